From an optimization exercise on the open Yosys and OpenROAD flow, aimed at a short achievable clock period and few clock cycles; shortcuts taken in it are not production practice.
The RTL was checked by simulation tests, not by an equivalence proof against the original design.
The runs stand in the order in which they began. Some may have run side by side, so a run need not build on the results above it, and the first need not be the original design.
Some runs may be left out. An edit can pass the tests and still lose a function that they never use.
No activity file was given, so power comes from the tool's default toggle rates.

**design.v**
```verilog
package mips_pkg;
    localparam int data_width     = 32;
    localparam int reg_addr_width = 5;
    localparam int ctrl_width = 13;
    localparam logic [5:0] op_rtype = 6'b000000;
    localparam logic [5:0] op_lw    = 6'b100011;
    localparam logic [5:0] op_sw    = 6'b101011;
    localparam logic [5:0] op_beq   = 6'b000100;
    localparam logic [5:0] op_bne   = 6'b000101;
    localparam logic [5:0] op_addi  = 6'b001000;
    localparam logic [5:0] op_addiu = 6'b001001;
    localparam logic [5:0] op_andi  = 6'b001100;
    localparam logic [5:0] op_ori   = 6'b001101;
    localparam logic [5:0] op_xori  = 6'b001110;
    localparam logic [5:0] op_slti  = 6'b001010;
    localparam logic [5:0] op_lui   = 6'b001111;
    localparam logic [5:0] op_j     = 6'b000010;
    localparam logic [5:0] op_jal   = 6'b000011;
    localparam logic [5:0] funct_add = 6'b100000;
    localparam logic [5:0] funct_sub = 6'b100010;
    localparam logic [5:0] funct_and = 6'b100100;
    localparam logic [5:0] funct_or  = 6'b100101;
    localparam logic [5:0] funct_slt = 6'b101010;
    localparam logic [5:0] funct_jr  = 6'b001000;
    localparam logic [3:0] aluop_add   = 4'd0;
    localparam logic [3:0] aluop_sub   = 4'd1;
    localparam logic [3:0] aluop_and   = 4'd2;
    localparam logic [3:0] aluop_or    = 4'd3;
    localparam logic [3:0] aluop_xor   = 4'd4;
    localparam logic [3:0] aluop_slt   = 4'd5;
    localparam logic [3:0] aluop_lui   = 4'd6;
    localparam logic [3:0] aluop_funct = 4'd7;  
    localparam logic [3:0] alu_add = 4'd0;
    localparam logic [3:0] alu_sub = 4'd1;
    localparam logic [3:0] alu_and = 4'd2;
    localparam logic [3:0] alu_or  = 4'd3;
    localparam logic [3:0] alu_xor = 4'd4;
    localparam logic [3:0] alu_slt = 4'd5;
    localparam logic [3:0] alu_lui = 4'd6;
endpackage
`timescale 1ns/1ps
module alu (
    input  logic [mips_pkg::data_width-1:0] a,
    input  logic [mips_pkg::data_width-1:0] b,
    input  logic [3:0]                      alu_control,
    output logic [mips_pkg::data_width-1:0] result,
    output logic                            zero
);
    logic less;  
    assign less = $signed(a) < $signed(b);
    always_comb begin
        case (alu_control)
            mips_pkg::alu_add:
                result = a + b;
            mips_pkg::alu_sub:
                result = a - b;
            mips_pkg::alu_and:
                result = a & b;
            mips_pkg::alu_or:
                result = a | b;
            mips_pkg::alu_xor:
                result = a ^ b;
            mips_pkg::alu_slt:
                result = {{(mips_pkg::data_width-1){1'b0}}, less};
            mips_pkg::alu_lui:
                result = b << 16;  
            default:
                result = '0;
        endcase
    end
    assign zero = (result == '0);
endmodule
`timescale 1ns/1ps
module alu_decoder (
    input  logic [3:0] aluop,
    input  logic [5:0] funct,
    output logic [3:0] alu_control
);
    logic [3:0] funct_control;
    always_comb begin
        case (funct)
            mips_pkg::funct_add: funct_control = mips_pkg::alu_add;
            mips_pkg::funct_sub: funct_control = mips_pkg::alu_sub;
            mips_pkg::funct_and: funct_control = mips_pkg::alu_and;
            mips_pkg::funct_or:  funct_control = mips_pkg::alu_or;
            mips_pkg::funct_slt: funct_control = mips_pkg::alu_slt;
            default:             funct_control = mips_pkg::alu_add;
        endcase
    end
    always_comb begin
        case (aluop)
            mips_pkg::aluop_add:   alu_control = mips_pkg::alu_add;
            mips_pkg::aluop_sub:   alu_control = mips_pkg::alu_sub;
            mips_pkg::aluop_and:   alu_control = mips_pkg::alu_and;
            mips_pkg::aluop_or:    alu_control = mips_pkg::alu_or;
            mips_pkg::aluop_xor:   alu_control = mips_pkg::alu_xor;
            mips_pkg::aluop_slt:   alu_control = mips_pkg::alu_slt;
            mips_pkg::aluop_lui:   alu_control = mips_pkg::alu_lui;
            mips_pkg::aluop_funct: alu_control = funct_control;
            default:               alu_control = mips_pkg::alu_add;
        endcase
    end
endmodule
`timescale 1ns/1ps
module main_decoder (
    input  logic [5:0] op,
    input  logic [5:0] funct,
    output logic       regwrite,
    output logic       regdst,
    output logic       alusrc,
    output logic       branch,
    output logic       ne,
    output logic       memwrite,
    output logic       memtoreg,
    output logic       jump,
    output logic       jr,
    output logic       link,
    output logic [3:0] aluop
);
    logic [mips_pkg::ctrl_width-1:0] controls;
    assign jr = (op == mips_pkg::op_rtype) && (funct == mips_pkg::funct_jr);
    assign {regwrite, regdst, alusrc, branch, ne, memwrite,
            memtoreg, jump, link, aluop} = controls;
    always_comb begin
        if (jr) begin
            controls = '0;  
        end else begin
            case (op)
                mips_pkg::op_rtype:
                    controls = {9'b110000000, mips_pkg::aluop_funct};
                mips_pkg::op_lw:
                    controls = {9'b101000100, mips_pkg::aluop_add};
                mips_pkg::op_sw:
                    controls = {9'b001001000, mips_pkg::aluop_add};
                mips_pkg::op_beq:
                    controls = {9'b000100000, mips_pkg::aluop_sub};
                mips_pkg::op_bne:
                    controls = {9'b000110000, mips_pkg::aluop_sub};
                mips_pkg::op_addi, mips_pkg::op_addiu:
                    controls = {9'b101000000, mips_pkg::aluop_add};
                mips_pkg::op_andi:
                    controls = {9'b101000000, mips_pkg::aluop_and};
                mips_pkg::op_ori:
                    controls = {9'b101000000, mips_pkg::aluop_or};
                mips_pkg::op_xori:
                    controls = {9'b101000000, mips_pkg::aluop_xor};
                mips_pkg::op_slti:
                    controls = {9'b101000000, mips_pkg::aluop_slt};
                mips_pkg::op_lui:
                    controls = {9'b101000000, mips_pkg::aluop_lui};
                mips_pkg::op_j:
                    controls = {9'b000000010, mips_pkg::aluop_add};
                mips_pkg::op_jal:
                    controls = {9'b100000011, mips_pkg::aluop_add};  
                default:
                    controls = '0;  
            endcase
        end
    end
endmodule
`timescale 1ns/1ps
module register_file (
    input  logic                                clk,
    input  logic                                rst,
    input  logic [mips_pkg::reg_addr_width-1:0] ra1,
    input  logic [mips_pkg::reg_addr_width-1:0] ra2,
    input  logic [mips_pkg::reg_addr_width-1:0] wa,
    input  logic [mips_pkg::data_width-1:0]     wd,
    input  logic                                we,
    output logic [mips_pkg::data_width-1:0]     rd1,
    output logic [mips_pkg::data_width-1:0]     rd2
);
    logic [mips_pkg::data_width-1:0] regs [2**mips_pkg::reg_addr_width];
    always_ff @(posedge clk) begin
        if (rst) begin
            for (int i = 0; i < 2**mips_pkg::reg_addr_width; i++) begin
                regs[i] <= '0;
            end
        end else if (we && (wa != '0)) begin  
            regs[wa] <= wd;
        end
    end
    assign rd1 = (ra1 == '0) ? '0 : regs[ra1];
    assign rd2 = (ra2 == '0) ? '0 : regs[ra2];
endmodule
`timescale 1ns/1ps
module datapath (
    input  logic                            clk,
    input  logic                            rst,
    input  logic                            regwrite,
    input  logic                            regdst,
    input  logic                            alusrc,
    input  logic                            branch,
    input  logic                            ne,
    input  logic                            memtoreg,
    input  logic                            jump,
    input  logic                            jr,
    input  logic                            link,
    input  logic [3:0]                      alu_control,
    input  logic [mips_pkg::data_width-1:0] instr,
    input  logic [mips_pkg::data_width-1:0] data_rdata,
    output logic [mips_pkg::data_width-1:0] instr_addr,
    output logic [mips_pkg::data_width-1:0] data_addr,
    output logic [mips_pkg::data_width-1:0] data_wdata
);
    logic [mips_pkg::data_width-1:0]     pc, pc_plus4, pc_branch, pc_jump, pc_next;
    logic [mips_pkg::data_width-1:0]     imm_ext, srcb, alu_result, rd1, rd2, wd;
    logic [mips_pkg::reg_addr_width-1:0] wa;
    logic                                zero, zero_ext, take_branch;
    always_ff @(posedge clk) begin
        if (rst) begin
            pc <= '0;
        end else begin
            pc <= pc_next;
        end
    end
    assign pc_plus4 = pc + 32'd4;
    assign zero_ext = (instr[31:26] == mips_pkg::op_andi) ||
                      (instr[31:26] == mips_pkg::op_ori) ||
                      (instr[31:26] == mips_pkg::op_xori);
    assign imm_ext = zero_ext ? {16'b0, instr[15:0]} : {{16{instr[15]}}, instr[15:0]};
    assign pc_branch   = pc_plus4 + {imm_ext[29:0], 2'b00};
    assign pc_jump     = {pc_plus4[31:28], instr[25:0], 2'b00};
    assign take_branch = branch & (zero ^ ne);  
    always_comb begin
        if (jr) begin
            pc_next = rd1;
        end else if (jump) begin
            pc_next = pc_jump;
        end else if (take_branch) begin
            pc_next = pc_branch;
        end else begin
            pc_next = pc_plus4;
        end
    end
    always_comb begin
        if (link) begin
            wa = 5'd31;  
        end else if (regdst) begin
            wa = instr[15:11];
        end else begin
            wa = instr[20:16];
        end
    end
    assign wd   = link ? pc_plus4 : (memtoreg ? data_rdata : alu_result);
    assign srcb = alusrc ? imm_ext : rd2;
    register_file i_register_file (
        .clk (clk),
        .rst (rst),
        .ra1 (instr[25:21]),
        .ra2 (instr[20:16]),
        .wa  (wa),
        .wd  (wd),
        .we  (regwrite),
        .rd1 (rd1),
        .rd2 (rd2)
    );
    alu i_alu (
        .a           (rd1),
        .b           (srcb),
        .alu_control (alu_control),
        .result      (alu_result),
        .zero        (zero)
    );
    assign instr_addr = pc;
    assign data_addr  = alu_result;
    assign data_wdata = rd2;
endmodule
`timescale 1ns/1ps
module mips_core (
    input  logic                            clk,
    input  logic                            rst,
    input  logic [mips_pkg::data_width-1:0] instr,
    input  logic [mips_pkg::data_width-1:0] data_rdata,
    output logic [mips_pkg::data_width-1:0] instr_addr,
    output logic [mips_pkg::data_width-1:0] data_addr,
    output logic [mips_pkg::data_width-1:0] data_wdata,
    output logic                            data_we
);
    logic       regwrite, regdst, alusrc, branch, ne;
    logic       memtoreg, jump, jr, link;
    logic [3:0] aluop, alu_control;
    main_decoder i_main_decoder (
        .op       (instr[31:26]),
        .funct    (instr[5:0]),
        .regwrite (regwrite),
        .regdst   (regdst),
        .alusrc   (alusrc),
        .branch   (branch),
        .ne       (ne),
        .memwrite (data_we),  
        .memtoreg (memtoreg),
        .jump     (jump),
        .jr       (jr),
        .link     (link),
        .aluop    (aluop)
    );
    alu_decoder i_alu_decoder (
        .aluop       (aluop),
        .funct       (instr[5:0]),
        .alu_control (alu_control)
    );
    datapath i_datapath (
        .clk         (clk),
        .rst         (rst),
        .regwrite    (regwrite),
        .regdst      (regdst),
        .alusrc      (alusrc),
        .branch      (branch),
        .ne          (ne),
        .memtoreg    (memtoreg),
        .jump        (jump),
        .jr          (jr),
        .link        (link),
        .alu_control (alu_control),
        .instr       (instr),
        .data_rdata  (data_rdata),
        .instr_addr  (instr_addr),
        .data_addr   (data_addr),
        .data_wdata  (data_wdata)
    );
endmodule
```
**run.sh**
```bash
#!/bin/bash
# synth_recipe.tcl (not shown) runs the flow's synth.tcl, then flattens the netlist and writes it again
# the make line also repeats each setting of config.mk as NAME=value (left out here)
make -C /OpenROAD-flow-scripts/flow DESIGN_CONFIG=/design/flow/config.mk WORK_HOME=/design/flow/orfs CLKGATE_MAP_FILE= SYNTH_SCRIPT=/design/flow/synth_recipe.tcl finish
```
**config.mk**
```make
export PLATFORM = sky130hd
export DESIGN_NAME = mips_core
export DESIGN_NICKNAME = mips_core
export VERILOG_FILES = /design/flow/design.v
export SDC_FILE = /design/flow/constraint.sdc
export NUM_CORES = 4
export LEC_CHECK = 0
export CAP_MARGIN = 20
export CORE_MARGIN = 2
export CORE_UTILIZATION = 40
export SETUP_SLACK_MARGIN = 0.3
export SLEW_MARGIN = 20
```
**constraint.sdc**
```tcl
create_clock -name core_clock -period 11.0 [get_ports {clk}]
set_input_delay 2.2000 -clock core_clock [delete_from_list [all_inputs] [get_ports {clk}]]
set_output_delay 2.2000 -clock core_clock [all_outputs]
set_load 0.01 [all_outputs]
```
==> out/qor.yml, run 1 <==
multiInputGateArea_mm2: 0.0295
critical_path_class: "input pin to primary output"
r2r-end: "i_datapath.pc[3]$_SDFF_PP0_"
drv_cap: 0
worst_slew_pin_slew_ns: 1.19
setup_viol: 0
finalPower_w: 0.0118
nets: 5411
synth.most_common_cell: "nor2_1"
endpoint_kind: "primary output"
yosysSeqAreaShare: 0.503
synthTopCellsByCount: "nor2_1, edfxtp_1, mux4_2, clkbuf_1, nand2_1"
cp.required_ns: 8.80
synth_edf_count: 1024
hpwl_um: 170000
synth_area_leader_cell: "edfxtp_1"
fill_cells: 13900
ant_nets: 0
power_density_mw_per_mm2: 164
min_to: "i_datapath.pc[1]$_SDFFE_PP0P_"
cts_tree: "built"
async_flop_share: 0
min_period_ns: 10.51
syn_inst: 5024
start_kind: "input pin"
reg2regPathDepth: 23
die_area_mm2: 0.159
grt_usage: 0.331
avgSynthCellArea_um2: 12.4
clock-sinks: 1056
finalHoldViolCount: 0
setup-tns-final_ns: 0
ios: 163
cts.htree.levels: 3
syn2layout_area_growth_pct: 15.5
slew_headroom: 0.203
cp_max_fo: 52
num_vias: 48700
regArea_mm2: 0.0314
viasPerCell: 6.61
fp.coreArea_mm2: 0.156
yosysWarnings: 5
p_leak_nw: 26.1
grt_first_pass_wirelength_um: 368000
min_path_type: "flop to flop"
routabilityCongestion: 0.998
outcome: "complete, no violations"
die_w_um: 399
cts_buffers: 112
io_buffers: 162
dr.pass1.iters: 6
grt_max_degree: 83
min_path_cells: 2
final_util: 0.464
ir_drop_v: 0.000147
slew_violations: 0
r2r_setup_slack_ns: 3.01
synth-main-ff-cell: "edfxtp_1"
clkLatencyLatePin_ns: 0.76
clock-root-buffer: "clkbuf_16"
remaining_drc_errors: 0
row_count: 145
drtIter0Drc: 7899
syn_area_mm2: 0.0625
die_y_um: 399
synthTopCellsByArea: "edfxtp_1, mux4_2, nor2_1"
initial_utilization: 0.401
min_period_over_period: 0.955
synth.distinct_cells: 100
r2r-start: "i_datapath.i_register_file.regs[26][1]$_SDFFCE_PN0P_"
cts.path.max_buffers: 3
wl_per_cell_um: 36.0
routed_wl_um: 266000
gr-total-overflow: 0
clock_skew_ns: 0.0415
grt_antenna_before_repair: 11
drive_gt1_frac: 0.241
path_clk_slew_ns: 0.06
fmax_mhz: 95.2
hp-start: "i_datapath.pc[1]$_SDFFE_PP0P_"
grt_pass1_vias: 47300
critPathArrivalTime_ns: 8.31
ys_ff_latch: 1056
grt_setup_unrepaired: "false"
synthDominantCellAreaShare: 0.492
-- cell families (layout without fill, tap and decap cells) --
family          after synthesis  count (layout)  share of synthesized area
compound gates              676             676                     0.0736
simple gates               1805            1805                      0.122
other cells                   1              34                  0.0000600
xor+xnor                     62              62                    0.00869
buf+inv                     577             836                     0.0360
mux                         722             722                      0.231
fa+ha+maj                   125             125                     0.0254
flops                      1056            1056                      0.503
-- cell usage in the layout (no fill, tap or decap), types with 57 or more instances in the layout --
cell	synthesis	routed
mux2i_1	134	132
a22oi_1	59	59
ha_1	122	121
nor2_1	1230	1224
clkdlybuf4s50_1	0	150
mux4_2	576	576
a21oi_1	143	135
clkbuf_16	0	113
nand3_1	59	57
buf_4	6	319
edfxtp_1	1024	1024
inv_1	123	121
o21ai_0	131	105
nand2_1	227	165
-- flip-flops by register name, summed over array words and instances (netlist names) --
signal	flops
i_datapath.pc	32
i_datapath.i_register_file.regs	1024
-- per-stage QoR --
stage	std cells	instance area (um2)	hold slack [ns]	setup WS, ns
3_3_place_gp	7164	68400	0.588	0.294
3_5_place_dp	7164	68400	0.576	0.334
5_1_grt	7372	72200	0.598	0.299
2_1_floorplan	5055	62600	0.501	0.315
4_1_cts	7372	72100	0.586	0.309
6_report	7374	72200	0.584	0.493
-- layout make-up --
cell class | count | share of cell area
inverters | 125 | 0.00668
multi-input cells | 3422 | 0.409
flip-flops and latches | 1056 | 0.435
clock buffers | 133 | 0.0402
repair buffers | 503 | 0.0625
diodes | 2 | 0.0000694
well taps | 2058 | 0.0357
clock inverters | 75 | 0.0113
-- report_power, final --
part | internal [W] | leakage, nW | switching, W
clock network | 0.00222 | 1.81 | 0.00170
registers | 0.00456 | 10.8 | 0.0000776
logic | 0.00113 | 13.5 | 0.00214
-- per-layer routing --
metal  routed length (um)  share of wire  up-vias  global-route usage
met5                   94        0.00035        -             0.00212
met4                17100          0.064       10               0.179
met3                34000           0.13      798              0.0797
met2               120000           0.45     3741               0.512
met1                94500           0.36    24700               0.430
li1                     -              -    19400                   -
-- what timing repair did --
| item | 4_1_cts | 5_1_grt |
|---|---|---|
| gates resized for setup | 0 | 17 |
| hold buffers | 0 | 0 |
| setup buffers | 0 | 0 |
| endpoints found under the setup margin | 0 | 5 |
| hold endpoints to repair | 0 | 0 |
-- worst max path at each step --
stage,startpoint,to,slack [ns],depth (start not counted)
2_1_floorplan,instr[16],data_addr[30],0.31,23
3_3_place_gp,instr[16],data_addr[30],0.29,20
3_5_place_dp,instr[27],data_addr[30],0.33,21
4_1_cts,instr[27],data_addr[30],0.31,21
5_1_grt,instr[31],data_addr[30],0.30,20
6_report,instr[22],data_addr[30],0.49,19
-- worst max-delay path: stages --
cell,delay [ns]
buf_8,0.44
buf_4,0.36
mux4_2,0.24
mux4_2,0.22
mux2i_1,0.15
nor2_1,0.43
inv_1,0.14
fa_1,0.44
o21ba_2,0.25
a2111o_1,0.48
a2111o_1,0.49
a2111oi_1,0.48
or3b_2,0.26
o21ai_0,0.13
a21oi_1,0.28
o21ai_0,0.11
a211o_1,0.32
and2_1,0.23
clkdlybuf4s50_1,0.51
Testbench counts, summed over its fixed seeds: cycles 21,988.
==> inputs of run 2 (changes only) <==
==> design.v (replaced) <==
package mips_pkg;
    localparam int data_width     = 32;
    localparam int reg_addr_width = 5;
    localparam int ctrl_width = 13;
    localparam logic [5:0] op_rtype = 6'b000000;
    localparam logic [5:0] op_lw    = 6'b100011;
    localparam logic [5:0] op_sw    = 6'b101011;
    localparam logic [5:0] op_beq   = 6'b000100;
    localparam logic [5:0] op_bne   = 6'b000101;
    localparam logic [5:0] op_addi  = 6'b001000;
    localparam logic [5:0] op_addiu = 6'b001001;
    localparam logic [5:0] op_andi  = 6'b001100;
    localparam logic [5:0] op_ori   = 6'b001101;
    localparam logic [5:0] op_xori  = 6'b001110;
    localparam logic [5:0] op_slti  = 6'b001010;
    localparam logic [5:0] op_lui   = 6'b001111;
    localparam logic [5:0] op_j     = 6'b000010;
    localparam logic [5:0] op_jal   = 6'b000011;
    localparam logic [5:0] funct_add = 6'b100000;
    localparam logic [5:0] funct_sub = 6'b100010;
    localparam logic [5:0] funct_and = 6'b100100;
    localparam logic [5:0] funct_or  = 6'b100101;
    localparam logic [5:0] funct_slt = 6'b101010;
    localparam logic [5:0] funct_jr  = 6'b001000;
    localparam logic [3:0] aluop_add   = 4'd0;
    localparam logic [3:0] aluop_sub   = 4'd1;
    localparam logic [3:0] aluop_and   = 4'd2;
    localparam logic [3:0] aluop_or    = 4'd3;
    localparam logic [3:0] aluop_xor   = 4'd4;
    localparam logic [3:0] aluop_slt   = 4'd5;
    localparam logic [3:0] aluop_lui   = 4'd6;
    localparam logic [3:0] aluop_funct = 4'd7;  
    localparam logic [3:0] alu_add = 4'd0;
    localparam logic [3:0] alu_sub = 4'd1;
    localparam logic [3:0] alu_and = 4'd2;
    localparam logic [3:0] alu_or  = 4'd3;
    localparam logic [3:0] alu_xor = 4'd4;
    localparam logic [3:0] alu_slt = 4'd5;
    localparam logic [3:0] alu_lui = 4'd6;
endpackage
`timescale 1ns/1ps
module mips_core (
    input  logic        clk,
    input  logic        rst,
    input  logic [31:0] instr,
    input  logic [31:0] data_rdata,
    output logic [31:0] instr_addr,
    output logic [31:0] data_addr,
    output logic [31:0] data_wdata,
    output logic        data_we
);
    logic [31:0] pc_f, pc_f4;
    assign pc_f4 = pc_f + 32'd4;
    logic        valid_d, pred_d;
    logic [31:0] ir_d, pc_d, pc4_d;
    logic [31:0] rs_oh, rt_oh;           
    logic        valid_e;
    logic [31:0] a_e, b_e, sd_e;        
    logic        fwd_sdl_e;             
    logic        op_add_e, op_sub_e, op_and_e, op_or_e, op_xor_e, op_slt_e;
    logic        we_e, ld_e, st_e, br_e, bne_e, jr_e, pt_e;
    logic [4:0]  wa_e;
    logic [31:0] alt_e;                 
    logic        we_m, ld_m;
    logic [4:0]  wa_m;
    logic [31:0] res_m, sd_m;
    logic        st_m;
    logic [31:0] rf [1:31];
    logic [31:0] wd_m;
    assign wd_m = ld_m ? data_rdata : res_m;
    always_ff @(posedge clk) begin
        for (int i = 1; i < 32; i++) begin
            if (rst) rf[i] <= '0;
            else if (we_m && wa_m == 5'(i)) rf[i] <= wd_m;
        end
    end
    logic [5:0]  op, fn;
    logic [4:0]  rs, rt, rd;
    logic [15:0] imm;
    assign op  = ir_d[31:26];
    assign rs  = ir_d[25:21];
    assign rt  = ir_d[20:16];
    assign rd  = ir_d[15:11];
    assign fn  = ir_d[5:0];
    assign imm = ir_d[15:0];
    logic d_rtype, d_jr, d_lw, d_sw, d_beq, d_bne, d_addi, d_andi, d_ori, d_xori;
    logic d_slti, d_lui, d_j, d_jal, d_alu_r;
    assign d_rtype = op == 6'b000000;
    assign d_jr    = d_rtype && fn == 6'b001000;
    assign d_alu_r = d_rtype && fn != 6'b001000;
    assign d_lw    = op == 6'b100011;
    assign d_sw    = op == 6'b101011;
    assign d_beq   = op == 6'b000100;
    assign d_bne   = op == 6'b000101;
    assign d_addi  = op == 6'b001000 || op == 6'b001001;
    assign d_andi  = op == 6'b001100;
    assign d_ori   = op == 6'b001101;
    assign d_xori  = op == 6'b001110;
    assign d_slti  = op == 6'b001010;
    assign d_lui   = op == 6'b001111;
    assign d_j     = op == 6'b000010;
    assign d_jal   = op == 6'b000011;
    logic       d_we;
    logic [4:0] d_wa;
    logic       d_use_rs, d_use_rt_alu, d_use_rt_sd;
    assign d_we = (d_alu_r || d_lw || d_addi || d_andi || d_ori || d_xori || d_slti ||
                   d_lui || d_jal) && d_wa != 5'd0;
    assign d_wa = d_jal ? 5'd31 : (d_rtype ? rd : rt);
    assign d_use_rs     = d_rtype || d_lw || d_sw || d_beq || d_bne || d_addi || d_andi ||
                          d_ori || d_xori || d_slti;
    assign d_use_rt_alu = d_alu_r || d_beq || d_bne;
    assign d_use_rt_sd  = d_sw;
    logic [31:0] rs_val, rt_val;
    logic [31:0] rs_rf, rt_rf;
    always_comb begin
        rs_rf = '0;
        rt_rf = '0;
        for (int i = 1; i < 32; i++) begin
            rs_rf = rs_rf | ({32{rs_oh[i]}} & rf[i]);
            rt_rf = rt_rf | ({32{rt_oh[i]}} & rf[i]);
        end
    end
    assign rs_val = (we_m && wa_m == rs) ? wd_m : rs_rf;
    assign rt_val = (we_m && wa_m == rt) ? wd_m : rt_rf;
    logic fwd_a, fwd_b, fwd_s;
    assign fwd_a = valid_e && we_e && !ld_e && wa_e == rs && !d_lui && !d_jal;
    assign fwd_b = valid_e && we_e && !ld_e && wa_e == rt && (d_alu_r || d_beq || d_bne);
    assign fwd_s = valid_e && we_e && !ld_e && wa_e == rt;
    logic stall;
    assign stall = valid_d && valid_e && ld_e &&
                   ((d_use_rs && wa_e == rs) || (d_use_rt_alu && wa_e == rt));
    logic [31:0] sext, zext;
    assign sext = {{16{imm[15]}}, imm};
    assign zext = {16'b0, imm};
    logic [31:0] btgt_d, jtgt_d;
    assign btgt_d = pc4_d + {sext[29:0], 2'b00};
    assign jtgt_d = {pc4_d[31:28], ir_d[25:0], 2'b00};
    logic d_br, d_pt;
    assign d_br = (d_beq || d_bne) && imm != 16'd0;    
    assign d_pt = (d_beq && rs == rt) || (d_bne && rs != rt);
    logic [31:0] ras;
    logic d_lz, e_zero, d_take;
    assign d_lz   = valid_e && we_e && op_add_e && !ld_e && wa_e == rs && rt == 5'd0;
    assign e_zero = (a ^ b) == {a[30:0] | b[30:0], 1'b0};
    assign d_take = d_lz ? (d_bne ? !e_zero : e_zero) : d_pt;
    logic        redirect_d;
    logic [31:0] target_d;
    assign redirect_d = valid_d && !stall &&
                        ((!pred_d && (d_j || d_jal || d_jr)) || (d_br && d_take != pred_d));
    assign target_d   = d_jr ? ras : ((d_j || d_jal) ? jtgt_d : (d_take ? btgt_d : pc4_d));
    logic [5:0]  f_op, f_fn;
    logic [4:0]  f_rs, f_rt;
    logic [15:0] f_imm;
    assign f_op  = instr[31:26];
    assign f_rs  = instr[25:21];
    assign f_rt  = instr[20:16];
    assign f_fn  = instr[5:0];
    assign f_imm = instr[15:0];
    logic f_j, f_jal, f_jr, f_beq, f_bne, f_short, f_br, f_pred;
    assign f_j     = f_op == 6'b000010;
    assign f_jal   = f_op == 6'b000011;
    assign f_jr    = f_op == 6'b000000 && f_fn == 6'b001000;
    assign f_beq   = f_op == 6'b000100;
    assign f_bne   = f_op == 6'b000101;
    assign f_short = f_imm[15:5] == {11{f_imm[5]}} && f_imm != 16'd0;
    assign f_br    = f_short && ((f_beq && f_rs == f_rt) || (f_bne && f_rs != f_rt));
    assign f_pred  = f_j || f_jal || f_jr || f_br;
    logic [23:0] f_hi, f_hi_p, f_hi_m;
    logic [6:0]  f_lo;
    logic [31:0] f_btgt, target_f;
    assign f_hi   = pc_f4[31:8];
    assign f_hi_p = pc_f4[31:8] + 24'd1;
    assign f_hi_m = pc_f4[31:8] - 24'd1;
    assign f_lo   = {1'b0, pc_f4[7:2]} + {1'b0, f_imm[5:0]};
    assign f_btgt = {(f_lo[6] == f_imm[5]) ? f_hi : (f_lo[6] ? f_hi_p : f_hi_m), f_lo[5:0], 2'b00};
    assign target_f = f_jr ? ras :
                      (f_j || f_jal) ? {pc_f4[31:28], instr[25:0], 2'b00} : f_btgt;
    logic [31:0] a, b, sum, dif, res;
    logic        less, eq, taken, redirect_e;
    logic [31:0] target_e;
    assign a = a_e;
    assign b = b_e;
    assign sum  = a + b;
    assign dif  = a - b;
    assign less = (a[31] != b[31]) ? a[31] : dif[31];
    assign eq   = a == b;
    assign res = ({32{op_add_e}} & sum) |
                 ({32{op_sub_e}} & dif) |
                 ({32{op_and_e}} & (a & b)) |
                 ({32{op_or_e}}  & (a | b)) |
                 ({32{op_xor_e}} & (a ^ b)) |
                 ({32{op_slt_e}} & {31'b0, less});
    assign taken      = bne_e ? !eq : eq;
    assign redirect_e = valid_e && ((br_e && taken != pt_e) || (jr_e && a != alt_e));
    assign target_e   = jr_e ? a : alt_e;
    always_ff @(posedge clk) begin
        if (rst) begin
            pc_f    <= '0;
            valid_d <= 1'b0;
            valid_e <= 1'b0;
            we_m    <= 1'b0;
            st_m    <= 1'b0;
            ld_m    <= 1'b0;
            ras     <= '0;
        end else begin
            if (redirect_e)      pc_f <= target_e;
            else if (stall)      pc_f <= pc_f;
            else if (redirect_d) pc_f <= target_d;
            else if (f_pred)     pc_f <= target_f;
            else                 pc_f <= pc_f4;
            if (redirect_e || redirect_d) begin
                valid_d <= 1'b0;
            end else if (!stall) begin
                valid_d <= 1'b1;
            end
            if (!redirect_e && !stall && !redirect_d && f_jal) ras <= pc_f4;
            valid_e <= valid_d && !stall && !redirect_e;
            we_m <= valid_e && we_e;
            st_m <= valid_e && st_e;
            ld_m <= valid_e && ld_e;
        end
    end
    always_ff @(posedge clk) begin
        if (!stall) begin
            ir_d   <= instr;
            pc_d   <= pc_f;
            pc4_d  <= pc_f4;
            pred_d <= f_pred;
            for (int i = 0; i < 32; i++) begin
                rs_oh[i] <= f_rs == 5'(i);
                rt_oh[i] <= f_rt == 5'(i);
            end
        end
        a_e  <= fwd_a ? res : (d_lui ? 32'd0 : (d_jal ? pc4_d : rs_val));
        b_e  <= fwd_b ? res :
                d_jal ? 32'd0 :
                d_lui ? {imm, 16'b0} :
                (d_alu_r || d_beq || d_bne) ? rt_val :
                (d_andi || d_ori || d_xori) ? zext : sext;
        sd_e <= fwd_s ? res : rt_val;
        fwd_sdl_e <= valid_e && we_e && ld_e && wa_e == rt;
        op_sub_e  <= d_alu_r && fn == 6'b100010;
        op_and_e  <= (d_alu_r && fn == 6'b100100) || d_andi;
        op_or_e   <= (d_alu_r && fn == 6'b100101) || d_ori;
        op_xor_e  <= d_xori;
        op_slt_e  <= (d_alu_r && fn == 6'b101010) || d_slti;
        op_add_e  <= !((d_alu_r && (fn == 6'b100010 || fn == 6'b100100 || fn == 6'b100101 ||
                                    fn == 6'b101010)) || d_andi || d_ori || d_xori || d_slti);
        we_e  <= d_we;
        wa_e  <= d_wa;
        ld_e  <= d_lw;
        st_e  <= d_sw;
        br_e  <= d_br;
        bne_e <= d_bne;
        jr_e  <= d_jr;
        pt_e  <= d_take;
        alt_e <= d_jr ? (pred_d ? pc_f : ras) : (d_take ? pc4_d : btgt_d);
        res_m <= res;
        wa_m  <= wa_e;
        sd_m  <= fwd_sdl_e ? data_rdata : sd_e;
    end
    assign instr_addr = pc_f;
    assign data_addr  = res_m;
    assign data_wdata = sd_m;
    assign data_we    = st_m;
endmodule
==> flow/run.sh (new file) <==
#!/bin/bash
set -euo pipefail
cd "$(dirname "$0")/.."
bash standard.sh SETUP_SLACK_MARGIN=7.5 TNS_END_PERCENT=100 finish > standard.log 2>&1
==> standard.sh (new file) <==
#!/bin/bash
# synth_recipe.tcl (not shown) runs the flow's synth.tcl, then flattens the netlist and writes it again
# the make line also repeats each setting of config.mk as NAME=value (left out here)
make -C /OpenROAD-flow-scripts/flow DESIGN_CONFIG=/design/flow/config.mk WORK_HOME=/design/flow/orfs CLKGATE_MAP_FILE= SYNTH_SCRIPT=/design/flow/synth_recipe.tcl "${@:-finish}"
removed: run.sh
==> out/qor.yml, run 2 <==
reg2regPathDepth: 18  # -22%
die_y_um: 422  # +5.8%
setup_viol: 0  # unchanged
top_register: "rf"
drtIter0Drc: 15100  # +92%
r2r_setup_slack_ns: 5.67  # +2.66 ns
synth.distinct_cells: 92  # -8.0%
cp_common_cell: "a21oi_4"
cp_max_fo: 4  # -92%
final_cell_mix: "nor2_1, dfxtp_1, a211oi_1"
routed_wl_um: 380000  # +43%
endpoint_kind: "flop"
p_leak_nw: 29.6  # +13%
fin_cells: 10600  # +43%
gr-usage-met3: 0.162  # +0.0824
viasPerCell: 7.10  # +7.4%
min_period_ns: 5.55  # -4.96 ns
stdcell_area_mm2: 0.0860  # +19%
syn2layout_area_growth_pct: 22.9
initial_utilization: 0.402  # +0.00116
synth_comb_area_leader: "compound AO/OA/AOI/OAI gates"
cts_hold_buf: 0  # unchanged
avgSynthCellArea_um2: 8.81  # -29%
syn_area_mm2: 0.0699  # +12%
clkLatencyLatePin_ns: 0.85  # +0.09 ns
cpLargestDelayFamily: "compound AO/OA/AOI/OAI gates"
yosys.area_share.simple: 0.134  # +0.0119
placed_cell_area_mm2: 0.0743  # +8.7%
clock-sinks: 1404  # +33%
hpwl_um: 223000  # +31%
path_clk_slew_ns: 0.06  # about the same
async_flop_share: 0  # unchanged
grt_first_pass_wirelength_um: 518000  # +41%
cts_buffers: 157  # +40%
die_w_um: 422  # +5.8%
critPathArrivalTime_ns: 6.24  # -2.07 ns
yosysWarnings: 2  # -3
yosysSeqAreaShare: 0.420  # -0.0826
worst_slew_pin_slew_ns: 1.41  # +0.219 ns
fill_cells: 16200  # +17%
synthTopCellsByCount: "dfxtp_1, nor2_1, a211oi_1, clkbuf_1, a22oi_1"
grt_util_met1: 0.518  # +0.0880
wl_per_cell_um: 36.0  # about the same
synth-main-ff-cell: "dfxtp_1"
syn_inst: 7940  # +58%
ant_nets: 0  # unchanged
dr.pass1.iters: 10  # +4
r2r-start: "pc_f[2]$_SDFFE_PP0P_"
grt_use_met2: 0.547  # +0.0348
synthDominantCellAreaShare: 0.366  # -0.127
grt_pass1_vias: 67600  # +43%
grt_setup_unrepaired: "true"
clock_skew_ns: 0.0434  # +0.00195 ns
hp-start: "wa_e[4]$_DFF_P_"
synth_area_leader_cell: "dfxtp_1"
synth_xor_area_frac: 0.0264  # +0.0177
cts_tree: "built"
gr-total-overflow: 0  # unchanged
fp.coreArea_mm2: 0.174  # +12%
grt_usage: 0.401  # +0.0703
routabilityCongestion: 0.982  # -1.6%
min_path_cells: 0  # -2
num_vias: 74900  # +54%
largest_reg_flops: 992  # -3.1%
final_common_cell: "nor2_1"
outcome: "complete, no violations"
min_period_over_period: 0.504  # -0.451
slew_violations: 0  # unchanged
cp.required_ns: 11.69  # +2.89 ns
synth_edf_count: 127  # -88%
row_count: 153  # +5.5%
grt_antenna_before_repair: 20  # +9
muxShareOfSynthArea: 0.0321  # -0.199
drv_cap: 0  # unchanged
synth.most_common_cell: "dfxtp_1"
ys_ff_latch: 1404  # +33%
power_density_mw_per_mm2: 140  # -14%
min_path_type: "flop to flop"
slowest_stage: "or4b_4"
cts.path.max_buffers: 3  # unchanged
finalHoldViolCount: 0  # unchanged
clock-root-buffer: "clkbuf_16"
slew_headroom: 0.0574  # -0.146
io_buffers: 162  # unchanged
max_stage_delay_ns: 0.47  # -0.04 ns
path_cells: "buf_8 -> ha_4 -> fa_2 -> a21o_1 -> a21oi_4 -> o21bai_1 -> a21o_2 -> clkinvlp_4 -> buf_12 -> ha_4 -> buf_6 -> nand3b_1 -> nor3_4 -> o311ai_4 -> a21oi_4 -> a21oi_4 -> nand4b_1 -> a21o_1 -> nand4_1 -> or4b_4 -> o2111a_1 -> a2111oi_4"
start_kind: "input pin"
drive_gt1_frac: 0.198  # -0.0427
ir_drop_v: 0.000113  # -23%
setup-tns-final_ns: 0  # unchanged
fmax_mhz: 180  # +89%
die_area_mm2: 0.178  # +12%
cts.htree.levels: 4  # +1
grt.busiest_layer: "met2"
ios: 163  # unchanged
dp.cells: 9881  # +38%
finalPower_w: 0.0121  # +2.1%
synthTopCellsByArea: "dfxtp_1, a211oi_1, nor2_1"
grt_max_degree: 115  # +39%
hold_ws_ns: 0.397  # -0.187 ns
r2r-end: "pc_f[31]$_SDFFE_PP0P_"
remaining_drc_errors: 0  # unchanged
synth_fa_ha_area_frac: 0.0291  # +0.00369
nets: 8323  # +54%
min_to: "wa_m[4]$_DFF_P_"
synth_compound_area_frac: 0.307  # +0.233
critical_path_class: "input pin to flop"
worst-path-buf-inv: 4  # unchanged
## run 2: layer usage
metal / vias to the layer above / routed length [um]
met5: - / 565
met4: 26 / 30900
met3: 1857 / 59800
met2: 6791 / 149000
met1: 35600 / 140000
li1: 30600 / -
## run 2: through the flow
step           utilization  setup slack [ns]
2_1_floorplan            -              4.99
3_3_place_gp         0.427              3.75
3_5_place_dp         0.428              3.73
4_1_cts              0.482              5.46
5_1_grt              0.494              5.32
6_report             0.495              5.45
## run 2: final cells by class
cell class	instances	area, um2	share of cell area
Tap cell	2325	2910	0.0338
Multi-Input combinational cell	5605	40400	0.470
Sequential cell	1404	29700	0.345
Inverter	148	594	0.00691
Clock buffer	219	4490	0.0523
Timing Repair inverter	2	13.8	0.000160
Clock inverter	55	584	0.00680
Antenna cell	17	42.5	0.000495
Timing Repair Buffer	780	7210	0.0839
## run 2: worst register-to-register path: stages, from the launching register on
cell	delay [ns]
dfxtp_4	0.40
ha_1	0.20
nand3_1	0.43
nor3_1	0.61
nand3_1	0.27
inv_1	0.19
nand4_1	0.13
xnor2_1	0.67
ha_4	0.34
nand4_1	0.13
nor3_1	0.07
a211o_1	0.30
a31oi_4	0.18
nand4b_1	0.14
a21o_1	0.19
nand4_1	0.10
or4b_4	0.47
o2111a_1	0.17
a2111oi_4	0.20
## run 2: where the power goes
| part | total (W) | internal (W) | switching [W] |
|---|---|---|---|
| Combinational | 0.00144 | 0.000524 | 0.000918 |
| Sequential | 0.00530 | 0.00521 | 0.0000839 |
| Clock | 0.00533 | 0.00300 | 0.00233 |
| Total | 0.0121 | 0.00874 | 0.00333 |
## run 2: logic make-up (layout without fill, tap and decap cells)
family,Yosys count,after routing
AOI/OAI and AO/OA,2867,2867
xor gates and xnor gates,211,211
adders and majority gates,159,159
buffers and inverters,940,1204
DFF,1404,1404
muxes,216,217
other,0,17
and+or+nand+nor,2143,2151
## run 2: what timing repair did
item                                     CTS  global route
setup buffers                            228           131
pin swaps                                151           168
endpoints found under the setup margin  1064           719
cloned                                    17             5
resized for setup                       1149           274
## run 2: worst max path at each step
stage          startpoint                     to  slack, ns  depth (start not counted)
4_1_cts          instr[0]  pc_f[30]$_SDFFE_PP0P_       5.46                         21
3_5_place_dp     instr[0]  pc_f[30]$_SDFFE_PP0P_       3.73                         20
5_1_grt          instr[0]  pc_f[31]$_SDFFE_PP0P_       5.32                         22
3_3_place_gp     instr[0]  pc_f[30]$_SDFFE_PP0P_       3.75                         20
6_report         instr[0]  pc_f[31]$_SDFFE_PP0P_       5.45                         22
2_1_floorplan    instr[0]  pc_f[31]$_SDFFE_PP0P_       4.99                         18
Testbench counts for the RTL of run 2, summed over its fixed seeds: cycles 22,991.
==> inputs of run 3 (changes only) <==
--- a/design.v
+++ b/design.v
@@ -39,4 +39,31 @@
     localparam logic [3:0] alu_lui = 4'd6;
 endpackage
+`timescale 1ns/1ps
+module alu (
+    input  logic [31:0] a,
+    input  logic [31:0] b,
+    input  logic        cin,
+    output logic [31:0] s
+);
+    logic [31:0] g [6];
+    logic [31:0] p [6];
+    always_comb begin
+        p[0] = a ^ b;
+        g[0] = a & b;
+        g[0][0] = (a[0] & b[0]) | ((a[0] ^ b[0]) & cin);
+        for (int l = 0; l < 5; l++) begin
+            for (int i = 0; i < 32; i++) begin
+                if (i >= (1 << l)) begin
+                    g[l+1][i] = g[l][i] | (p[l][i] & g[l][i-(1<<l)]);
+                    p[l+1][i] = p[l][i] & p[l][i-(1<<l)];
+                end else begin
+                    g[l+1][i] = g[l][i];
+                    p[l+1][i] = p[l][i];
+                end
+            end
+        end
+        s = p[0] ^ {g[5][30:0], cin};
+    end
+endmodule
 `timescale 1ns/1ps
 module mips_core (
@@ -121,10 +148,17 @@
         end
     end
-    assign rs_val = (we_m && wa_m == rs) ? wd_m : rs_rf;
-    assign rt_val = (we_m && wa_m == rt) ? wd_m : rt_rf;
+    logic m_rs, m_rt;
+    assign m_rs   = we_m && wa_m == rs;
+    assign m_rt   = we_m && wa_m == rt;
+    assign rs_val = (m_rs && !ld_m) ? res_m : rs_rf;
+    assign rt_val = (m_rt && !ld_m) ? res_m : rt_rf;
     logic fwd_a, fwd_b, fwd_s;
     assign fwd_a = valid_e && we_e && !ld_e && wa_e == rs && !d_lui && !d_jal;
     assign fwd_b = valid_e && we_e && !ld_e && wa_e == rt && (d_alu_r || d_beq || d_bne);
     assign fwd_s = valid_e && we_e && !ld_e && wa_e == rt;
+    logic ld_a, ld_b, ld_s;
+    assign ld_a = !fwd_a && m_rs && ld_m && !d_lui && !d_jal;
+    assign ld_b = !fwd_b && m_rt && ld_m && (d_alu_r || d_beq || d_bne);
+    assign ld_s = !fwd_s && m_rt && ld_m;
     logic stall;
     assign stall = valid_d && valid_e && ld_e &&
@@ -148,5 +182,7 @@
     assign redirect_d = valid_d && !stall &&
                         ((!pred_d && (d_j || d_jal || d_jr)) || (d_br && d_take != pred_d));
-    assign target_d   = d_jr ? ras : ((d_j || d_jal) ? jtgt_d : (d_take ? btgt_d : pc4_d));
+    logic [31:0] bres_d;                   
+    assign bres_d     = ({32{d_take}} & btgt_d) | ({32{!d_take}} & pc4_d);
+    assign target_d   = d_jr ? ras : ((d_j || d_jal) ? jtgt_d : bres_d);
     logic [5:0]  f_op, f_fn;
     logic [4:0]  f_rs, f_rt;
@@ -157,23 +193,27 @@
     assign f_fn  = instr[5:0];
     assign f_imm = instr[15:0];
-    logic f_j, f_jal, f_jr, f_beq, f_bne, f_short, f_br, f_pred;
+    logic f_j, f_jal, f_jr, f_pred;
     assign f_j     = f_op == 6'b000010;
     assign f_jal   = f_op == 6'b000011;
     assign f_jr    = f_op == 6'b000000 && f_fn == 6'b001000;
-    assign f_beq   = f_op == 6'b000100;
-    assign f_bne   = f_op == 6'b000101;
-    assign f_short = f_imm[15:5] == {11{f_imm[5]}} && f_imm != 16'd0;
-    assign f_br    = f_short && ((f_beq && f_rs == f_rt) || (f_bne && f_rs != f_rt));
-    assign f_pred  = f_j || f_jal || f_jr || f_br;
-    logic [23:0] f_hi, f_hi_p, f_hi_m;
-    logic [6:0]  f_lo;
-    logic [31:0] f_btgt, target_f;
-    assign f_hi   = pc_f4[31:8];
-    assign f_hi_p = pc_f4[31:8] + 24'd1;
-    assign f_hi_m = pc_f4[31:8] - 24'd1;
-    assign f_lo   = {1'b0, pc_f4[7:2]} + {1'b0, f_imm[5:0]};
-    assign f_btgt = {(f_lo[6] == f_imm[5]) ? f_hi : (f_lo[6] ? f_hi_p : f_hi_m), f_lo[5:0], 2'b00};
+    assign f_pred  = f_j || f_jal || f_jr;
+    logic [31:0] target_f;
     assign target_f = f_jr ? ras :
-                      (f_j || f_jal) ? {pc_f4[31:28], instr[25:0], 2'b00} : f_btgt;
+                      {pc_f4[31:28], instr[25:0], 2'b00};
+    localparam int NBTB = 8;
+    logic [NBTB-1:0] btb_v, btb_hitv;
+    logic [29:0]     btb_tag [NBTB];
+    logic [29:0]     btb_tgt [NBTB];
+    logic [2:0]      btb_ptr;
+    logic            btb_hit, btb_wr;
+    logic [29:0]     btb_target, btb_wr_tag, btb_wr_tgt;
+    always_comb begin
+        btb_target = '0;
+        for (int i = 0; i < NBTB; i++) begin
+            btb_hitv[i] = btb_v[i] && btb_tag[i] == pc_f[31:2];
+            btb_target  = btb_target | ({30{btb_hitv[i]}} & btb_tgt[i]);
+        end
+    end
+    assign btb_hit = |btb_hitv;
     logic [31:0] a, b, sum, dif, res;
     logic        less, eq, taken, redirect_e;
@@ -181,9 +221,9 @@
     assign a = a_e;
     assign b = b_e;
-    assign sum  = a + b;
-    assign dif  = a - b;
+    alu i_add (.a(a), .b(b),  .cin(1'b0), .s(sum));
+    alu i_sub (.a(a), .b(~b), .cin(1'b1), .s(dif));
     assign less = (a[31] != b[31]) ? a[31] : dif[31];
     assign eq   = a == b;
-    assign res = ({32{op_add_e}} & sum) |
+    assign res = op_add_e ? sum :
                  ({32{op_sub_e}} & dif) |
                  ({32{op_and_e}} & (a & b)) |
@@ -194,4 +234,7 @@
     assign redirect_e = valid_e && ((br_e && taken != pt_e) || (jr_e && a != alt_e));
     assign target_e   = jr_e ? a : alt_e;
+    logic [31:0] pc_nf;
+    assign pc_nf = redirect_e ? target_e : (stall ? pc_f : (redirect_d ? target_d :
+                   (btb_hit ? {btb_target, 2'b00} : pc_f4)));
     always_ff @(posedge clk) begin
         if (rst) begin
@@ -203,10 +246,14 @@
             ld_m    <= 1'b0;
             ras     <= '0;
+            btb_v   <= '0;
+            btb_ptr <= '0;
+            btb_wr  <= 1'b0;
         end else begin
-            if (redirect_e)      pc_f <= target_e;
-            else if (stall)      pc_f <= pc_f;
-            else if (redirect_d) pc_f <= target_d;
-            else if (f_pred)     pc_f <= target_f;
-            else                 pc_f <= pc_f4;
+            pc_f <= (f_pred && !redirect_e && !stall && !redirect_d) ? target_f : pc_nf;
+            btb_wr <= redirect_d && d_br && d_take;
+            if (btb_wr) begin
+                btb_v[btb_ptr] <= 1'b1;
+                btb_ptr        <= btb_ptr + 3'd1;
+            end
             if (redirect_e || redirect_d) begin
                 valid_d <= 1'b0;
@@ -226,5 +273,5 @@
             pc_d   <= pc_f;
             pc4_d  <= pc_f4;
-            pred_d <= f_pred;
+            pred_d <= f_pred || btb_hit;
             for (int i = 0; i < 32; i++) begin
                 rs_oh[i] <= f_rs == 5'(i);
@@ -232,11 +279,17 @@
             end
         end
-        a_e  <= fwd_a ? res : (d_lui ? 32'd0 : (d_jal ? pc4_d : rs_val));
-        b_e  <= fwd_b ? res :
+        btb_wr_tag <= pc_d[31:2];
+        btb_wr_tgt <= btgt_d[31:2];
+        if (btb_wr) begin
+            btb_tag[btb_ptr] <= btb_wr_tag;
+            btb_tgt[btb_ptr] <= btb_wr_tgt;
+        end
+        a_e  <= ld_a ? data_rdata : fwd_a ? res : (d_lui ? 32'd0 : (d_jal ? pc4_d : rs_val));
+        b_e  <= ld_b ? data_rdata : fwd_b ? res :
                 d_jal ? 32'd0 :
                 d_lui ? {imm, 16'b0} :
                 (d_alu_r || d_beq || d_bne) ? rt_val :
                 (d_andi || d_ori || d_xori) ? zext : sext;
-        sd_e <= fwd_s ? res : rt_val;
+        sd_e <= ld_s ? data_rdata : fwd_s ? res : rt_val;
         fwd_sdl_e <= valid_e && we_e && ld_e && wa_e == rt;
         op_sub_e  <= d_alu_r && fn == 6'b100010;
@@ -255,5 +308,5 @@
         jr_e  <= d_jr;
         pt_e  <= d_take;
-        alt_e <= d_jr ? (pred_d ? pc_f : ras) : (d_take ? pc4_d : btgt_d);
+        alt_e <= d_jr ? (pred_d ? pc_f : ras) : (({32{d_take}} & pc4_d) | ({32{!d_take}} & btgt_d));
         res_m <= res;
         wa_m  <= wa_e;
==> out/qor.yml, run 3 <==
min_path_type: "flop to flop"
dr.pass1.iters: 13  # +3
grt_max_degree: 204  # +77%
critPathArrivalTime_ns: 4.64  # -1.60 ns
setup-tns-final_ns: 0  # unchanged
routed_wl_um: 470000  # +24%
final_cell_mix: "nor2_1, dfxtp_1, a211oi_1"
fin_cells: 12700  # +21%
cp_max_fo: 8  # +4
wl_per_cell_um: 36.9  # +2.4%
die_w_um: 480  # +14%
clock-root-buffer: "clkbuf_16"
worst_slew_pin_slew_ns: 1.28  # -0.131 ns
clock-sinks: 1986  # +41%
synth_fa_ha_area_frac: 0.0187  # -0.0104
yosys.area_share.simple: 0.122  # -0.0124
grt_antenna_before_repair: 40  # +100%
syn_inst: 9246  # +16%
remaining_drc_errors: 0  # unchanged
drive_gt1_frac: 0.201  # +0.00229
top_register: "rf"
routabilityCongestion: 1.01  # +3.3%
reg2regPathDepth: 18  # unchanged
r2r_setup_slack_ns: 7.08  # +1.41 ns
critical_path_class: "flop to flop"
io_buffers: 162  # unchanged
viasPerCell: 6.97  # -1.7%
power_density_mw_per_mm2: 149  # +5.9%
slew_headroom: 0.146  # +0.0883
synthDominantCellAreaShare: 0.298  # -0.0678
drtIter0Drc: 18600  # +23%
initial_utilization: 0.403  # +0.000524
syn_area_mm2: 0.0907  # +30%
ant_nets: 0  # unchanged
r2r-end: "ras[21]$_SDFFE_PP0P_"
cts.path.max_buffers: 3  # unchanged
clock_skew_ns: 0.105  # +0.0621 ns
min_period_ns: 3.92  # -1.63 ns
cts_hold_buf: 0  # unchanged
outcome: "complete, no violations"
fill_cells: 20100  # +24%
min_path_cells: 0  # unchanged
synth_area_leader_cell: "dfxtp_1"
nets: 9745  # +17%
fmax_mhz: 255  # +41%
ir_drop_v: 0.000135  # +19%
cts_tree: "built"
clkLatencyLatePin_ns: 0.90  # +0.05 ns
cts_buffers: 208  # +32%
path_clk_slew_ns: 0.07  # about the same
synth.distinct_cells: 94  # +2.2%
ios: 163  # unchanged
finalHoldViolCount: 0  # unchanged
slew_violations: 0  # unchanged
syn2layout_area_growth_pct: 23.8
grt_first_pass_wirelength_um: 636000  # +23%
reg_top3: "rf (992), btb_tag (240), btb_tgt (240)"
min_period_over_period: 0.357  # -0.148
cp.required_ns: 11.72  # +0.03 ns
synthTopCellsByArea: "dfxtp_1, edfxtp_1, a211oi_1"
final_common_cell: "nor2_1"
avgSynthCellArea_um2: 9.81  # +11%
async_flop_share: 0  # unchanged
yosysWarnings: 5  # +3
finalPower_w: 0.0167  # +38%
grt_pass1_vias: 80700  # +19%
dp.cells: 11800  # +20%
p_leak_nw: 38.3  # +29%
synth_comb_area_leader: "compound AO/OA/AOI/OAI gates"
synth_edf_count: 637  # +400%
start_kind: "flop"
r2r-start: "a_e[20]$_DFF_P_"
num_vias: 88900  # +19%
setup_viol: 0  # unchanged
ys_ff_latch: 1986  # +41%
endpoint_kind: "flop"
gr-total-overflow: 0  # unchanged
synth_xor_area_frac: 0.0410  # +0.0146
grt_usage: 0.387  # -0.0141
synthTopCellsByCount: "nor2_1, dfxtp_1, a211oi_1, clkbuf_1, edfxtp_1"
largest_reg_flops: 992  # unchanged
synth-main-ff-cell: "dfxtp_1"
grt_setup_unrepaired: "true"
synth_compound_area_frac: 0.247  # -0.0598
muxShareOfSynthArea: 0.0198  # -0.0123
cts.htree.levels: 4  # unchanged
worstSetupEndpoint: "ras[21]$_SDFFE_PP0P_"
synth.most_common_cell: "nor2_1"
die_area_mm2: 0.231  # +29%
cp-startpoint: "a_e[20]$_DFF_P_"
hpwl_um: 271000  # +21%
fp.coreArea_mm2: 0.225  # +30%
die_y_um: 480  # +14%
row_count: 174  # +14%
drv_cap: 0  # unchanged
yosysSeqAreaShare: 0.509  # +0.0886
## run 3: cell families (layout without fill, tap and decap cells)
logic type	Yosys count	after routing
AND/OR/NAND/NOR	2502	2509
XOR/XNOR	425	425
adder cells (fa/ha/maj)	133	133
buffers and inverters	1024	1495
other	0	29
flip-flops	1986	1986
AO/OA/AOI/OAI	3001	3001
multiplexers	175	175
## run 3: worst min path at each step
stage                             from                     end  slack (ns)
floorplan            pc_d[2]$_DFFE_PN_   btb_wr_tag[0]$_DFF_P_        0.32
global placement    pc_d[11]$_DFFE_PN_   btb_wr_tag[9]$_DFF_P_        0.32
detailed placement  pc_d[19]$_DFFE_PN_  btb_wr_tag[17]$_DFF_P_        0.33
CTS                  pc_d[7]$_DFFE_PN_   btb_wr_tag[5]$_DFF_P_        0.34
global route        pc_d[24]$_DFFE_PN_  btb_wr_tag[22]$_DFF_P_        0.35
finish              pc_d[10]$_DFFE_PN_   btb_wr_tag[8]$_DFF_P_        0.34
## run 3: critical path: stages (launching register included)
cell	delay, ns
dfxtp_4	0.38
inv_2	0.05
ha_4	0.21
or3_4	0.39
or3_4	0.36
buf_6	0.13
buf_6	0.11
nor3_4	0.29
xnor2_1	0.13
a31o_2	0.25
buf_12	0.15
inv_12	0.05
o311ai_4	0.13
nor2_4	0.25
buf_12	0.14
and4_4	0.25
buf_12	0.16
mux2i_2	0.21
nor2_1	0.08
## run 3: routing by layer
metal / part of all wire / up-vias / track usage
met5: 0.00083 / - / 0.00186
li1: - / 35700 / -
met3: 0.16 / 2459 / 0.164
met4: 0.091 / 40 / 0.266
met1: 0.35 / 42300 / 0.488
met2: 0.39 / 8315 / 0.531
## run 3: layout make-up
class / count / area (um2) / area share
Tap cell: 2992 / 3740 / 0.0333
Antenna cell: 29 / 72.6 / 0.000646
Clock buffer: 301 / 6070 / 0.0540
Timing Repair inverter: 3 / 43.8 / 0.000390
Sequential cell: 1986 / 46500 / 0.414
Timing Repair Buffer: 958 / 9560 / 0.0851
Inverter: 146 / 596 / 0.00530
Clock inverter: 87 / 1120 / 0.00999
Multi-Input combinational cell: 6243 / 44600 / 0.398
## run 3: where the power goes
group	switching [W]	leakage, nW	internal [W]
clock network	0.00323	3.53	0.00425
logic	0.000970	17.6	0.000462
registers	0.000137	17.2	0.00765
total	0.00434	38.3	0.0124
## run 3: what timing repair did
item                                    4_1_cts  5_1_grt
resized for setup                          1146      333
setup buffers                               331      142
endpoints found under the setup margin      760      738
pin swaps                                   146      168
gates cloned                                 24        7
## run 3: stage by stage
stage / utilization / worst slack (ns) / cell area (um2) / hold WS [ns]
finish: 0.499 / 7.08 / 112000 / 0.337
global route: 0.499 / 7.02 / 112000 / 0.348
CTS: 0.486 / 7.09 / 109000 / 0.339
detailed placement: 0.427 / 5.64 / 96100 / 0.327
global placement: 0.426 / 5.68 / 95900 / 0.323
floorplan: - / 6.94 / 91100 / 0.323
Testbench counts for the RTL of run 3, summed over its fixed seeds: cycles 23,388.
==> inputs of run 4 (changes only) <==
--- a/design.v
+++ b/design.v
@@ -43,4 +43,5 @@
     input  logic [31:0] a,
     input  logic [31:0] b,
+    input  logic [31:0] px,
     input  logic        cin,
     output logic [31:0] s
@@ -49,7 +50,7 @@
     logic [31:0] p [6];
     always_comb begin
-        p[0] = a ^ b;
+        p[0] = px;
         g[0] = a & b;
-        g[0][0] = (a[0] & b[0]) | ((a[0] ^ b[0]) & cin);
+        g[0][0] = (a[0] & b[0]) | (px[0] & cin);
         for (int l = 0; l < 5; l++) begin
             for (int i = 0; i < 32; i++) begin
@@ -84,4 +85,5 @@
     logic        valid_e;
     logic [31:0] a_e, b_e, sd_e;        
+    logic [31:0] x_e;                   
     logic        fwd_sdl_e;             
     logic        op_add_e, op_sub_e, op_and_e, op_or_e, op_xor_e, op_slt_e;
@@ -176,5 +178,5 @@
     logic d_lz, e_zero, d_take;
     assign d_lz   = valid_e && we_e && op_add_e && !ld_e && wa_e == rs && rt == 5'd0;
-    assign e_zero = (a ^ b) == {a[30:0] | b[30:0], 1'b0};
+    assign e_zero = x_e == {a[30:0] | b[30:0], 1'b0};
     assign d_take = d_lz ? (d_bne ? !e_zero : e_zero) : d_pt;
     logic        redirect_d;
@@ -221,13 +223,13 @@
     assign a = a_e;
     assign b = b_e;
-    alu i_add (.a(a), .b(b),  .cin(1'b0), .s(sum));
-    alu i_sub (.a(a), .b(~b), .cin(1'b1), .s(dif));
+    alu i_add (.a(a), .b(b),  .px(x_e),  .cin(1'b0), .s(sum));
+    alu i_sub (.a(a), .b(~b), .px(~x_e), .cin(1'b1), .s(dif));
     assign less = (a[31] != b[31]) ? a[31] : dif[31];
-    assign eq   = a == b;
+    assign eq   = x_e == 32'd0;
     assign res = op_add_e ? sum :
                  ({32{op_sub_e}} & dif) |
                  ({32{op_and_e}} & (a & b)) |
                  ({32{op_or_e}}  & (a | b)) |
-                 ({32{op_xor_e}} & (a ^ b)) |
+                 ({32{op_xor_e}} & x_e) |
                  ({32{op_slt_e}} & {31'b0, less});
     assign taken      = bne_e ? !eq : eq;
@@ -237,4 +239,11 @@
     assign pc_nf = redirect_e ? target_e : (stall ? pc_f : (redirect_d ? target_d :
                    (btb_hit ? {btb_target, 2'b00} : pc_f4)));
+    logic [31:0] a_nx, b_nx;               
+    assign a_nx = ld_a ? data_rdata : fwd_a ? res : (d_lui ? 32'd0 : (d_jal ? pc4_d : rs_val));
+    assign b_nx = ld_b ? data_rdata : fwd_b ? res :
+                  d_jal ? 32'd0 :
+                  d_lui ? {imm, 16'b0} :
+                  (d_alu_r || d_beq || d_bne) ? rt_val :
+                  (d_andi || d_ori || d_xori) ? zext : sext;
     always_ff @(posedge clk) begin
         if (rst) begin
@@ -285,10 +294,7 @@
             btb_tgt[btb_ptr] <= btb_wr_tgt;
         end
-        a_e  <= ld_a ? data_rdata : fwd_a ? res : (d_lui ? 32'd0 : (d_jal ? pc4_d : rs_val));
-        b_e  <= ld_b ? data_rdata : fwd_b ? res :
-                d_jal ? 32'd0 :
-                d_lui ? {imm, 16'b0} :
-                (d_alu_r || d_beq || d_bne) ? rt_val :
-                (d_andi || d_ori || d_xori) ? zext : sext;
+        a_e  <= a_nx;
+        b_e  <= b_nx;
+        x_e  <= a_nx ^ b_nx;
         sd_e <= ld_s ? data_rdata : fwd_s ? res : rt_val;
         fwd_sdl_e <= valid_e && we_e && ld_e && wa_e == rt;
==> out/qor.yml, run 4 <==
synth-main-ff-cell: "dfxtp_1"
dr.pass1.iters: 13  # unchanged
cp.required_ns: 11.75  # +0.03 ns
grt_pass1_vias: 81000  # +0.36%
netSwitchingFraction: 0.258  # -0.00150
slew_headroom: 0.123  # -0.0225
critPathArrivalTime_ns: 4.80  # +0.16 ns
cts.path.max_buffers: 3  # unchanged
switching_power_w: 0.00438  # +1.1%
final_common_cell: "nor2_1"
p_seq_frac: 0.470  # +0.004
synthDominantCellAreaShare: 0.302  # +0.00395
num_vias: 89900  # +1.2%
r2r-start: "pc_f[11]$_SDFFE_PP0P_"
row_count: 175  # +0.57%
slowest_stage: "or4_4"
critical_path_class: "flop to flop"
cts_hold_buf: 0  # unchanged
clock-sinks: 2018  # +1.6%
hpwl_um: 268000  # -0.99%
r2r-end: "pc_f[11]$_SDFFE_PP0P_"
min_to: "btb_wr_tag[9]$_DFF_P_"
clock-root-buffer: "clkbuf_16"
drv_cap: 0  # unchanged
multiInputGateArea_mm2: 0.0441  # -1.2%
wl_per_cell_um: 36.6  # -0.77%
outcome: "complete, no violations"
syn_area_mm2: 0.0916  # +1.0%
grt_antenna_before_repair: 40  # unchanged
io_buffers: 162  # unchanged
die_w_um: 483  # +0.51%
max_stage_delay_ns: 0.57  # +0.18 ns
grt_usage: 0.381  # -0.00564
fmax_mhz: 247  # -3.1%
dp.cells: 11900  # +0.69%
top_register: "rf"
drive_gt1_frac: 0.195  # -0.00539
clock_power_share: 0.452  # +0.004
ir_drop_v: 0.000133  # -0.91%
hold_ws_ns: 0.340  # +0.00361 ns
cts_buffers: 213  # +2.4%
worst_slew_pin_slew_ns: 1.32  # +0.0338 ns
remaining_drc_errors: 0  # unchanged
synthTopCellsByCount: "dfxtp_1, nor2_1, a211oi_1, clkbuf_1, edfxtp_1"
hp-start: "pc_d[11]$_DFFE_PN_"
routed_wl_um: 469000  # -0.22%
nets: 9695  # -0.51%
fill_cells: 20400  # +1.5%
ios: 163  # unchanged
synth.distinct_cells: 98  # +4.3%
min_period_ns: 4.05  # +0.127 ns
setup_viol: 0  # unchanged
cts_tree: "built"
path_clk_slew_ns: 0.07  # about the same
pwr-share-comb: 0.078  # -0.008
cpLargestDelayFamily: "simple AND/OR/NAND/NOR gates"
internal_power_w: 0.0126  # +1.9%
clkLatencyLatePin_ns: 0.90  # about the same
grt_max_degree: 111  # -46%
yosysSeqAreaShare: 0.510  # +0.00179
drtIter0Drc: 17800  # -4.6%
routabilityCongestion: 0.999  # -1.6%
finalHoldViolCount: 0  # unchanged
ant_nets: 0  # unchanged
synth_area_leader_cell: "dfxtp_1"
largest_reg_flops: 992  # unchanged
ys_ff_latch: 2018  # +1.6%
avgSynthCellArea_um2: 9.77  # -0.42%
min_path_cells: 0  # unchanged
final_cell_mix: "nor2_1, dfxtp_1, a211oi_1"
finalPower_w: 0.0170  # +1.7%
fin_cells: 12800  # +0.56%
cp_max_fo: 5  # -3
initial_utilization: 0.403  # about the same
grt_first_pass_wirelength_um: 633000  # -0.52%
die_y_um: 483  # +0.51%
slew_violations: 0  # unchanged
p_leak_nw: 38.3  # about the same
fp.coreArea_mm2: 0.227  # +1.1%
synth_edf_count: 637  # unchanged
worst-path-buf-inv: 7  # unchanged
gr-total-overflow: 0  # unchanged
min_path_type: "flop to flop"
syn_inst: 9381  # +1.5%
die_area_mm2: 0.233  # +1.0%
grt_setup_unrepaired: "true"
viasPerCell: 7.02  # +0.62%
yosysWarnings: 5  # unchanged
regArea_mm2: 0.0471  # +1.3%
clock_skew_ns: 0.0987  # -0.00680 ns
synth.most_common_cell: "dfxtp_1"
reg_top3: "rf (992), btb_tag (240), btb_tgt (240)"
r2r_setup_slack_ns: 6.95  # -0.13 ns
async_flop_share: 0  # unchanged
start_kind: "flop"
cts.htree.levels: 4  # unchanged
power_density_mw_per_mm2: 151  # +1.5%
path_cells: "buf_12 -> buf_4 -> buf_12 -> xnor2_2 -> nand4_1 -> or4_4 -> nor4_4 -> clkbuf_16 -> buf_12 -> buf_4 -> buf_4 -> a222oi_1 -> nand4_1 -> a21oi_2 -> o211ai_1 -> a311oi_1 -> a2111oi_2"
synthTopCellsByArea: "dfxtp_1, edfxtp_1, a211oi_1"
setup-tns-final_ns: 0  # unchanged
reg2regPathDepth: 17  # -1
syn2layout_area_growth_pct: 22.7
min_period_over_period: 0.368  # +0.0115
endpoint_kind: "flop"
[run 4: cell count changes in the layout (fill, tap and decap cells not counted), moves of 22 or more]
cell / previous run / this run
clkbuf_16: 217 / 239
a21o_1: 22 / 49
inv_1: 126 / 74
ha_4: 38 / 2
nand2b_1: 22 / 47
nor3_1: 87 / 125
buf_4: 598 / 549
nand3_1: 123 / 148
o21a_1: 21 / 53
ha_1: 90 / 30
a22oi_1: 455 / 480
nor2_1: 1312 / 1286
dfxtp_2: 65 / 100
[run 4: timing repair]
action | 4_1_cts | 5_1_grt
setup endpoints to repair | 959 | 650
gates resized for setup | 1054 | 421
gates cloned | 17 | 14
setup buffers | 304 | 139
pin swaps | 83 | 200
[run 4: worst max-delay path by stage]
stage,cells past startpoint,to,startpoint
after CTS,2,instr_addr[2],pc_f[2]$_SDFFE_PP0P_
after detailed placement,14,ras[16]$_SDFFE_PP0P_,op_add_e$_DFF_P_
after floorplan,3,btb_tag[5][0]$_DFFE_PP_,btb_ptr[2]$_SDFFE_PP0P_
after global placement,5,rf[26][0]$_SDFFE_PP0P_,rst
final,17,pc_f[11]$_SDFFE_PP0P_,pc_f[11]$_SDFFE_PP0P_
after global routing,17,pc_f[11]$_SDFFE_PP0P_,pc_f[6]$_SDFFE_PP0P_
[run 4: power by group through the flow]
stage | logic, W | clock network [W] | registers [W]
CTS | 0.00117 | 0.00765 | 0.00797
finish | 0.00133 | 0.00767 | 0.00798
global route | 0.00133 | 0.00795 | 0.00798
floorplan | 0.000551 | 0 | 0.00804
global placement | 0.000972 | 0 | 0.00816
detailed placement | 0.000977 | 0 | 0.00817
[run 4: cells by family after synthesis]
logic type	synth area share
adders and majority gates	0.00541
muxes	0.0201
xor gates and xnor gates	0.0398
DFF	0.510
and+or+nand+nor	0.127
buffers and inverters	0.0429
AOI/OAI and AO/OA	0.254
[run 4: metal layers]
layer  vias to the layer above  wire length (um)  GRT usage
li1                      36300                 -          -
met1                     43000            167000      0.484
met2                      8308            184000      0.520
met3                      2373             75600      0.160
met4                        46             42100      0.263
met5                         -               394    0.00163
[run 4: metrics by stage]
step,setup WS [ns],utilization,cell area [um2]
after CTS,7.26,0.479,109000
after detailed placement,5.71,0.424,96400
after floorplan,7.26,-,91800
after global routing,6.96,0.494,112000
final,6.95,0.494,112000
after global placement,5.82,0.423,96300
[run 4: cell type report]
type / instances / area share
timing repair buffer: 924 / 0.0857
clock buffer: 299 / 0.0558
tap: 3009 / 0.0335
sequential: 2018 / 0.419
inverter: 79 / 0.00293
antenna: 35 / 0.000779
multi-input combinational: 6354 / 0.392
clock inverter: 98 / 0.0103
Testbench counts for the RTL of run 4, summed over its fixed seeds: cycles 23,388.
==> inputs of run 5 (changes only) <==
--- a/design.v
+++ b/design.v
@@ -237,6 +237,9 @@
     assign target_e   = jr_e ? a : alt_e;
     logic [31:0] pc_nf;
-    assign pc_nf = redirect_e ? target_e : (stall ? pc_f : (redirect_d ? target_d :
-                   (btb_hit ? {btb_target, 2'b00} : pc_f4)));
+    logic [31:0] pc_nb;
+    logic        btb_sel;
+    assign pc_nb   = redirect_e ? target_e : (stall ? pc_f : (redirect_d ? target_d : pc_f4));
+    assign btb_sel = btb_hit && !redirect_e && !stall && !redirect_d;
+    assign pc_nf   = btb_sel ? {btb_target, 2'b00} : pc_nb;
     logic [31:0] a_nx, b_nx;               
     assign a_nx = ld_a ? data_rdata : fwd_a ? res : (d_lui ? 32'd0 : (d_jal ? pc4_d : rs_val));
@@ -270,5 +273,5 @@
                 valid_d <= 1'b1;
             end
-            if (!redirect_e && !stall && !redirect_d && f_jal) ras <= pc_f4;
+            if (!stall && f_jal) ras <= pc_f4;    
             valid_e <= valid_d && !stall && !redirect_e;
             we_m <= valid_e && we_e;
==> out/qor.yml, run 5 <==
synth.most_common_cell: "dfxtp_1"
placed_cell_area_mm2: 0.0970  # +0.68%
setup-tns-final_ns: 0  # unchanged
clock-root-buffer: "clkbuf_16"
r2r-end: "x_e[18]$_DFF_P_"
slew_headroom: 0.144  # +0.0212
final_cell_mix: "nor2_1, dfxtp_1, a211oi_1"
nets: 9602  # -0.96%
synth_edf_count: 637  # unchanged
synthTopCellsByCount: "dfxtp_1, nor2_1, a211oi_1, clkbuf_1, edfxtp_1"
final_common_cell: "nor2_1"
async_flop_share: 0  # unchanged
min_to: "btb_wr_tag[18]$_DFF_P_"
cpLargestDelayFamily: "flip-flops"
viasPerCell: 7.07  # +0.72%
critPathArrivalTime_ns: 1.54  # -3.26 ns
critical_path_class: "flop to primary output"
die_w_um: 484  # +0.24%
worst_slew_pin_slew_ns: 1.28  # -0.0318 ns
min_period_over_period: 0.340  # -0.0280
max_stage_delay_ns: 0.35  # -0.22 ns
top_register: "rf"
remaining_drc_errors: 0  # unchanged
die_area_mm2: 0.234  # +0.48%
p_leak_nw: 37.5  # -2.0%
reg_top3: "rf (992), btb_tag (240), btb_tgt (240)"
ios: 163  # unchanged
min_path_type: "flop to flop"
stdcell_area_mm2: 0.111  # -1.2%
routed_wl_um: 471000  # +0.40%
hp-start: "pc_d[20]$_DFFE_PN_"
row_count: 176  # +0.57%
syn_inst: 9395  # +0.15%
r2r_setup_slack_ns: 7.28  # +0.33 ns
yosysSeqAreaShare: 0.508  # -0.00243
grt_usage: 0.381  # about the same
cp.required_ns: 8.80  # -2.95 ns
slowest_stage: "dfxtp_4"
cts_buffers: 212  # -0.47%
setup_viol: 0  # unchanged
avgSynthCellArea_um2: 9.80  # +0.33%
drv_cap: 0  # unchanged
clock-sinks: 2018  # unchanged
grt_first_pass_wirelength_um: 642000  # +1.4%
dr.pass1.iters: 12  # -1
cts_tree: "built"
synth.distinct_cells: 100  # +2.0%
synthDominantCellAreaShare: 0.300  # -0.00144
grt_max_degree: 169  # +52%
final_util: 0.484  # -0.00990
synth-main-ff-cell: "dfxtp_1"
slew_violations: 0  # unchanged
yosysWarnings: 5  # unchanged
finalPower_w: 0.0170  # +0.27%
drive_gt1_frac: 0.176  # -0.0192
path_clk_slew_ns: 0.06  # about the same
syn2layout_area_growth_pct: 20.7
power_density_mw_per_mm2: 153  # +1.4%
path_cells: "buf_12 -> buf_6"
io_buffers: 162  # unchanged
fmax_mhz: 267  # +8.2%
start_kind: "flop"
ys_ff_latch: 2018  # unchanged
ant_nets: 0  # unchanged
synthTopCellsByArea: "dfxtp_1, edfxtp_1, a211oi_1"
r2r-start: "rt_oh[29]$_DFFE_PN_"
worst-path-buf-inv: 2  # -5
clkLatencyLatePin_ns: 0.91  # about the same
largest_reg_flops: 992  # unchanged
grt_setup_unrepaired: "true"
fp.coreArea_mm2: 0.229  # +0.86%
min_period_ns: 3.74  # -0.308 ns
die_y_um: 484  # +0.24%
drtIter0Drc: 18700  # +5.0%
routabilityCongestion: 1.02  # +2.3%
grt_antenna_before_repair: 41  # +2.5%
cts.path.max_buffers: 3  # unchanged
reg2regPathDepth: 10  # -7
cts.htree.levels: 4  # unchanged
syn_area_mm2: 0.0921  # +0.48%
cts_hold_buf: 0  # unchanged
hold_ws_ns: 0.338  # -0.00293 ns
endpoint_kind: "primary output"
outcome: "complete, no violations"
ir_drop_v: 0.000141  # +5.6%
grt_pass1_vias: 82100  # +1.4%
clock_skew_ns: 0.120  # +0.0211 ns
cp_max_fo: 5  # unchanged
num_vias: 90100  # +0.15%
gr-total-overflow: 0  # unchanged
hpwl_um: 272000  # +1.4%
min_path_cells: 0  # unchanged
synth_area_leader_cell: "dfxtp_1"
initial_utilization: 0.401  # -0.00153
wl_per_cell_um: 37.0  # +0.97%
finalHoldViolCount: 0  # unchanged
[run 5: changes by cell type after synthesis, moves of 15 or more]
cell and change:
xor2_1 +88, xnor2_1 -73, nand2_1 -56, a22o_1 +51
nor4_1 +49, a221oi_1 +45, a22oi_1 -29, a222oi_1 -27
o21ai_0 -26, mux2i_1 +25, nand4_1 -17, a31oi_1 -15
inv_1 +15, o221ai_1 -15
[run 5: stage by stage]
step           setup slack, ns  std cells
4_1_cts                   7.21      12600
3_3_place_gp              5.73      11900
3_5_place_dp              5.73      11900
2_1_floorplan             2.77       9395
6_report                  7.26      12700
5_1_grt                   7.24      12700
[run 5: cell type report]
class / count / area (um2)
flip-flops and latches: 2018 / 47100
fillers: 20900 / 118000
multi-input cells: 6370 / 44500
diodes: 36 / 90.1
clock buffers: 300 / 6000
well taps: 3026 / 3790
clock inverters: 99 / 1510
inverters: 94 / 360
repair buffers: 801 / 7880
[run 5: worst max path at each step]
stage | from | to | slack [ns] | depth (start not counted)
floorplan | ir_d[30]$_DFFE_PN_ | pc_f[4]$_SDFFE_PP0P_ | 2.77 | 12
global placement | instr[29] | pc_f[19]$_SDFFE_PP0P_ | 5.73 | 9
detailed placement | instr[29] | pc_f[20]$_SDFFE_PP0P_ | 5.73 | 9
CTS | pc_f[3]$_SDFFE_PP0P_ | instr_addr[3] | 7.21 | 2
global route | pc_f[3]$_SDFFE_PP0P_ | instr_addr[3] | 7.24 | 2
finish | pc_f[3]$_SDFFE_PP0P_ | instr_addr[3] | 7.26 | 2
[run 5: logic make-up after synthesis]
kind of cell / synth area share
compound gates: 0.252
xor+xnor: 0.0410
buf+inv: 0.0423
mux: 0.0233
fa+ha+maj: 0.00538
simple gates: 0.128
flops: 0.508
[run 5: metal layers]
metal / share of wire / wire length [um] / GRT usage
met1: 0.36 / 168000 / 0.483
met2: 0.39 / 185000 / 0.530
met3: 0.16 / 74200 / 0.148
met4: 0.092 / 43400 / 0.265
met5: 0.00058 / 271 / 0.00184
[run 5: timing repair]
item / 4_1_cts / 5_1_grt
gates cloned: 17 / 6
endpoints found under the setup margin: 882 / 208
setup buffers: 273 / 74
gates resized for setup: 1079 / 237
pin swaps: 99 / 113
[run 5: worst reg2reg max path, cell delays in order, from the launching register on]
cell and delay [ns]:
edfxtp_1 0.70, buf_4 0.55, a221oi_1 0.53, nand3_1 0.15
nor3_2 0.80, a21oi_1 0.24, a21oi_1 0.20, nor3_1 0.08
a21oi_1 0.12, o21ai_0 0.14, xor2_1 0.18
[run 5: power by group]
part	internal, W	switching [W]	leakage [nW]	total, W
combinational	0.000399	0.000880	16.5	0.00128
sequential	0.00779	0.000208	17.4	0.00800
clock	0.00443	0.00332	3.60	0.00774
total	0.0126	0.00441	37.5	0.0170
Testbench counts for the RTL of run 5, summed over its fixed seeds: cycles 23,388.
==> inputs of run 6 (changes only) <==
==> flow/run.sh (replaced) <==
#!/bin/bash
set -euo pipefail
cd "$(dirname "$0")/.."
bash standard.sh SETUP_SLACK_MARGIN=7.5 TNS_END_PERCENT=100 CORE_UTILIZATION=46 finish > standard.log 2>&1
==> out/qor.yml, run 6 <==
synth_area_leader_cell: "dfxtp_1"
critical_path_class: "flop to primary output"
fp.coreArea_mm2: 0.199  # -13%
ir_drop_v: 0.000176  # +25%
synth.distinct_cells: 100  # unchanged
clkLatencyLatePin_ns: 0.91  # about the same
clock-sinks: 2018  # unchanged
grt_first_pass_wirelength_um: 646000  # +0.67%
setup-tns-final_ns: 0  # unchanged
routabilityCongestion: 1.01  # -1.1%
yosysSeqAreaShare: 0.508  # unchanged
grt_pass1_vias: 80700  # -1.7%
max_stage_delay_ns: 0.38  # +0.03 ns
synth.most_common_cell: "dfxtp_1"
setup_viol: 0  # unchanged
min_path_type: "flop to flop"
row_count: 164  # -6.8%
cts_buffers: 211  # -0.47%
dp.cells: 11600  # -3.1%
slew_violations: 0  # unchanged
synthDominantCellAreaShare: 0.300  # unchanged
syn2layout_area_growth_pct: 20.8  # about the same
grt_antenna_before_repair: 35  # -15%
min_period_over_period: 0.340  # -0.000383
cts_hold_buf: 0  # unchanged
path_cells: "buf_12 -> buf_6"
drive_gt1_frac: 0.181  # +0.00487
min_period_ns: 3.74  # -0.00421 ns
fin_cells: 12300  # -3.2%
worst_slew_pin_slew_ns: 1.23  # -0.0569 ns
p_leak_nw: 37.7  # +0.52%
drv_cap: 0  # unchanged
ios: 163  # unchanged
synth-main-ff-cell: "dfxtp_1"
slowest_stage: "dfxtp_4"
cts_tree: "built"
syn_inst: 9395  # unchanged
die_area_mm2: 0.204  # -13%
final_common_cell: "nor2_1"
ant_nets: 0  # unchanged
path_clk_slew_ns: 0.07  # about the same
grt_usage: 0.447  # +0.0657
cts.htree.levels: 4  # unchanged
largest_reg_flops: 992  # unchanged
die_w_um: 451  # -6.7%
remaining_drc_errors: 0  # unchanged
synthTopCellsByArea: "dfxtp_1, edfxtp_1, a211oi_1"
cp.required_ns: 8.80  # about the same
cp_max_fo: 2  # -3
viasPerCell: 7.23  # +2.3%
syn_area_mm2: 0.0921  # unchanged
endpoint_kind: "primary output"
drtIter0Drc: 18000  # -3.9%
io_buffers: 162  # unchanged
reg_top3: "rf (992), btb_tag (240), btb_tgt (240)"
critPathArrivalTime_ns: 1.54  # about the same
avgSynthCellArea_um2: 9.80  # unchanged
grt_max_degree: 200  # +18%
yosysWarnings: 5  # unchanged
power_density_mw_per_mm2: 153  # about the same
cts.path.max_buffers: 3  # unchanged
routed_wl_um: 478000  # +1.5%
fmax_mhz: 268  # +0.11%
ys_ff_latch: 2018  # unchanged
wl_per_cell_um: 38.8  # +4.9%
grt_setup_unrepaired: "true"
gr-total-overflow: 0  # unchanged
clock-root-buffer: "clkbuf_16"
final_cell_mix: "nor2_1, dfxtp_1, a211oi_1"
clock_skew_ns: 0.0641  # -0.0556 ns
outcome: "complete, no violations"
nets: 9600  # -0.021%
async_flop_share: 0  # unchanged
hpwl_um: 277000  # +2.2%
synth_edf_count: 637  # unchanged
synthTopCellsByCount: "dfxtp_1, nor2_1, a211oi_1, clkbuf_1, edfxtp_1"
top_register: "rf"
initial_utilization: 0.462  # +0.0608
num_vias: 89200  # -0.99%
dr.pass1.iters: 14  # +2
die_y_um: 451  # -6.7%
start_kind: "flop"
finalHoldViolCount: 0  # unchanged
slew_headroom: 0.165  # +0.0205
run 6: worst paths after layout:
check                                           from                      to  slack [ns]  depth (start not counted)
worst min register to register    pc_d[20]$_DFFE_PN_  btb_wr_tag[18]$_DFF_P_        0.34                          0
worst min-delay path              pc_d[20]$_DFFE_PN_  btb_wr_tag[18]$_DFF_P_        0.34                          0
worst max-delay path            pc_f[6]$_SDFFE_PP0P_           instr_addr[6]        7.26                          2
worst max register to register        x_e[3]$_DFF_P_   pc_f[20]$_SDFFE_PP0P_        7.29                         12
run 6: worst max-delay path: cells and delay by family, from the launching register on:
family   cells  cell delay (ns)
flops        1             0.38
buf+inv      2             0.25
run 6: timing repair:
| action | 4_1_cts | 5_1_grt |
|---|---|---|
| setup buffers | 279 | 64 |
| cloned | 10 | 9 |
| setup endpoints to repair | 1117 | 588 |
| resized for setup | 1078 | 335 |
| pin swaps | 83 | 112 |
run 6: area by class of cell:
type                            instances  area (um2)
Tap cell                             2656        3320
Inverter                               94         357
Fill cell                           17200       88100
Multi-Input combinational cell       6365       44800
Clock inverter                         85        1210
Sequential cell                      2018       47100
Timing Repair Buffer                  805        8210
Antenna cell                           10        25.0
Clock buffer                          303        6210
run 6: cell families (layout without fill, tap and decap cells):
family          Yosys count  after routing  share of synthesized area
compound gates         3092           3092                      0.252
simple gates           2593           2595                      0.128
flops                  2018           2018                      0.508
buf+inv                1014           1287                     0.0423
xor+xnor                431            431                     0.0410
mux                     208            208                     0.0233
fa+ha+maj                39             39                    0.00538
other cells               0             10                          0
run 6: metal layers:
metal / wire length (um) / GRT usage / share of wire
met5: 299 / 0 / 0.00063
met4: 41700 / 0.316 / 0.087
met3: 73200 / 0.153 / 0.15
met2: 188000 / 0.612 / 0.39
met1: 175000 / 0.586 / 0.37
run 6: where the power goes:
part           internal (W)  total (W)  switching (W)  leakage (nW)
clock               0.00447    0.00771        0.00324          3.65
sequential          0.00779    0.00799       0.000202          17.4
combinational      0.000409    0.00132       0.000910          16.7
total                0.0127     0.0170        0.00435          37.7
run 6: through the flow:
stage                     instance area [um2]  hold WS, ns  total power, W  setup slack [ns]  utilization
after floorplan                         92400        0.323         0.00860              2.77            -
final                                  111000        0.336          0.0170              7.26        0.558
after global placement                  96600        0.324         0.00917              5.72        0.485
after global routing                   111000        0.347          0.0173              7.25        0.558
after detailed placement                96700        0.327         0.00918              5.80        0.485
after CTS                              109000        0.341          0.0169              7.25        0.546

what the ideal ports hide:
The results above use ideal ports. As a check the final layouts listed here were re-extracted and re-timed, cells and wires unchanged.
Step 1 assumes that a clkbuf_16 drives the clock port and a buf_2 every other input.
Step 2 times the ports against the registers' clock, not the clock port: input delays grow and output delays shrink by t, the midpoint of the rising clock arrivals with the driver on.
Three values: no drivers, after step 1, after step 2; two values: the first two.
run	shift t [ns]	setup WS [ns]	worst register clock-pin slew, ns	worst data-port slew with drivers (ns)	cell pins on the clock port's net
run 1	0.827	0.493 / 0.381 / 0.381	0.07 / 0.07	0.14	1
run 2	0.908	5.452 / 5.497 / 4.589	0.07 / 0.07	0.10	1
run 3	0.941	7.078 / 7.078 / 6.292	0.07 / 0.07	0.19	1
run 4	0.960	6.951 / 6.951 / 6.443	0.07 / 0.07	0.17	1
run 5	0.958	7.260 / 7.161 / 6.423	0.07 / 0.07	0.16	1
run 6	0.964	7.264 / 7.178 / 6.373	0.07 / 0.07	0.07	1
After both steps setup and hold are still met in every run listed. For run 6, which loses most, drivers alone change the setup slack by -0.086 ns; drivers and shift together by -0.891 ns.
